Background: an optimization exercise with open tools, aiming at small area and a short achievable clock period. Do not read the settings as production practice. Only simulation tests tie the RTL to the original design; equivalence was not proved. Order is by start time. A run may have started before the one above it ended, and the first run may already hold edits. Some runs may be left out. An edit can pass the tests and still lose a function that they never use. The flow treats the clock pin as an ideal source, which a real chip does not have. Power figures rest on the tool's default switching activity, not on a simulated workload.

==> flow/design.v <==
package mem_stage_ctrl_pkg;
   localparam int WORD_LEN_DEF    = 32;
   localparam int ADDRESS_LEN_DEF = 32;
   localparam int DEPTH_DEF       = 64;
   localparam int BASE_ADDR_DEF   = 1024;
   localparam int WAIT_CYCLES_DEF = 2;
endpackage
module mem_array (
   input  logic        clk,
   input  logic        rst,
   input  logic [15:0] ring,     
   input  logic        wr3,      
   input  logic        wr3_n,    
   input  logic [3:0]  be,       
   input  logic [31:0] wdata,    
   input  logic [31:0] tsel_n,   
   output logic        vtap,     
   output logic [31:0] rtap      
);
   logic [63:0]       valid_q;
   logic [63:0][31:0] word_q;
   genvar gr, gs, gl;
   generate
      for (gr = 0; gr < 16; gr++) begin : g_ring
         logic wr;
         assign wr = wr3 & ring[gr];
         always_ff @(posedge clk or posedge rst) begin
            if (rst) valid_q[gr*4 +: 4] <= '0;
            else     valid_q[gr*4 +: 4] <= {valid_q[gr*4 +: 3], valid_q[gr*4 + 3] | wr};
         end
         for (gs = 1; gs < 4; gs++) begin : g_slot
            always_ff @(posedge clk) word_q[gr*4 + gs] <= word_q[gr*4 + gs - 1];
         end
         for (gl = 0; gl < 4; gl++) begin : g_lane
            logic lwr, lhold;
            assign lwr   = wr3 & ring[gr] & (be[gl] | ~valid_q[gr*4 + 3]);
            assign lhold = wr3_n | ~ring[gr] | (~be[gl] & valid_q[gr*4 + 3]);
            always_ff @(posedge clk)
               word_q[gr*4][gl*8 +: 8] <= (word_q[gr*4 + 3][gl*8 +: 8] & {8{lhold}})
                                        | (wdata[gl*8 +: 8] & {8{lwr}});
         end
      end
   endgenerate
   always_comb begin
      vtap = 1'b1;
      rtap = '1;
      for (int r = 0; r < 16; r++) begin
         vtap = vtap & (tsel_n[2*r]     | valid_q[r*4 + 1]);
         vtap = vtap & (tsel_n[2*r + 1] | valid_q[r*4 + 3]);
         rtap = rtap & ({32{tsel_n[2*r]}}     | word_q[r*4 + 1]);
         rtap = rtap & ({32{tsel_n[2*r + 1]}} | word_q[r*4 + 3]);
      end
   end
endmodule
module mem_stage_ctrl (
   input  logic        clk,
   input  logic        rst,
   input  logic [31:0] pc_in,
   output logic [31:0] pc,
   input  logic        MEM_R_EN,
   input  logic        MEM_W_EN,
   input  logic        mem_byte,
   input  logic [31:0] ALU_Res,
   input  logic [31:0] Val_Rm,
   output logic [31:0] memory_out,
   output logic        ready,
   output logic        addr_err
);
   logic req;
   assign req = MEM_R_EN | MEM_W_EN;
   logic nidle_q, idle_r, busy_q, w1_q, w2_q, idle;
   assign idle = ~nidle_q;
   always_ff @(posedge clk or posedge rst) begin
      if (rst) begin
         nidle_q <= 1'b0;
         idle_r  <= 1'b1;
         busy_q  <= 1'b0;
         w1_q    <= 1'b0;
         w2_q    <= 1'b0;
      end else begin
         nidle_q <= (idle & req) | w1_q | w2_q;
         idle_r  <= ~((idle & req) | w1_q | w2_q);
         busy_q  <= (idle & req) | w1_q;
         w1_q    <= idle & req;
         w2_q    <= w1_q;
      end
   end
   logic [1:0] ph_q, ph_d;
   assign ph_d = ph_q + 2'd1;
   always_ff @(posedge clk or posedge rst) begin
      if (rst) ph_q <= '0;
      else     ph_q <= ph_d;
   end
   logic        in_rng;
   logic [1:0]  lane_q, j_q, j_d;
   logic        byte_q, wr_q, oor_q;
   logic [15:0] ring_q, ring_d;
   logic [31:0] wd_q;
   logic [3:0]  be_q;
   assign in_rng = (ALU_Res[31:8] == 24'h000004) & (mem_byte | (ALU_Res[1:0] == 2'b00));
   always_comb begin
      for (int r = 0; r < 16; r++) ring_d[r] = idle ? (ALU_Res[7:4] == 4'(r)) : ring_q[r];
      j_d = idle ? ALU_Res[3:2] : j_q;
   end
   always_ff @(posedge clk) begin
      ring_q <= ring_d;
      j_q    <= j_d;
      if (idle) begin
         lane_q <= ALU_Res[1:0];
         byte_q <= mem_byte;
         wr_q   <= MEM_W_EN;
         oor_q  <= ~in_rng;
         for (int l = 0; l < 4; l++)
            be_q[l] <= ~mem_byte | (ALU_Res[1:0] == 2'(l));
      end
   end
   logic [1:0] slot_d;
   assign slot_d = j_d + ph_d;
   logic pend_q, pend_d, wr3_q, wr3_n_q;
   assign pend_d = (idle & MEM_W_EN & in_rng) | (pend_q & ~wr3_q);
   always_ff @(posedge clk or posedge rst) begin
      if (rst) begin
         pend_q  <= 1'b0;
         wr3_q   <= 1'b0;
         wr3_n_q <= 1'b1;
      end else begin
         pend_q  <= pend_d;
         wr3_q   <= pend_d & (slot_d == 2'd3);
         wr3_n_q <= ~(pend_d & (slot_d == 2'd3));
      end
   end
   logic [31:0] tsel_n_q;
   always_ff @(posedge clk) begin
      for (int r = 0; r < 16; r++) begin
         tsel_n_q[2*r]     <= ~(ring_d[r] & (slot_d == 2'd1));
         tsel_n_q[2*r + 1] <= ~(ring_d[r] & (slot_d == 2'd3));
      end
   end
   logic        vtap;
   logic [31:0] rtap;
   logic rd1, rd2_q, vh_q;
   assign rd1 = w1_q & ~wr_q & ~slot_d[0];    
   always_ff @(posedge clk) begin
      rd2_q <= w1_q & slot_d[0];
      if (idle) begin
         for (int l = 0; l < 4; l++)
            wd_q[l*8 +: 8] <= mem_byte ? ((ALU_Res[1:0] == 2'(l)) ? Val_Rm[7:0] : 8'h00)
                                       : Val_Rm[l*8 +: 8];
      end else if (rd1) begin
         wd_q <= rtap;
      end
      if (rd1) vh_q <= vtap;
   end
   mem_array u_mem_array (
      .clk    (clk),
      .rst    (rst),
      .ring   (ring_q),
      .wr3    (wr3_q),
      .wr3_n  (wr3_n_q),
      .be     (be_q),
      .wdata  (wd_q),
      .tsel_n (tsel_n_q),
      .vtap   (vtap),
      .rtap   (rtap)
   );
   logic        ld_q, ow_q;
   logic [3:0]  ob_q;
   always_ff @(posedge clk) begin
      ow_q <= ~byte_q & ~oor_q;
      for (int l = 0; l < 4; l++)
         ob_q[l] <= (~byte_q & (l == 0) | byte_q & (lane_q == 2'(l))) & ~oor_q;
   end
   logic [31:0] mout_q, mout_d, src;
   logic        vsrc;
   always_comb begin
      src          = rd2_q ? rtap : wd_q;
      vsrc         = rd2_q ? vtap : vh_q;
      mout_d[31:8] = src[31:8] & {24{ow_q & vsrc}};
      mout_d[7:0]  = '0;
      for (int l = 0; l < 4; l++) mout_d[7:0] = mout_d[7:0] | (src[l*8 +: 8] & {8{ob_q[l] & vsrc}});
   end
   logic err_q;
   always_ff @(posedge clk or posedge rst) begin
      if (rst) begin
         ld_q   <= 1'b0;
         mout_q <= '0;
         err_q  <= 1'b0;
      end else begin
         ld_q  <= w1_q & ~wr_q;
         if (ld_q) mout_q <= mout_d;
         err_q <= w2_q & oor_q;
      end
   end
   assign memory_out = mout_q;
   assign addr_err   = err_q;
   assign ready      = ~(busy_q | (idle_r & (MEM_R_EN | MEM_W_EN)));
   assign pc         = pc_in;
endmodule
==> flow/flow/run.sh <==
#!/bin/bash
# Layout flow: the standard flow (standard.sh), with two changes:
#  - port buffers are plain buf_4 cells instead of the delay buffers buffer_ports picks by default;
#  - CTS does not add dummy loads.
# Each tool's output stays in the ORFS logs; standard.sh's own output goes to standard.log.
cp standard.sh standard_sh.txt
export BUFFER_PORTS_ARGS="-buffer_cell sky130_fd_sc_hd__buf_4"
export CTS_ARGS="-sink_clustering_enable -repair_clock_nets -dont_use_dummy_load"
bash standard.sh > standard.log 2>&1
rc=$?
grep -h "RSZ-002[78]\|Dummy loads\|CTS-0018" orfs/logs/*/*/*/3_3_place_gp.log orfs/logs/*/*/*/4_1_cts.log 2>/dev/null
exit $rc
==> flow/standard.sh <==
#!/bin/bash
# synth_recipe.tcl (not shown) runs the flow's synth.tcl, then flattens the netlist and writes it again
# the make line also repeats each setting of config.mk as NAME=value (left out here)
make -C /OpenROAD-flow-scripts/flow DESIGN_CONFIG=/design/flow/config.mk WORK_HOME=/design/flow/orfs CLKGATE_MAP_FILE= SYNTH_SCRIPT=/design/flow/synth_recipe.tcl "${@:-finish}"
==> flow/config.mk <==
export PLATFORM = sky130hd
export DESIGN_NAME = mem_stage_ctrl
export DESIGN_NICKNAME = mem_stage_ctrl
export VERILOG_FILES = /design/flow/design.v
export SDC_FILE = /design/flow/constraint.sdc
export NUM_CORES = 4
export LEC_CHECK = 0
export CAP_MARGIN = 20
export CORE_MARGIN = 2
export CORE_UTILIZATION = 45
export SETUP_SLACK_MARGIN = 3.3
export SLEW_MARGIN = 20
==> flow/constraint.sdc <==
create_clock -name core_clock -period 6.0 [get_ports {clk}]
set_input_delay 1.2000 -clock core_clock [delete_from_list [all_inputs] [get_ports {clk}]]
set_output_delay 1.2000 -clock core_clock [all_outputs]
set_load 0.01 [all_outputs]
==> run_results.csv, run 1 <==
group,metric,value,unit
critical_path,r2r_end,"mout_q[2]$_DFFE_PP0P_",
layout,layout.nets,4689,
synthesis,post-synth-top-area-cell,"dfxtp_1",
placement,port_buffers,102,
synthesis,synth_nets,4480,
cts,cts_buffers,205,
detailed_routing,ant_nets,0,
floorplanning,io_pins,167,
synthesis,yosysUniqueCellTypes,55,
cts,hold_buffers,0,
detailed_routing,first_iter_violations,5728,
synthesis,synth_edf_count,42,
synthesis,synth_common_cells,"dfxtp_1, a22o_1, o22ai_1",
synthesis,ys_seq_area_share,77.27,%
critical_path,reg2reg_depth,7,
detailed_routing,remaining_drc_errors,0,
cts,root_buffer,"clkbuf_16",
synthesis,synth.most_common_cell,"dfxtp_1",
cts,clk_latency,0.83,ns
sta,fmax,0.3496,GHz
synthesis,syn_inst,4378,
synthesis,synth-seq-cells,2254,
layout,syn_to_final_growth,15.30,%
critical_path,criticalPathCategory,"in -> out",
sta,period_share,47.67,%
floorplanning,initial_core_util,45.37,%
synthesis,muxShareOfSynthArea,0.03776,%
floorplanning,dieArea,0.1355,mm^2
critical_path,end_kind,"output pin",
critical_path,r2r_slack,3.19,ns
synthesis,ys_dominant_reg_cell,"dfxtp_1",
pwr,peakVddDrop,0.3182,mV
layout,drive_gt1_share,13.11,%
status,status,"no timing/DRC/antenna violations",
sta,fin_crit,2.860,ns
synthesis,yosys.area_share.simple,3.942,%
pwr,p_total,35.89,mW
placement,gp_congestion,1.074,
critical_path,arrival,1.66,ns
placement,dp_cells,6082,
synthesis,synth_area,0.05964,mm^2
detailed_routing,viasPerCell,6.275,
critical_path,path_max_fanout,2,
synthesis,post-synth-top-area-fraction,70.62,%
synthesis,synth-xor-area-share,0.04405,%
sta,setup_viol,0,
sta,worstMarginPinSlew,1.230,ns
synthesis,yosys_warnings,2,
sta,rsz0062_at_grt,"yes",
floorplanning,die_h,368.1,um
layout,multi_input_area,0.01264,mm^2
pwr,powerDensity,521.9,mW/mm^2
cts,cts.clk_slew.worst_paths,0.06,ns
critical_path,crit_required,4.80,ns
cts,cts_htree_levels,4,
global_routing,antenna_found_initial,1,
synthesis,synth_comb_area_leader,"compound AO/OA/AOI/OAI gates",
sta,hold_violations,0,
global_routing,grt_remaining_overflow,0,
cts,cts_tree,"built",
floorplanning,chipWidth,368.1,um
floorplanning,rows,133,
critical_path,rr_startpoint,"tsel_n_q[23]$_DFF_P_",
hold_path,hp-start,"u_mem_array.word_q[95]$_DFF_P_",
layout,fin_util,52.31,%
synthesis,synth-async-reset-ratio,4.791,%
layout,final_cells,6342,
hold_path,hold_path.class,"reg -> reg",
global_routing,grt_pass1_vias,38090,
global_routing,track_usage,31.73,%
placement,dp_hpwl,139100,um
sta,maxSlewViolCount,0,
floorplanning,coreArea,0.1315,mm^2
layout,regArea,0.04619,mm^2
layout,stdcell_area,0.06876,mm^2
global_routing,grt_max_degree,62,
cts,cts_buffer_depth,3,
layout,n_fill_cell,11190,
sta,finalClockSkew,0.05222,ns
detailed_routing,wl_per_cell,34.71,um
critical_path,start_kind,"input pin",
global_routing,grt_pass1_wl,299700,um
hold_path,hold_path_depth,0,
synthesis,synthTopCellsByArea,"dfxtp_1, a22o_1, o22ai_1, dfrtp_1, edfxtp_1",
hold_path,holdPathEnd,"u_mem_array.word_q[127]$_DFF_P_",
detailed_routing,vias,39800,
detailed_routing,dr.pass1.iters,7,
job,cap_violations,0,
sta,fin_setup_tns,0,ns
sta,slew_headroom,17.43,%
pwr,total_leakage_power,27.75,nW
placement,dpl_cell_area,0.06246,mm^2
synthesis,synthAdderAreaFrac,0.02098,%
cts,cts.sink_count,2254,
detailed_routing,wirelength,220200,um
synthesis,synth_compound_area_share,16.36,%
synthesis,avgSynthCellArea,13.62,um^2
[placed cells by master, fill, tap and decap left out, types with 19 or more instances in the layout]
master,netlist,layout
clkbuf_16,0,205
edfxtp_1,42,42
o22ai_1,526,525
a21oi_1,82,53
a22o_1,527,527
nor4_1,104,94
nand2_1,120,120
dfxtp_4,0,19
dfxtp_1,2104,2072
nor2_1,77,76
inv_1,33,30
o21ai_0,31,28
nor2b_1,51,51
buf_4,35,232
dfrtp_1,106,98
o21ai_1,65,53
nand3_1,33,32
[where the power goes]
| part | total (mW) | switching (mW) | leakage, nW | internal, mW |
|---|---|---|---|---|
| clock | 11.0 | 5.08 | 2.53 | 5.95 |
| sequential | 19.8 | 2.17 | 19.0 | 17.6 |
| combinational | 5.08 | 3.35 | 6.21 | 1.72 |
| total | 35.9 | 10.6 | 27.8 | 25.3 |
[worst max-delay path, cell delays in order]
cell and delay, ns:
buf_12 0.10, nor2_4 0.09, nor2b_1 0.05, nor2_1 0.10, buf_4 0.12
[through the flow]
| stage | setup slack, ns | hold slack, ns |
|---|---|---|
| finish | 3.140 | 0.2770 |
| global route | 3.094 | 0.2876 |
| CTS | 3.127 | 0.2814 |
| detailed placement | 2.384 | 0.3121 |
| global placement | 2.466 | 0.3096 |
| floorplan | 3.298 | 0.3096 |
[what timing repair did]
item | CTS | global route
pin swaps | 4 | 4
endpoints found under the setup margin | 165 | 172
gates cloned | 2 | 0
gates resized for setup | 109 | 50
setup buffers | 21 | 30
[final cells by class]
class / count / share of cell area (%)
multi-input cells: 1816 / 18.39
inverters: 34 / 0.2056
well taps: 1755 / 3.193
flip-flops and latches: 2254 / 67.17
repair buffers: 276 / 3.579
clock buffers: 205 / 7.460
diodes: 2 / 0.007278
[cell families (layout without fill, tap and decap cells)]
kind of cell,after synthesis,after routing
buffers and inverters,309,515
adder cells (fa/ha/maj),1,1
other,0,2
AO/OA/AOI/OAI,1350,1350
multiplexers,2,2
flip-flops,2254,2254
AND/OR/NAND/NOR,459,460
XOR/XNOR,3,3
[worst max-delay path by stage]
stage | startpoint | to | slack [ns] | cells past startpoint
floorplan | MEM_W_EN | ready | 3.30 | 3
global placement | tsel_n_q[27]$_DFF_P_ | mout_q[28]$_DFFE_PP0P_ | 2.47 | 6
CTS | idle_r$_DFF_PP1_ | ready | 3.13 | 3
finish | MEM_W_EN | ready | 3.14 | 5
detailed placement | tsel_n_q[27]$_DFF_P_ | mout_q[24]$_DFFE_PP0P_ | 2.38 | 6
global route | MEM_W_EN | ready | 3.09 | 5
[flip-flops by register name (all words and copies together) (netlist names), 4 cells and up]
register             count
be_q                     4
mout_q                  32
ob_q                     4
ring_q                  16
tsel_n_q                32
u_mem_array.valid_q     64
u_mem_array.word_q    2048
wd_q                    32
[routing by layer]
layer | routed length (um) | track usage, %
met5 | 50 | 0
met1 | 90060 | 43.60
met3 | 27330 | 9.947
met4 | 12550 | 16.38
met2 | 90170 | 44.75
==> run 2: changes to the inputs <==
--- a/flow/design.v
+++ b/flow/design.v
@@ -14,7 +14,8 @@
    input  logic [3:0]  be,       
    input  logic [31:0] wdata,    
    input  logic [31:0] tsel_n,   
-   output logic        vtap,     
+   input  logic [1:0]  vslot,    
+   output logic        vring,    
    output logic [31:0] rtap      
 );
    logic [63:0]       valid_q;
@@ -42,13 +43,12 @@
       end
    endgenerate
    always_comb begin
-      vtap = 1'b1;
-      rtap = '1;
+      vring = 1'b0;
+      rtap  = '1;
       for (int r = 0; r < 16; r++) begin
-         vtap = vtap & (tsel_n[2*r]     | valid_q[r*4 + 1]);
-         vtap = vtap & (tsel_n[2*r + 1] | valid_q[r*4 + 3]);
-         rtap = rtap & ({32{tsel_n[2*r]}}     | word_q[r*4 + 1]);
-         rtap = rtap & ({32{tsel_n[2*r + 1]}} | word_q[r*4 + 3]);
+         vring = vring | (ring[r] & valid_q[r*4 + vslot]);
+         rtap  = rtap & ({32{tsel_n[2*r]}}     | word_q[r*4 + 1]);
+         rtap  = rtap & ({32{tsel_n[2*r + 1]}} | word_q[r*4 + 3]);
       end
    end
 endmodule
@@ -136,12 +136,11 @@
          tsel_n_q[2*r + 1] <= ~(ring_d[r] & (slot_d == 2'd3));
       end
    end
-   logic        vtap;
+   logic        vring;
    logic [31:0] rtap;
-   logic rd1, rd2_q, vh_q;
+   logic rd1;
    assign rd1 = w1_q & ~wr_q & ~slot_d[0];    
    always_ff @(posedge clk) begin
-      rd2_q <= w1_q & slot_d[0];
       if (idle) begin
          for (int l = 0; l < 4; l++)
             wd_q[l*8 +: 8] <= mem_byte ? ((ALU_Res[1:0] == 2'(l)) ? Val_Rm[7:0] : 8'h00)
@@ -149,7 +148,6 @@
       end else if (rd1) begin
          wd_q <= rtap;
       end
-      if (rd1) vh_q <= vtap;
    end
    mem_array u_mem_array (
       .clk    (clk),
@@ -160,35 +158,48 @@
       .be     (be_q),
       .wdata  (wd_q),
       .tsel_n (tsel_n_q),
-      .vtap   (vtap),
+      .vslot  (j_q + ph_q),
+      .vring  (vring),
       .rtap   (rtap)
    );
-   logic        ld_q, ow_q;
-   logic [3:0]  ob_q;
-   always_ff @(posedge clk) begin
-      ow_q <= ~byte_q & ~oor_q;
+   logic       ld, ok, ld_n_q, ow2_q, ow1_q;
+   logic [3:0] ob2_q, ob1_q, ob;
+   always_comb begin
+      ld = w1_q & ~wr_q;
+      ok = ld & ~oor_q & vring;
       for (int l = 0; l < 4; l++)
-         ob_q[l] <= (~byte_q & (l == 0) | byte_q & (lane_q == 2'(l))) & ~oor_q;
-   end
-   logic [31:0] mout_q, mout_d, src;
-   logic        vsrc;
-   always_comb begin
-      src          = rd2_q ? rtap : wd_q;
-      vsrc         = rd2_q ? vtap : vh_q;
-      mout_d[31:8] = src[31:8] & {24{ow_q & vsrc}};
-      mout_d[7:0]  = '0;
-      for (int l = 0; l < 4; l++) mout_d[7:0] = mout_d[7:0] | (src[l*8 +: 8] & {8{ob_q[l] & vsrc}});
+         ob[l] = ok & (byte_q ? (lane_q == 2'(l)) : (l == 0));
+   end
+   always_ff @(posedge clk or posedge rst) begin
+      if (rst) begin
+         ld_n_q <= 1'b1;
+         ow2_q  <= 1'b0;
+         ow1_q  <= 1'b0;
+         ob2_q  <= '0;
+         ob1_q  <= '0;
+      end else begin
+         ld_n_q <= ~ld;
+         ow2_q  <= ok & ~byte_q & slot_d[0];
+         ow1_q  <= ok & ~byte_q & ~slot_d[0];
+         ob2_q  <= ob & {4{slot_d[0]}};
+         ob1_q  <= ob & {4{~slot_d[0]}};
+      end
+   end
+   logic [31:0] mout_q, mout_d;
+   always_comb begin
+      mout_d[31:8] = (rtap[31:8] & {24{ow2_q}}) | (wd_q[31:8] & {24{ow1_q}}) | (mout_q[31:8] & {24{ld_n_q}});
+      mout_d[7:0]  = mout_q[7:0] & {8{ld_n_q}};
+      for (int l = 0; l < 4; l++)
+         mout_d[7:0] = mout_d[7:0] | (rtap[l*8 +: 8] & {8{ob2_q[l]}}) | (wd_q[l*8 +: 8] & {8{ob1_q[l]}});
    end
    logic err_q;
    always_ff @(posedge clk or posedge rst) begin
       if (rst) begin
-         ld_q   <= 1'b0;
          mout_q <= '0;
          err_q  <= 1'b0;
       end else begin
-         ld_q  <= w1_q & ~wr_q;
-         if (ld_q) mout_q <= mout_d;
-         err_q <= w2_q & oor_q;
+         mout_q <= mout_d;
+         err_q  <= w2_q & oor_q;
       end
    end
    assign memory_out = mout_q;
==> run 2 against run 1 <==
Net effect:
- still clean
- flip-flop and latch count is 3 higher
- die area is 0.52% lower
- combinational power is about 10% lower
- hold slack better by 0.0066 ns
- via count is 1.8% lower
- sequential power hardly changed
- register-to-register slack worse by 0.02 ns
- non-clock buffer count is 53 lower
- global-route usage is 0.94 points lower
- utilization is 0.57 points lower
- sequential share of layout area is 1.0 points higher
- critical path depth stayed put
==> run_results.csv, run 2 <==
group,metric,value,unit
status,status,"no timing/DRC/antenna violations",
synthesis,ys_dominant_reg_cell,"dfxtp_1",
layout,largest_reg_flops,2048,
layout,layout.nets,4607,
layout,fin_util,51.74,%
global_routing,grt_remaining_overflow,0,
layout,drive_gt1_share,12.53,%
synthesis,synth_compound_area_share,16.37,%
sta,setup_viol,0,
cts,cts.clk_slew.worst_paths,0.07,ns
critical_path,crit_required,4.80,ns
sta,hold_violations,0,
layout,syn_to_final_growth,14.36,%
cts,root_buffer,"clkbuf_16",
floorplanning,initial_core_util,45.25,%
cts,cts_htree_levels,4,
placement,port_buffers,102,
global_routing,grt_pass1_vias,37580,
cts,cts_buffer_depth,3,
placement,dp_cells,6050,
job,cap_violations,0,
layout,final_cell_mix,"dfxtp_1, a22o_1, o22ai_1, buf_4, clkbuf_16",
layout,largestRegisters,"u_mem_array.word_q: 2048 flops, u_mem_array.valid_q: 64 flops",
pwr,peakVddDrop,0.3234,mV
cts,cts.sink_count,2257,
synthesis,syn_inst,4315,
synthesis,synth_edf_count,41,
placement,gp_congestion,1.031,
synthesis,synth-seq-cells,2257,
critical_path,r2r_slack,3.17,ns
floorplanning,die_h,367.1,um
synthesis,synth_common_cells,"dfxtp_1, a22o_1, o22ai_1",
synthesis,yosysUniqueCellTypes,53,
synthesis,synth-async-reset-ratio,5.228,%
placement,dp_hpwl,133400,um
detailed_routing,dr.pass1.iters,6,
sta,finalClockSkew,0.05209,ns
layout,regMostFlops,"u_mem_array.word_q",
layout,final_cells,6259,
synthesis,yosys.area_share.simple,3.646,%
detailed_routing,ant_nets,0,
synthesis,post-synth-top-area-fraction,70.79,%
sta,maxSlewViolCount,0,
pwr,p_total,35.52,mW
detailed_routing,wirelength,213400,um
detailed_routing,viasPerCell,6.243,
floorplanning,io_pins,167,
sta,slew_headroom,14.15,%
floorplanning,chipWidth,367.1,um
global_routing,grt_pass1_wl,291100,um
floorplanning,coreArea,0.1311,mm^2
critical_path,start_kind,"input pin",
cts,cts_tree,"built",
cts,clk_latency,0.83,ns
sta,fin_setup_tns,0,ns
floorplanning,dieArea,0.1348,mm^2
pwr,powerDensity,523.6,mW/mm^2
synthesis,synthTopCellsByArea,"dfxtp_1, a22o_1, o22ai_1, dfrtp_1, edfxtp_1",
synthesis,yosys_warnings,2,
sta,fin_crit,2.841,ns
critical_path,end_kind,"output pin",
synthesis,synth_nets,4418,
layout,multi_input_area,0.01240,mm^2
cts,cts_buffers,203,
floorplanning,rows,133,
detailed_routing,first_iter_violations,5073,
global_routing,antenna_found_initial,9,
synthesis,muxShareOfSynthArea,0.05694,%
synthesis,synth.most_common_cell,"dfxtp_1",
detailed_routing,wl_per_cell,34.09,um
critical_path,criticalPathCategory,"in -> out",
synthesis,avgSynthCellArea,13.75,um^2
synthesis,synthAdderAreaFrac,0.04218,%
synthesis,post-synth-top-area-cell,"dfxtp_1",
synthesis,synth_comb_area_leader,"compound AO/OA/AOI/OAI gates",
layout,layout_commonest_cell,"dfxtp_1",
critical_path,arrival,1.64,ns
sta,fmax,0.3520,GHz
detailed_routing,vias,39080,
global_routing,grt_max_degree,87,
sta,rsz0062_at_grt,"yes",
critical_path,path_max_fanout,2,
global_routing,track_usage,30.78,%
layout,regArea,0.04628,mm^2
synthesis,ys_seq_area_share,77.85,%
synthesis,synth-xor-area-share,0.07381,%
synthesis,synth_area,0.05933,mm^2
pwr,total_leakage_power,27.37,nW
hold_path,hold_path.class,"reg -> reg",
detailed_routing,remaining_drc_errors,0,
layout,n_fill_cell,11290,
sta,worstMarginPinSlew,1.288,ns
sta,period_share,47.34,%
[run 2: changes by cell type after synthesis, moves of 12 or more]
cell / delta
buf_2: -63
clkbuf_1: +39
nor2b_1: -33
o22ai_1: -24
nand2_1: +21
a22oi_1: +19
a221oi_1: +18
nand3_1: -18
nor2_1: +17
a31oi_1: -16
or3_1: -14
a222oi_1: +13
o211ai_1: -12
[run 2: stage by stage]
step | instance area [um^2] | hold slack [ns] | setup slack, ns
after global placement | 62490 | 0.3095 | 2.695
after detailed placement | 62500 | 0.3121 | 2.692
final | 67850 | 0.2836 | 3.159
after global routing | 67840 | 0.2790 | 3.119
after CTS | 67680 | 0.2740 | 3.141
after floorplan | 59370 | 0.3096 | 3.298
[run 2: repair_timing]
item	CTS	global route
hold buffers	0	0
setup buffers	0	3
hold endpoints to repair	0	0
endpoints found under the setup margin	75	80
cloned	0	0
pin swaps	2	2
gates resized for setup	33	20
[run 2: layout make-up]
class	count	area share, %
multi-input combinational	1781	18.28
antenna	2	0.007376
inverter	38	0.2158
tap	1755	3.236
timing repair buffer	223	2.565
clock buffer	203	7.487
sequential	2257	68.21
[run 2: power breakdown]
group | internal [mW] | leakage [nW] | switching [mW] | total, mW
clock | 5.90 | 2.50 | 5.06 | 11.0
combinational | 1.52 | 5.80 | 3.05 | 4.57
sequential | 17.6 | 19.1 | 2.40 | 20.0
total | 25.0 | 27.4 | 10.5 | 35.5
[run 2: per-layer routing]
metal	routed length [um]	part of all wire, %	global-route usage (%)
met1	85330	40	40.67
met2	90830	43	45.37
met3	23390	11	8.156
met4	13810	6.5	18.25
met5	9	0.0042	0
[run 2: final timing paths]
kind	start	end	cells past startpoint
max	MEM_R_EN	ready	5
min reg2reg	u_mem_array.word_q[1858]$_DFF_P_	u_mem_array.word_q[1890]$_DFF_P_	0
min in group asynchronous	rst	mout_q[9]$_DFF_PP0_	2
max in group asynchronous	rst	nidle_q$_DFF_PP0_	3
max reg2reg	tsel_n_q[27]$_DFF_P_	mout_q[6]$_DFF_PP0_	6
min	u_mem_array.word_q[1858]$_DFF_P_	u_mem_array.word_q[1890]$_DFF_P_	0
[run 2: logic make-up (layout without fill, tap and decap cells)]
| group | after synthesis | in the layout |
|---|---|---|
| buffers and inverters | 277 | 464 |
| xor gates and xnor gates | 5 | 5 |
| DFF | 2257 | 2257 |
| other | 0 | 2 |
| adders and majority gates | 2 | 2 |
| muxes | 3 | 3 |
| and+or+nand+nor | 442 | 442 |
| AOI/OAI and AO/OA | 1329 | 1329 |
[run 2: critical path: stages]
cell	delay [ns]
buf_6	0.09
nor2_4	0.09
nor2b_1	0.05
nor2_1	0.08
buf_4	0.12
==> run 3: changes to the inputs <==
==> flow/flow/run.sh (replaced) <==
#!/bin/bash
# Layout flow: the standard flow (standard.sh), with two changes:
#  - port buffers are plain buf_2 cells instead of the delay buffers buffer_ports picks by default;
#  - CTS does not add dummy loads, and clusters up to 30 sinks (100 um) per leaf buffer.
# Each tool's output stays in the ORFS logs; standard.sh's own output goes to standard.log.
cp standard.sh standard_sh.txt
export BUFFER_PORTS_ARGS="-buffer_cell sky130_fd_sc_hd__buf_2"
export CTS_ARGS="-sink_clustering_enable -repair_clock_nets -dont_use_dummy_load -sink_clustering_size 30 -sink_clustering_max_diameter 100"
bash standard.sh > standard.log 2>&1
rc=$?
grep -h "RSZ-002[78]\|Dummy loads\|CTS-0018" orfs/logs/*/*/*/3_3_place_gp.log orfs/logs/*/*/*/4_1_cts.log 2>/dev/null
exit $rc
==> run 3 against run 2 <==
Net effect:
- highest routed layer unchanged
- critical path depth is the same
- largest cell class unchanged
- utilization shrank 2.4 points
- clock-buffer cell count shrank 118
- flip-flop and latch count is the same
- largest power group unchanged
- combinational power is essentially flat
- via count shrank 2.2%
- synthesized area is the same
- synthesized cell count is the same
- global-route usage shrank 0.19 points
- sequential power is essentially flat
- first-iteration DRC count shrank 2.2%
==> run_results.csv, run 3 <==
group,metric,value,unit
detailed_routing,dr.pass1.iters,7,
placement,dpl_cell_area,0.06221,mm^2
job,cap_violations,0,
pwr,powerDensity,486.1,mW/mm^2
synthesis,synth-seq-cells,2257,
synthesis,yosysUniqueCellTypes,53,
critical_path,crit_required,4.80,ns
critical_path,arrival,1.64,ns
synthesis,ys_seq_area_share,77.85,%
layout,drive_gt1_share,10.48,%
layout,final_cells,6141,
detailed_routing,remaining_drc_errors,0,
global_routing,antenna_found_initial,7,
pwr,p_total,31.43,mW
layout,regMostFlops,"u_mem_array.word_q",
layout,fin_util,49.30,%
critical_path,end_kind,"output pin",
sta,maxSlewViolCount,0,
global_routing,track_usage,30.60,%
placement,dp_hpwl,133800,um
floorplanning,initial_core_util,45.25,%
cts,cts.sink_count,2257,
synthesis,synthTopCellsByArea,"dfxtp_1, a22o_1, o22ai_1, dfrtp_1, edfxtp_1",
cts,root_buffer,"clkbuf_16",
critical_path,start_kind,"input pin",
placement,gp_congestion,0.9679,
floorplanning,die_h,367.1,um
detailed_routing,vias,38210,
hold_path,hold_path.class,"reg -> reg",
placement,port_buffers,102,
cts,cts_htree_levels,3,
pwr,peakVddDrop,0.3097,mV
layout,syn_to_final_growth,8.965,%
synthesis,synth.most_common_cell,"dfxtp_1",
synthesis,synth_nets,4418,
floorplanning,chipWidth,367.1,um
cts,clk_latency,0.75,ns
global_routing,grt_pass1_wl,288300,um
sta,slew_headroom,14.14,%
sta,fin_setup_tns,0,ns
status,status,"no timing/DRC/antenna violations",
synthesis,synth_common_cells,"dfxtp_1, a22o_1, o22ai_1",
layout,layout.nets,4485,
synthesis,synth_area,0.05933,mm^2
cts,cts.clk_slew.worst_paths,0.10,ns
detailed_routing,first_iter_violations,4959,
layout,final_cell_mix,"dfxtp_1, a22o_1, o22ai_1, nand2_1, dfrtp_1",
sta,period_share,47.36,%
layout,stdcell_area,0.06465,mm^2
layout,largest_reg_flops,2048,
synthesis,post-synth-top-area-cell,"dfxtp_1",
floorplanning,dieArea,0.1348,mm^2
critical_path,path_max_fanout,2,
sta,rsz0062_at_grt,"yes",
synthesis,post-synth-top-area-fraction,70.79,%
synthesis,synth_edf_count,41,
synthesis,ys_dominant_reg_cell,"dfxtp_1",
detailed_routing,viasPerCell,6.222,
sta,hold_violations,0,
detailed_routing,ant_nets,0,
synthesis,yosys_warnings,2,
layout,largestRegisters,"u_mem_array.word_q: 2048 flops, u_mem_array.valid_q: 64 flops",
floorplanning,io_pins,167,
global_routing,grt_pass1_vias,36440,
layout,layout_commonest_cell,"dfxtp_1",
detailed_routing,wl_per_cell,34.57,um
global_routing,grt_max_degree,88,
detailed_routing,wirelength,212300,um
cts,cts_buffer_depth,3,
pwr,total_leakage_power,25.84,nW
cts,hold_buffers,0,
sta,worstMarginPinSlew,1.288,ns
synthesis,syn_inst,4315,
sta,fin_crit,2.842,ns
global_routing,grt_remaining_overflow,0,
sta,fmax,0.3519,GHz
sta,finalClockSkew,0.07162,ns
placement,dp_cells,6031,
cts,cts_buffers,85,
floorplanning,coreArea,0.1311,mm^2
cts,cts_tree,"built",
sta,setup_viol,0,
critical_path,criticalPathCategory,"in -> out",
synthesis,avgSynthCellArea,13.75,um^2
floorplanning,rows,133,
synthesis,synth-async-reset-ratio,5.228,%
==> run 3: stage by stage <==
stage          worst slack (ns)  hold WS [ns]
3_3_place_gp              2.622        0.3095
4_1_cts                   3.146        0.3064
5_1_grt                   3.116        0.3143
6_report                  3.158        0.3029
2_1_floorplan             3.298        0.3096
3_5_place_dp              2.823        0.3121
==> run 3: layer usage <==
metal  track usage [%]  up-vias  wire length (um)
li1                  -    15870                 -
met2             45.71     2554             91770
met4             16.47        4             12500
met1             41.13    19200             85750
met5            0.7835        -               160
met3             7.129      579             22090
==> run 3: worst max-delay path, stage by stage <==
cell     delay (ns)
buf_6          0.09
nor2_4         0.10
nor2b_2        0.04
nor2_1         0.07
buf_2          0.13
==> run 3: final timing paths <==
check	startpoint	end	slack [ns]	depth (start not counted)
max reg2reg	tsel_n_q[31]$_DFF_P_	mout_q[6]$_DFF_PP0_	3.27	6
min reg2reg	u_mem_array.word_q[405]$_DFF_P_	u_mem_array.word_q[437]$_DFF_P_	0.30	0
max	MEM_R_EN	ready	3.16	5
min	u_mem_array.word_q[405]$_DFF_P_	u_mem_array.word_q[437]$_DFF_P_	0.30	0
min in group asynchronous	rst	mout_q[13]$_DFF_PP0_	0.34	2
max in group asynchronous	rst	nidle_q$_DFF_PP0_	4.53	3
==> run 3: kinds of logic after synthesis <==
group                    synth area share (%)
AO/OA/AOI/OAI                           16.37
multiplexers                          0.05694
adder cells (fa/ha/maj)               0.04217
AND/OR/NAND/NOR                         3.646
flip-flops                              77.85
XOR/XNOR                              0.07382
buffers and inverters                   1.965
==> run 3: layout make-up <==
cell class | instances | area (um^2)
antenna | 6 | 15.01
timing repair buffer | 219 | 1476
multi-input combinational | 1781 | 12400
fill | 11490 | 66480
inverter | 38 | 146.4
clock buffer | 85 | 2127
tap | 1755 | 2196
sequential | 2257 | 46290
==> run 3: what timing repair did <==
item	in CTS	in global routing
setup buffers	8	10
pin swaps	3	1
gates cloned	0	0
endpoints found under the setup margin	125	127
resized for setup	30	15
==> run 3: where the power goes <==
group          leakage, nW  total [mW]  switching (mW)  internal [mW]
registers             19.1        19.9            2.37           17.6
clock network         1.05        6.90            4.34           2.57
logic                 5.72        4.60            3.10           1.50
total                 25.8        31.4            9.80           21.6
==> run 4: changes to the inputs <==
==> flow/flow/run.sh (replaced) <==
#!/bin/bash
# Layout flow: the standard flow (standard.sh), with two changes:
#  - port buffers are plain buf_2 cells instead of the delay buffers buffer_ports picks by default;
#  - CTS does not add dummy loads, and clusters up to 24 sinks (80 um) per leaf buffer.
# Each tool's output stays in the ORFS logs; standard.sh's own output goes to standard.log.
cp standard.sh standard_sh.txt
export BUFFER_PORTS_ARGS="-buffer_cell sky130_fd_sc_hd__buf_2"
export CTS_ARGS="-sink_clustering_enable -repair_clock_nets -dont_use_dummy_load -sink_clustering_size 24 -sink_clustering_max_diameter 80"
bash standard.sh > standard.log 2>&1
rc=$?
grep -h "RSZ-002[78]\|Dummy loads\|CTS-0018" orfs/logs/*/*/*/3_3_place_gp.log orfs/logs/*/*/*/4_1_cts.log 2>/dev/null
exit $rc
==> run 4 against run 3 <==
Net effect:
- clock power is about 10% higher
- sequential share of layout area is 0.48 points lower
- hold slack worse by 0.022 ns
- largest cell class unchanged
- largest power group unchanged
==> run_results.csv, run 4 <==
group,metric,value,unit
critical_path,end_kind,"flip-flop",
synthesis,synth_nets,4418,
sta,setup_viol,0,
hold_path,hold_path_depth,0,
sta,rsz0062_at_grt,"yes",
floorplanning,io_pins,167,
critical_path,r2r_end,"u_mem_array.word_q[159]$_DFF_P_",
detailed_routing,wirelength,213300,um
pwr,peakVddDrop,0.2732,mV
cts,cts_tree,"built",
critical_path,rr_startpoint,"be_q[3]$_DFFE_PN_",
floorplanning,coreArea,0.1311,mm^2
synthesis,synth_area,0.05933,mm^2
detailed_routing,first_iter_violations,4837,
critical_path,r2r_slack,3.09,ns
synthesis,ys_seq_area_share,77.85,%
critical_path,start_kind,"flip-flop",
synthesis,synth_common_cells,"dfxtp_1, a22o_1, o22ai_1",
layout,regMostFlops,"u_mem_array.word_q",
detailed_routing,vias,38370,
cts,cts.clk_slew.worst_paths,0.10,ns
synthesis,yosys_warnings,2,
floorplanning,chipWidth,367.1,um
floorplanning,dieArea,0.1348,mm^2
critical_path,path_max_fanout,17,
sta,finalClockSkew,0.08163,ns
synthesis,synth_edf_count,41,
detailed_routing,ant_nets,0,
synthesis,synth-seq-cells,2257,
layout,layout.nets,4497,
status,status,"no timing/DRC/antenna violations",
global_routing,track_usage,30.71,%
placement,port_buffers,102,
layout,largest_reg_flops,2048,
floorplanning,initial_core_util,45.25,%
layout,drive_gt1_share,10.75,%
global_routing,grt_pass1_vias,36780,
job,cap_violations,0,
critical_path,cpPeakStageDelay,1.04,ns
cts,root_buffer,"clkbuf_16",
pwr,powerDensity,492.9,mW/mm^2
detailed_routing,remaining_drc_errors,0,
detailed_routing,wl_per_cell,34.68,um
floorplanning,die_h,367.1,um
sta,worstMarginPinSlew,1.279,ns
pwr,p_total,32.08,mW
cts,cts_htree_levels,3,
global_routing,grt_remaining_overflow,0,
placement,dp_hpwl,133800,um
synthesis,ys_dominant_reg_cell,"dfxtp_1",
sta,period_share,48.57,%
global_routing,antenna_found_initial,5,
synthesis,synth-async-reset-ratio,5.228,%
synthesis,avgSynthCellArea,13.75,um^2
layout,final_cell_mix,"dfxtp_1, a22o_1, o22ai_1, nand2_1, dfrtp_1",
global_routing,grt_max_degree,88,
critical_path,cp_num_buf_inv,1,
synthesis,post-synth-top-area-fraction,70.79,%
sta,fin_setup_tns,0,ns
synthesis,synth.most_common_cell,"dfxtp_1",
critical_path,critPathSlowestCell,"a21oi_2",
sta,hold_violations,0,
critical_path,critPathTopFamily,"compound AO/OA/AOI/OAI gates",
synthesis,syn_inst,4315,
sta,fmax,0.3432,GHz
sta,slew_headroom,14.77,%
synthesis,synthTopCellsByArea,"dfxtp_1, a22o_1, o22ai_1, dfrtp_1, edfxtp_1",
cts,cts.sink_count,2257,
layout,largestRegisters,"u_mem_array.word_q: 2048 flops, u_mem_array.valid_q: 64 flops",
synthesis,yosysUniqueCellTypes,53,
cts,cts_buffers,105,
layout,n_fill_cell,11450,
critical_path,criticalPathCategory,"reg -> reg",
sta,maxSlewViolCount,0,
synthesis,post-synth-top-area-cell,"dfxtp_1",
cts,cts_buffer_depth,3,
detailed_routing,viasPerCell,6.240,
sta,fin_crit,2.914,ns
layout,layout_commonest_cell,"dfxtp_1",
hold_path,hold_path.class,"reg -> reg",
hold_path,holdPathEnd,"u_mem_array.word_q[1589]$_DFF_P_",
hold_path,hp-start,"u_mem_array.word_q[1557]$_DFF_P_",
global_routing,grt_pass1_wl,289500,um
pwr,total_leakage_power,26.05,nW
critical_path,reg2reg_depth,3,
cts,hold_buffers,0,
critical_path,arrival,3.60,ns
floorplanning,rows,133,
detailed_routing,dr.pass1.iters,6,
sta,holdWs,0.2811,ns
critical_path,crit_required,6.69,ns
layout,syn_to_final_growth,9.694,%
critical_path,cp_cell_sequence,"inv_2 -> a21oi_2 -> a22o_1",
placement,gp_congestion,0.9679,
cts,clk_latency,0.75,ns
[run 4: worst max-delay path by stage]
stage                            from  depth (start not counted)                          endpoint
floorplan                    MEM_W_EN                          3                             ready
global placement           ALU_Res[2]                          7               tsel_n_q[0]$_DFF_P_
detailed placement         ALU_Res[2]                          4                wd_q[28]$_DFFE_PP_
CTS                 be_q[3]$_DFFE_PN_                          3  u_mem_array.word_q[1823]$_DFF_P_
global route        be_q[3]$_DFFE_PN_                          3   u_mem_array.word_q[794]$_DFF_P_
finish              be_q[3]$_DFFE_PN_                          3   u_mem_array.word_q[159]$_DFF_P_
[run 4: area by class of cell]
cell class | instances | area (um^2) | share of cell area [%]
Tap cell | 1755 | 2196 | 3.374
Sequential cell | 2257 | 46290 | 71.12
Antenna cell | 2 | 5.005 | 0.007690
Clock buffer | 105 | 2628 | 4.037
Timing Repair Buffer | 211 | 1416 | 2.176
Inverter | 38 | 146.4 | 0.2249
Multi-Input combinational cell | 1781 | 12400 | 19.06
[run 4: cells by family (layout without fill, tap and decap cells)]
logic type               after synthesis  count (layout)  synth area share (%)
adder cells (fa/ha/maj)                2               2               0.04217
flip-flops                          2257            2257                 77.85
multiplexers                           3               3               0.05694
other                                  0               2                     0
AO/OA/AOI/OAI                       1329            1329                 16.37
buffers and inverters                277             354                 1.965
XOR/XNOR                               5               5               0.07382
AND/OR/NAND/NOR                      442             442                 3.646
[run 4: repair_timing]
item | in CTS | in global routing
gates resized for setup | 31 | 15
setup buffers | 8 | 2
pin swaps | 3 | 0
setup endpoints to repair | 119 | 130
[run 4: routing by layer]
metal  global-route usage [%]  vias up  routed length (um)
met5                   0.7835        -                 172
met2                    46.11     2505               92000
met3                    7.105      618               21550
met1                    41.06    19340               86780
met4                    16.69        6               12750
li1                         -    15900                   -
[run 4: worst register-to-register path: stages (launching register included)]
cell and delay, ns:
edfxtp_1 1.03, inv_2 0.47, a21oi_2 1.04, a22o_1 0.31
[run 4: per-stage QoR]
step / cells / cell area [um^2] / util (%) / setup slack [ns]
after floorplan: 4315 / 59370 / - / 3.298
after global placement: 6031 / 62200 / 47.43 / 2.622
after detailed placement: 6031 / 62210 / 47.44 / 2.823
after CTS: 6144 / 64980 / 49.56 / 3.155
after global routing: 6147 / 65080 / 49.63 / 3.055
final: 6149 / 65080 / 49.63 / 3.086
[run 4: report_power, final]
part | switching [mW] | leakage, nW | internal [mW] | total, mW
logic | 3.05 | 5.68 | 1.48 | 4.52
clock network | 4.48 | 1.29 | 3.12 | 7.60
registers | 2.40 | 19.1 | 17.6 | 20.0
total | 9.92 | 26.1 | 22.2 | 32.1
==> run 5: changes to the inputs <==
--- a/flow/config.mk
+++ b/flow/config.mk
@@ -7,6 +7,6 @@
 export LEC_CHECK = 0
 export CAP_MARGIN = 20
 export CORE_MARGIN = 2
-export CORE_UTILIZATION = 45
+export CORE_UTILIZATION = 55
 export SETUP_SLACK_MARGIN = 3.3
 export SLEW_MARGIN = 20
==> run 5 against run 4 <==
Net effect:
- utilization rose by 11 points
- sequential share of layout area is 0.37 points higher
- clock power down 1%
- critical path type unchanged
- design area down 0.54%
- clock-buffer cell count decreased by 1
- worst setup slack improved by 0.016 ns
- via count grew 1.1%
- first-iteration DRC count is 10% higher
==> run_results.csv, run 5 <==
group,metric,value,unit
synthesis,synth_comb_area_leader,"compound AO/OA/AOI/OAI gates",
sta,fmax,0.3450,GHz
floorplanning,rows,120,
detailed_routing,wl_per_cell,36.42,um
pwr,p_clk_share,23.3,%
sta,fin_ws,3.102,ns
placement,dp_hpwl,131800,um
pwr,peakVddDrop,0.3431,mV
placement,gp_congestion,1.039,
layout,largest_reg_flops,2048,
detailed_routing,vias,38800,
pwr,total_leakage_power,26.17,nW
hold_path,hold_path_depth,0,
global_routing,antenna_found_initial,6,
cts,clk_latency,0.73,ns
layout,regArea,0.04628,mm^2
critical_path,end_kind,"flip-flop",
layout,drive_gt1_share,10.63,%
pwr,p_int,22.22,mW
synthesis,synth-xor-area-share,0.07381,%
cts,cts.clk_slew.worst_paths,0.10,ns
critical_path,critPathSlowestCell,"a21oi_2",
synthesis,synth-seq-cells,2257,
floorplanning,chipWidth,332.4,um
sta,rsz0062_at_grt,"yes",
cts,cts_htree_levels,3,
cts,root_buffer,"clkbuf_16",
sta,holdWs,0.2887,ns
cts,hold_buffers,0,
synthesis,yosys.area_share.simple,3.646,%
sta,maxSlewViolCount,0,
sta,finalClockSkew,0.03689,ns
global_routing,grt_max_degree,119,
synthesis,synth_edf_count,41,
global_routing,grt_pass1_wl,286800,um
synthesis,synth_common_cells,"dfxtp_1, a22o_1, o22ai_1",
critical_path,arrival,3.56,ns
layout,final_cells,5819,
detailed_routing,wirelength,211900,um
synthesis,synth_area,0.05933,mm^2
sta,hold_violations,0,
layout,stdcell_area,0.06473,mm^2
critical_path,r2r_end,"u_mem_array.word_q[1563]$_DFF_P_",
synthesis,synth.most_common_cell,"dfxtp_1",
synthesis,ys_dominant_reg_cell,"dfxtp_1",
pwr,power_frac_seq,61.7,%
synthesis,syn_inst,4315,
layout,n_fill_cell,8503,
critical_path,path_max_fanout,17,
pwr,powerDensity,499.1,mW/mm^2
floorplanning,initial_core_util,55.42,%
cts,cts.sink_count,2257,
critical_path,criticalPathCategory,"reg -> reg",
sta,fin_setup_tns,0,ns
placement,dpl_cell_area,0.06178,mm^2
synthesis,post-synth-top-area-cell,"dfxtp_1",
synthesis,yosysUniqueCellTypes,53,
hold_path,holdPathEnd,"u_mem_array.word_q[1636]$_DFF_P_",
hold_path,hp-start,"u_mem_array.word_q[1604]$_DFF_P_",
critical_path,r2r_slack,3.10,ns
synthesis,synth-async-reset-ratio,5.228,%
layout,layout_commonest_cell,"dfxtp_1",
layout,syn_to_final_growth,9.104,%
layout,final_cell_mix,"dfxtp_1, a22o_1, o22ai_1, nand2_1, buf_4",
job,cap_violations,0,
pwr,p_sw,10.09,mW
global_routing,grt_remaining_overflow,0,
floorplanning,die_h,332.4,um
synthesis,synthTopCellsByArea,"dfxtp_1, a22o_1, o22ai_1, dfrtp_1, edfxtp_1",
sta,fin_crit,2.898,ns
floorplanning,dieArea,0.1105,mm^2
cts,cts_buffers,104,
critical_path,rr_startpoint,"wr3_q$_DFF_PP0_",
sta,setup_viol,0,
sta,worstMarginPinSlew,1.279,ns
detailed_routing,ant_nets,0,
placement,dp_cells,5698,
floorplanning,io_pins,167,
pwr,p_total,32.31,mW
critical_path,cpPeakStageDelay,0.99,ns
cts,cts_buffer_depth,3,
synthesis,yosys_warnings,2,
global_routing,track_usage,37.28,%
placement,pre_cts_slack,2.737,ns
status,status,"no timing/DRC/antenna violations",
synthesis,post-synth-top-area-fraction,70.79,%
synthesis,synth_nets,4418,
synthesis,muxShareOfSynthArea,0.05694,%
detailed_routing,dr.pass1.iters,7,
synthesis,ys_seq_area_share,77.85,%
critical_path,reg2reg_depth,3,
global_routing,grt_pass1_vias,36570,
layout,multi_input_area,0.01236,mm^2
synthesis,synth_compound_area_share,16.37,%
placement,port_buffers,102,
layout,layout.nets,4518,
sta,slew_headroom,14.72,%
floorplanning,coreArea,0.1071,mm^2
critical_path,cp_cell_sequence,"nand2_1 -> a21oi_2 -> a22o_1",
layout,largestRegisters,"u_mem_array.word_q: 2048 flops, u_mem_array.valid_q: 64 flops",
hold_path,hold_path.class,"reg -> reg",
layout,fin_util,60.47,%
pwr,pwr-share-comb,15.0,%
critical_path,start_kind,"flip-flop",
layout,regMostFlops,"u_mem_array.word_q",
sta,period_share,48.31,%
detailed_routing,viasPerCell,6.668,
critical_path,crit_required,6.66,ns
pwr,swShare,31.22,%
detailed_routing,first_iter_violations,5338,
synthesis,synthAdderAreaFrac,0.04218,%
detailed_routing,remaining_drc_errors,0,
cts,cts_tree,"built",
synthesis,avgSynthCellArea,13.75,um^2
run 5: cell counts after synthesis:
Identical to the previous run, type by type.
run 5: power groups by stage:
stage / clock network [mW] / registers, mW / logic [mW]
after global placement: 0 / 20.1 / 4.36
after CTS: 7.56 / 19.8 / 4.50
after global routing: 8.05 / 20.1 / 4.95
after detailed placement: 0 / 20.1 / 4.39
after floorplan: 0 / 18.5 / 2.97
final: 7.52 / 19.9 / 4.83
run 5: worst max-delay path by stage:
| stage | startpoint | cells past startpoint | endpoint |
|---|---|---|---|
| final | wr3_q$_DFF_PP0_ | 3 | u_mem_array.word_q[1563]$_DFF_P_ |
| after global routing | MEM_R_EN | 5 | ready |
| after CTS | MEM_R_EN | 5 | ready |
| after global placement | ALU_Res[2] | 6 | tsel_n_q[16]$_DFF_P_ |
| after floorplan | MEM_W_EN | 3 | ready |
| after detailed placement | ALU_Res[2] | 7 | tsel_n_q[19]$_DFF_P_ |
run 5: routing by layer:
metal,wire (um),up-vias,GRT usage (%)
met3,25020,580,9.911
met4,11150,0,17.41
met5,0,-,0
li1,-,15930,-
met2,87810,2776,53.03
met1,87960,19510,53.04
run 5: logic make-up (layout without fill, tap and decap cells):
group	count (synthesis)	count (layout)
flip-flops	2257	2257
XOR/XNOR	5	5
AND/OR/NAND/NOR	442	442
multiplexers	3	3
buffers and inverters	277	375
other	0	3
adder cells (fa/ha/maj)	2	2
AO/OA/AOI/OAI	1329	1329
run 5: cell type report:
cell class              instances  area share (%)
repair buffers                233           2.441
clock buffers                 104           4.020
well taps                    1403           2.712
flip-flops and latches       2257           71.49
diodes                          3         0.01160
inverters                      38          0.2261
multi-input cells            1781           19.10
run 5: worst max-delay path: cells and delay by family (launching register included):
kind	cells	cell delay, ns
simple gates	1	0.58
compound gates	2	1.29
flops	1	0.95
run 5: timing repair:
item / 4_1_cts / 5_1_grt
pin swaps: 3 / 3
setup buffers: 10 / 2
setup endpoints to repair: 76 / 68
resized for setup: 34 / 25
==> run 6: changes to the inputs <==
--- a/flow/design.v
+++ b/flow/design.v
@@ -68,19 +68,19 @@
 );
    logic req;
    assign req = MEM_R_EN | MEM_W_EN;
-   logic nidle_q, idle_r, busy_q, w1_q, w2_q, idle;
+   logic nidle_q, busy_q, ndone_q, w1_q, w2_q, idle;
    assign idle = ~nidle_q;
    always_ff @(posedge clk or posedge rst) begin
       if (rst) begin
          nidle_q <= 1'b0;
-         idle_r  <= 1'b1;
          busy_q  <= 1'b0;
+         ndone_q <= 1'b1;
          w1_q    <= 1'b0;
          w2_q    <= 1'b0;
       end else begin
          nidle_q <= (idle & req) | w1_q | w2_q;
-         idle_r  <= ~((idle & req) | w1_q | w2_q);
          busy_q  <= (idle & req) | w1_q;
+         ndone_q <= ~w2_q;
          w1_q    <= idle & req;
          w2_q    <= w1_q;
       end
@@ -204,6 +204,6 @@
    end
    assign memory_out = mout_q;
    assign addr_err   = err_q;
-   assign ready      = ~(busy_q | (idle_r & (MEM_R_EN | MEM_W_EN)));
+   assign ready      = ~((MEM_R_EN | MEM_W_EN | busy_q) & ndone_q);
    assign pc         = pc_in;
 endmodule
--- a/flow/config.mk
+++ b/flow/config.mk
@@ -7,6 +7,6 @@
 export LEC_CHECK = 0
 export CAP_MARGIN = 20
 export CORE_MARGIN = 2
-export CORE_UTILIZATION = 55
-export SETUP_SLACK_MARGIN = 3.3
+export CORE_UTILIZATION = 45
+export SETUP_SLACK_MARGIN = 3.5
 export SLEW_MARGIN = 20
==> run 6 against run 5 <==
Net effect:
- flip-flop and latch count did not move
- power rose by 0.42%
- clock power rose by 0.7%
- still clean on timing, DRC and antenna
- synthesized cell count did not move
- sequential power barely moved
- final cell count rose by 6.1%
- clock skew rose by 0.016 ns
- maximum frequency rose by 1.6%
- global-route usage fell by 7.0 points
- combinational power barely moved
==> run_results.csv, run 6 <==
group,metric,value,unit
global_routing,met2_usage,43.36,%
sta,setup_viol,0,
synthesis,ys_dominant_reg_cell,"dfxtp_1",
cts,cts_buffer_depth,3,
layout,final_cells,6172,
synthesis,yosysUniqueCellTypes,53,
synthesis,synth-async-reset-ratio,5.228,%
floorplanning,coreArea,0.1311,mm^2
floorplanning,dieArea,0.1348,mm^2
sta,slew_headroom,17.54,%
global_routing,grt_pass1_wl,287200,um
placement,gp_congestion,1.054,
sta,period_share,47.57,%
detailed_routing,wirelength,211000,um
detailed_routing,ant_nets,0,
hold_path,hold_path.class,"reg -> reg",
cts,clk_latency,0.75,ns
floorplanning,io_pins,167,
global_routing,grt_remaining_overflow,0,
floorplanning,chipWidth,367.1,um
synthesis,syn_inst,4315,
cts,cts.clk_slew.worst_paths,0.11,ns
synthesis,post-synth-top-area-cell,"dfxtp_1",
cts,cts_tree,"built",
sta,fmax,0.3504,GHz
synthesis,synthTopCellsByArea,"dfxtp_1, a22o_1, o22ai_1, dfrtp_1, edfxtp_1",
synthesis,synth_common_cells,"dfxtp_1, a22o_1, o22ai_1",
global_routing,track_usage,30.29,%
critical_path,end_kind,"output pin",
critical_path,arrival,1.65,ns
pwr,peakVddDrop,0.3837,mV
cts,root_buffer,"clkbuf_16",
cts,cts.sink_count,2257,
layout,multi_input_area,0.01261,mm^2
global_routing,grt_use_met3,8.815,%
layout,syn_to_final_growth,10.62,%
global_routing,antenna_found_initial,7,
floorplanning,initial_core_util,45.24,%
detailed_routing,remaining_drc_errors,0,
detailed_routing,first_iter_violations,5704,
global_routing,grt.busiest_layer,"met2",
critical_path,path_max_fanout,2,
sta,fin_crit,2.854,ns
layout,drive_gt1_share,11.08,%
layout,n_fill_cell,11460,
sta,worstMarginPinSlew,1.237,ns
status,status,"no timing/DRC/antenna violations",
critical_path,crit_required,4.80,ns
layout,largestRegisters,"u_mem_array.word_q: 2048 flops, u_mem_array.valid_q: 64 flops",
synthesis,synth_nets,4418,
floorplanning,die_h,367.1,um
global_routing,grt_max_degree,64,
pwr,total_leakage_power,26.23,nW
cts,cts_buffers,104,
sta,fin_setup_tns,0,ns
placement,dp_hpwl,130200,um
sta,finalClockSkew,0.05303,ns
detailed_routing,dr.pass1.iters,7,
sta,maxSlewViolCount,0,
placement,dp_cells,6026,
synthesis,synth_edf_count,41,
critical_path,start_kind,"input pin",
layout,largest_reg_flops,2048,
placement,port_buffers,102,
global_routing,grt_pass1_vias,36800,
synthesis,yosys_warnings,2,
floorplanning,rows,133,
detailed_routing,vias,38530,
pwr,powerDensity,494.3,mW/mm^2
sta,rsz0062_at_grt,"yes",
layout,regArea,0.04632,mm^2
synthesis,avgSynthCellArea,13.75,um^2
sta,hold_violations,0,
layout,final_cell_mix,"dfxtp_1, a22o_1, o22ai_1, nand2_1, buf_4",
global_routing,use_met1,42.03,%
layout,regMostFlops,"u_mem_array.word_q",
critical_path,criticalPathCategory,"in -> out",
synthesis,post-synth-top-area-fraction,70.79,%
synthesis,synth-seq-cells,2257,
layout,layout.nets,4518,
synthesis,ys_seq_area_share,77.85,%
synthesis,synth.most_common_cell,"dfxtp_1",
cts,cts_htree_levels,3,
synthesis,synth_area,0.05933,mm^2
detailed_routing,viasPerCell,6.242,
detailed_routing,wl_per_cell,34.18,um
job,cap_violations,0,
layout,layout_commonest_cell,"dfxtp_1",
run 6: through the flow:
| step | util [%] | power (mW) | instance area (um^2) | hold slack (ns) | worst slack [ns] |
|---|---|---|---|---|---|
| floorplan | - | 21.49 | 59510 | 0.3096 | 3.312 |
| global placement | 47.32 | 24.36 | 62060 | 0.3095 | 2.773 |
| detailed placement | 47.34 | 24.41 | 62070 | 0.3121 | 2.765 |
| CTS | 49.71 | 32.01 | 65190 | 0.2957 | 3.145 |
| global route | 50.04 | 33.30 | 65620 | 0.3052 | 3.123 |
| finish | 50.05 | 32.44 | 65630 | 0.2973 | 3.146 |
run 6: worst paths after layout:
check                                                      start                                 to  slack (ns)  cells past startpoint
worst max-delay path                                    MEM_R_EN                              ready        3.15                      3
worst min-delay path            u_mem_array.word_q[1929]$_DFF_P_   u_mem_array.word_q[1961]$_DFF_P_        0.30                      0
worst max register to register                   wr3_q$_DFF_PP0_    u_mem_array.word_q[396]$_DFF_P_        3.43                      3
max in group asynchronous                                    rst  u_mem_array.valid_q[34]$_DFF_PP0_        4.45                      3
worst min register to register  u_mem_array.word_q[1929]$_DFF_P_   u_mem_array.word_q[1961]$_DFF_P_        0.30                      0
min in group asynchronous                                    rst               mout_q[14]$_DFF_PP0_        0.41                      2
run 6: layout make-up:
| class | count | area share, % |
|---|---|---|
| Timing Repair Buffer | 232 | 2.665 |
| Antenna cell | 4 | 0.01525 |
| Multi-Input combinational cell | 1783 | 19.22 |
| Tap cell | 1755 | 3.346 |
| Clock buffer | 104 | 3.965 |
| Inverter | 37 | 0.2173 |
| Sequential cell | 2257 | 70.57 |
run 6: metal layers:
layer / part of all wire, % / wire length [um] / up-vias
met5: 0 / 0 / -
met4: 5.2 / 11050 / 0
met3: 12 / 26300 / 587
met2: 41 / 87140 / 2851
met1: 41 / 86490 / 19160
li1: - / - / 15930
run 6: cells by family after synthesis:
kind of cell	Yosys count	share of synthesized area [%]
flip-flops	2257	77.85
AO/OA/AOI/OAI	1330	16.38
AND/OR/NAND/NOR	442	3.642
buffers and inverters	276	1.959
XOR/XNOR	5	0.07383
multiplexers	3	0.05694
adder cells (fa/ha/maj)	2	0.04217
run 6: repair_timing:
item                       in CTS  in global routing
resized for setup              85                 51
pin swaps                       8                  2
setup buffers                  19                 18
setup endpoints to repair     225                211
hold buffers                    0                  0
cloned                          1                  0
run 6: power by group:
part | internal (mW) | total, mW | switching (mW)
registers | 17.6 | 20.0 | 2.45
clock network | 3.09 | 7.57 | 4.47
logic | 1.66 | 4.86 | 3.20
total | 22.3 | 32.4 | 10.1
run 6: critical path: stages:
cell,delay [ns]
buf_6,0.10
o31ai_4,0.20
buf_2,0.16
==> run 7: changes to the inputs <==
==> flow/flow/run.sh (replaced) <==
#!/bin/bash
# Layout flow: the standard flow (standard.sh), with two changes:
#  - port buffers are plain buf_2 cells instead of the delay buffers buffer_ports picks by default;
#  - CTS does not add dummy loads, and clusters up to 28 sinks (90 um) per leaf buffer.
# Each tool's output stays in the ORFS logs; standard.sh's own output goes to standard.log.
cp standard.sh standard_sh.txt
export BUFFER_PORTS_ARGS="-buffer_cell sky130_fd_sc_hd__buf_2"
export CTS_ARGS="-sink_clustering_enable -repair_clock_nets -dont_use_dummy_load -sink_clustering_size 28 -sink_clustering_max_diameter 90"
bash standard.sh > standard.log 2>&1
rc=$?
grep -h "RSZ-002[78]\|Dummy loads\|CTS-0018" orfs/logs/*/*/*/3_3_place_gp.log orfs/logs/*/*/*/4_1_cts.log 2>/dev/null
exit $rc
==> run 7 against run 6 <==
Net effect:
- non-clock buffer count down 8
- still clean on timing, DRC and antenna
- largest cell class unchanged
- hold slack gained 0.012 ns
- design area decreased by 0.63%
- critical endpoint unchanged
- clock skew up 0.0043 ns
- utilization decreased by 0.31 points
- critical path type unchanged
- combinational power about the same
- critical path depth is the same
- sequential share of layout area up 0.45 points
- first-iteration DRC count increased by 1.0%
- sequential power barely moved
- synthesized area unchanged
==> run_results.csv, run 7 <==
group,metric,value,unit
status,status,"no timing/DRC/antenna violations",
synthesis,post-synth-top-area-fraction,70.79,%
detailed_routing,vias,38630,
sta,setup_viol,0,
synthesis,post-synth-top-area-cell,"dfxtp_1",
layout,drive_gt1_share,10.61,%
global_routing,antenna_found_initial,8,
job,cap_violations,0,
detailed_routing,wl_per_cell,34.27,um
synthesis,ys_dominant_reg_cell,"dfxtp_1",
synthesis,yosysUniqueCellTypes,53,
cts,cts_htree_levels,3,
critical_path,cpPeakStageDelay,0.20,ns
layout,n_fill_cell,11520,
critical_path,cp_cell_sequence,"buf_6 -> o31ai_4 -> buf_2",
layout,layout.nets,4496,
critical_path,criticalPathCategory,"in -> out",
cts,cts.clk_slew.worst_paths,0.10,ns
floorplanning,io_pins,167,
critical_path,path_max_fanout,2,
floorplanning,dieArea,0.1348,mm^2
detailed_routing,first_iter_violations,5762,
floorplanning,rows,133,
sta,hold_violations,0,
layout,regMostFlops,"u_mem_array.word_q",
critical_path,arrival,1.65,ns
sta,slew_headroom,15.43,%
synthesis,synth_common_cells,"dfxtp_1, a22o_1, o22ai_1",
floorplanning,die_h,367.1,um
critical_path,critPathSlowestCell,"o31ai_4",
global_routing,grt_pass1_wl,286900,um
critical_path,cp_num_buf_inv,2,
sta,holdWs,0.3097,ns
synthesis,avgSynthCellArea,13.75,um^2
sta,worstMarginPinSlew,1.268,ns
cts,cts_buffer_depth,3,
global_routing,grt_pass1_vias,36630,
critical_path,end_kind,"output pin",
layout,layout_commonest_cell,"dfxtp_1",
layout,fin_util,49.74,%
synthesis,synth_edf_count,41,
synthesis,synthTopCellsByArea,"dfxtp_1, a22o_1, o22ai_1, dfrtp_1, edfxtp_1",
sta,period_share,47.55,%
pwr,peakVddDrop,0.3790,mV
pwr,p_total,31.99,mW
global_routing,grt_max_degree,64,
sta,maxSlewViolCount,0,
detailed_routing,dr.pass1.iters,6,
synthesis,synth-async-reset-ratio,5.228,%
synthesis,syn_inst,4315,
critical_path,critPathTopFamily,"buffers and inverters",
floorplanning,coreArea,0.1311,mm^2
pwr,powerDensity,490.5,mW/mm^2
cts,cts_buffers,90,
sta,fmax,0.3505,GHz
cts,root_buffer,"clkbuf_16",
sta,finalClockSkew,0.05733,ns
sta,fin_setup_tns,0,ns
critical_path,r2r_slack,3.38,ns
critical_path,start_kind,"input pin",
synthesis,yosys_warnings,2,
global_routing,track_usage,30.23,%
floorplanning,chipWidth,367.1,um
hold_path,hold_path.class,"reg -> reg",
detailed_routing,wirelength,210700,um
placement,port_buffers,102,
sta,rsz0062_at_grt,"yes",
pwr,total_leakage_power,26.02,nW
placement,gp_congestion,1.054,
layout,largestRegisters,"u_mem_array.word_q: 2048 flops, u_mem_array.valid_q: 64 flops",
synthesis,synth_area,0.05933,mm^2
detailed_routing,viasPerCell,6.284,
synthesis,synth_nets,4418,
detailed_routing,remaining_drc_errors,0,
cts,clk_latency,0.75,ns
synthesis,synth-seq-cells,2257,
global_routing,grt_remaining_overflow,0,
cts,cts_tree,"built",
layout,syn_to_final_growth,9.929,%
synthesis,ys_seq_area_share,77.85,%
sta,fin_crit,2.853,ns
layout,final_cell_mix,"dfxtp_1, a22o_1, o22ai_1, nand2_1, nor4_1",
floorplanning,initial_core_util,45.24,%
placement,dp_hpwl,130200,um
detailed_routing,ant_nets,0,
critical_path,crit_required,4.80,ns
layout,largest_reg_flops,2048,
synthesis,synth.most_common_cell,"dfxtp_1",
cts,cts.sink_count,2257,
## run 7: changes by cell type in the layout (fill, tap and decap cells not counted)
cell,before,now
buf_4,109,101
nor2_2,8,6
dfrtp_2,14,13
diode_2,4,2
dfxtp_4,27,28
buf_12,1,2
buf_16,2,1
dfxtp_2,5,4
clkbuf_16,104,90
nor2_4,3,5
dfrtp_1,100,101
## run 7: through the flow
| step | instance area [um^2] | cells | worst slack [ns] |
|---|---|---|---|
| 2_1_floorplan | 59510 | 4315 | 3.312 |
| 3_3_place_gp | 62060 | 6026 | 2.773 |
| 3_5_place_dp | 62070 | 6026 | 2.765 |
| 4_1_cts | 64830 | 6135 | 3.145 |
| 5_1_grt | 65220 | 6146 | 3.123 |
| 6_report | 65220 | 6148 | 3.147 |
## run 7: cell type report
class,instances,area [um^2],area share (%)
Antenna cell,2,5.005,0.007674
Clock buffer,90,2252,3.453
Inverter,37,142.6,0.2187
Multi-Input combinational cell,1783,12620,19.36
Sequential cell,2257,46320,71.02
Tap cell,1755,2196,3.367
Timing Repair Buffer,224,1682,2.578
## run 7: where the power goes
| part | switching (mW) | internal [mW] |
|---|---|---|
| Clock | 4.36 | 2.71 |
| Sequential | 2.48 | 17.6 |
| Combinational | 3.22 | 1.67 |
## run 7: per-layer routing
metal | track usage, % | share of wire (%)
met1 | 42.06 | 41
met2 | 43.28 | 41
met3 | 8.997 | 13
met4 | 13.71 | 5.1
met5 | 0 | 0
## run 7: path summary, 6_finish.rpt
| check | startpoint | end | cells past startpoint |
|---|---|---|---|
| max in group asynchronous | rst | u_mem_array.valid_q[49]$_DFF_PP0_ | 3 |
| setup reg to reg | wr3_q$_DFF_PP0_ | u_mem_array.word_q[394]$_DFF_P_ | 3 |
| hold reg to reg | u_mem_array.word_q[159]$_DFF_P_ | u_mem_array.word_q[191]$_DFF_P_ | 0 |
| min in group asynchronous | rst | mout_q[5]$_DFF_PP0_ | 2 |
| setup / recovery | MEM_R_EN | ready | 3 |
| hold / removal | u_mem_array.word_q[159]$_DFF_P_ | u_mem_array.word_q[191]$_DFF_P_ | 0 |
## run 7: logic make-up after synthesis
family | Yosys count | share of synthesized area (%)
buf+inv | 276 | 1.959
simple gates | 442 | 3.642
mux | 3 | 0.05694
flops | 2257 | 77.85
compound gates | 1330 | 16.38
xor+xnor | 5 | 0.07383
fa+ha+maj | 2 | 0.04217
## run 7: timing repair
action | CTS | global route
gates resized for setup | 84 | 54
pin swaps | 9 | 2
endpoints found under the setup margin | 240 | 221
gates cloned | 1 | 0
setup buffers | 18 | 11
hold buffers | 0 | 0
==> run 8: changes to the inputs <==
==> flow/flow/run.sh (replaced) <==
#!/bin/bash
# Layout flow: the standard flow (standard.sh), with two changes:
#  - port buffers are plain buf_2 cells instead of the delay buffers buffer_ports picks by default;
#  - CTS does not add dummy loads, and clusters up to 24 sinks (80 um) per leaf buffer.
# Each tool's output stays in the ORFS logs; standard.sh's own output goes to standard.log.
cp standard.sh standard_sh.txt
export BUFFER_PORTS_ARGS="-buffer_cell sky130_fd_sc_hd__buf_2"
export CTS_ARGS="-sink_clustering_enable -repair_clock_nets -dont_use_dummy_load -sink_clustering_size 24 -sink_clustering_max_diameter 80"
bash standard.sh > standard.log 2>&1
rc=$?
grep -h "RSZ-002[78]\|Dummy loads\|CTS-0018" orfs/logs/*/*/*/3_3_place_gp.log orfs/logs/*/*/*/4_1_cts.log 2>/dev/null
exit $rc
--- a/flow/config.mk
+++ b/flow/config.mk
@@ -5,8 +5,8 @@
 export SDC_FILE = /design/flow/constraint.sdc
 export NUM_CORES = 4
 export LEC_CHECK = 0
-export CAP_MARGIN = 20
+export CAP_MARGIN = 10
 export CORE_MARGIN = 2
 export CORE_UTILIZATION = 45
 export SETUP_SLACK_MARGIN = 3.5
-export SLEW_MARGIN = 20
+export SLEW_MARGIN = 10
==> run 8 against run 7 <==
Net effect:
- still clean on timing, DRC and antenna
- die area did not move
- clock skew fell by 0.0046 ns
- design area rose by 0.64%
- maximum frequency rose by 0.11%
- synthesized cell count did not move
==> run_results.csv, run 8 <==
group,metric,value,unit
floorplanning,coreArea,0.1311,mm^2
pwr,total_leakage_power,26.24,nW
global_routing,met2_usage,43.17,%
global_routing,grt_remaining_overflow,0,
placement,gp_congestion,1.054,
detailed_routing,ant_nets,0,
sta,rsz0062_at_grt,"yes",
pwr,p_int,22.31,mW
floorplanning,chipWidth,367.1,um
critical_path,r2r_slack,3.39,ns
layout,layout_commonest_cell,"dfxtp_1",
cts,cts_buffers,104,
critical_path,crit_path_end,"ready",
global_routing,grt_max_degree,64,
synthesis,syn_inst,4315,
cts,cts.sink_count,2257,
sta,slew_headroom,14.17,%
global_routing,grt_use_met3,8.122,%
critical_path,start_kind,"input pin",
floorplanning,dieArea,0.1348,mm^2
cts,cts_htree_levels,3,
global_routing,grt_pass1_wl,286600,um
layout,final_cell_mix,"dfxtp_1, a22o_1, o22ai_1, nand2_1",
synthesis,synth_area,0.05933,mm^2
critical_path,path_max_fanout,2,
pwr,swShare,31.22,%
floorplanning,rows,133,
cts,root_buffer,"clkbuf_16",
cts,cts.clk_slew.worst_paths,0.10,ns
pwr,powerDensity,494.1,mW/mm^2
layout,largest_reg_flops,2048,
sta,fin_crit,2.850,ns
critical_path,end_kind,"output pin",
status,status,"no timing/DRC/antenna violations",
synthesis,post-synth-top-area-fraction,70.79,%
synthesis,synth.most_common_cell,"dfxtp_1",
detailed_routing,vias,38470,
sta,hold_violations,0,
hold_path,hold_path.class,"reg -> reg",
floorplanning,io_pins,167,
hold_path,hold_path_depth,0,
placement,dp_hpwl,130000,um
critical_path,crit_required,4.80,ns
pwr,p_clk_share,23.3,%
sta,fmax,0.3509,GHz
synthesis,synthTopCellsByArea,"dfxtp_1, a22o_1, o22ai_1, dfrtp_1, edfxtp_1",
synthesis,synth-async-reset-ratio,5.228,%
global_routing,grt_pass1_vias,36570,
cts,cts_tree,"built",
sta,worstMarginPinSlew,1.271,ns
floorplanning,die_h,367.1,um
synthesis,synth_nets,4418,
layout,largestRegisters,"u_mem_array.word_q: 2048 flops, u_mem_array.valid_q: 64 flops",
detailed_routing,remaining_drc_errors,0,
detailed_routing,first_iter_violations,5618,
synthesis,yosys_warnings,2,
critical_path,r2r_end,"u_mem_array.word_q[277]$_DFF_P_",
global_routing,antenna_found_initial,9,
synthesis,yosysUniqueCellTypes,53,
synthesis,avgSynthCellArea,13.75,um^2
synthesis,ys_seq_area_share,77.85,%
placement,port_buffers,102,
job,cap_violations,0,
layout,syn_to_final_growth,10.64,%
critical_path,crit_start,"MEM_R_EN",
cts,clk_latency,0.76,ns
synthesis,ys_dominant_reg_cell,"dfxtp_1",
layout,drive_gt1_share,11.01,%
sta,maxSlewViolCount,0,
detailed_routing,viasPerCell,6.234,
detailed_routing,wirelength,211100,um
pwr,peakVddDrop,0.3330,mV
pwr,p_sw,10.13,mW
sta,period_share,47.50,%
cts,hold_buffers,0,
detailed_routing,wl_per_cell,34.22,um
layout,layout.nets,4519,
synthesis,post-synth-top-area-cell,"dfxtp_1",
floorplanning,initial_core_util,45.24,%
global_routing,use_met1,42.32,%
sta,finalClockSkew,0.05278,ns
pwr,pwr-share-comb,14.9,%
critical_path,criticalPathCategory,"in -> out",
synthesis,synth-seq-cells,2257,
global_routing,track_usage,30.21,%
synthesis,synth_common_cells,"dfxtp_1, a22o_1, o22ai_1",
layout,regMostFlops,"u_mem_array.word_q",
layout,stdcell_area,0.06564,mm^2
placement,dpl_cell_area,0.06206,mm^2
critical_path,rr_startpoint,"wr3_q$_DFF_PP0_",
sta,setup_viol,0,
critical_path,reg2reg_depth,3,
global_routing,grt.busiest_layer,"met2",
detailed_routing,dr.pass1.iters,6,
critical_path,arrival,1.65,ns
synthesis,synth_edf_count,41,
sta,fin_setup_tns,0,ns
pwr,power_frac_seq,61.8,%
cts,cts_buffer_depth,3,
[run 8: layout make-up]
class	instances	area (um^2)
fillers	11480	65490
diodes	2	5.005
multi-input cells	1783	12580
repair buffers	233	1797
well taps	1755	2196
inverters	37	142.6
clock buffers	104	2603
flip-flops and latches	2257	46320
[run 8: logic make-up (layout without fill, tap and decap cells)]
| logic type | after synthesis | count (layout) | synth area share, % |
|---|---|---|---|
| muxes | 3 | 3 | 0.05694 |
| DFF | 2257 | 2257 | 77.85 |
| other | 0 | 2 | 0 |
| AOI/OAI and AO/OA | 1330 | 1331 | 16.38 |
| and+or+nand+nor | 442 | 442 | 3.642 |
| adders and majority gates | 2 | 2 | 0.04217 |
| buffers and inverters | 276 | 374 | 1.959 |
| xor gates and xnor gates | 5 | 5 | 0.07383 |
[run 8: how the worst min path moves through the flow]
stage                                               start                               end  slack [ns]
after floorplan           u_mem_array.word_q[968]$_DFF_P_  u_mem_array.word_q[1000]$_DFF_P_        0.31
after global placement    u_mem_array.word_q[795]$_DFF_P_   u_mem_array.word_q[827]$_DFF_P_        0.31
after detailed placement  u_mem_array.word_q[469]$_DFF_P_   u_mem_array.word_q[501]$_DFF_P_        0.31
after CTS                 u_mem_array.word_q[652]$_DFF_P_   u_mem_array.word_q[684]$_DFF_P_        0.27
after global routing      u_mem_array.word_q[652]$_DFF_P_   u_mem_array.word_q[684]$_DFF_P_        0.29
final                     u_mem_array.word_q[652]$_DFF_P_   u_mem_array.word_q[684]$_DFF_P_        0.28
[run 8: power groups by stage]
stage          Sequential (mW)  Combinational (mW)  Clock, mW
2_1_floorplan             18.5                2.99          0
3_3_place_gp              20.3                4.09          0
3_5_place_dp              20.3                4.13          0
4_1_cts                   19.9                4.47       7.60
5_1_grt                   20.2                4.96       8.12
6_report                  20.0                4.84       7.55
[run 8: critical path, stage by stage]
cell and delay, ns:
buf_6 0.10, o31ai_4 0.19, buf_2 0.16
[run 8: timing repair]
action / 4_1_cts / 5_1_grt
setup endpoints to repair: 202 / 258
setup buffers: 18 / 20
gates resized for setup: 83 / 56
cloned: 1 / 0
pin swaps: 7 / 2
[run 8: stage by stage]
stage	power [mW]	setup slack, ns	instances	util, %	hold slack (ns)
final	32.43	3.150	6171	50.06	0.2832
after global routing	33.25	3.125	6169	50.05	0.2863
after CTS	31.99	3.147	6149	49.67	0.2715
after detailed placement	24.41	2.767	6026	47.32	0.3121
after global placement	24.36	2.773	6026	47.32	0.3095
after floorplan	21.49	3.312	4315	-	0.3096
[run 8: metal layers]
layer  part of all wire, %  up-vias  wire [um]
met2                    41     2787      87420
li1                      -    15940          -
met1                    42    19140      87710
met3                    12      599      24820
met5                 0.024        -         51
met4                   5.3        4      11140
==> run 9: changes to the inputs <==
==> flow/flow/run.sh (replaced) <==
#!/bin/bash
# Layout flow: the standard flow (standard.sh), with two changes:
#  - port buffers are plain buf_4 cells instead of the delay buffers buffer_ports picks by default;
#  - CTS does not add dummy loads, and clusters up to 24 sinks (80 um) per leaf buffer.
# Each tool's output stays in the ORFS logs; standard.sh's own output goes to standard.log.
cp standard.sh standard_sh.txt
export BUFFER_PORTS_ARGS="-buffer_cell sky130_fd_sc_hd__buf_4"
export CTS_ARGS="-sink_clustering_enable -repair_clock_nets -dont_use_dummy_load -sink_clustering_size 24 -sink_clustering_max_diameter 80"
bash standard.sh > standard.log 2>&1
rc=$?
grep -h "RSZ-002[78]\|Dummy loads\|CTS-0018" orfs/logs/*/*/*/3_3_place_gp.log orfs/logs/*/*/*/4_1_cts.log 2>/dev/null
exit $rc
==> run 9 against run 8 <==
Net effect:
- worst setup slack worse by 0.0061 ns
- sequential power about the same
- utilization up 0.17 points
- non-clock buffer count down 6
- via count up 0.82%
- flip-flop and latch count unchanged
- combinational power down 2%
- sequential share of layout area down 0.25 points
==> run_results.csv, run 9 <==
group,metric,value,unit
sta,setup_viol,0,
layout,drive_gt1_share,11.10,%
synthesis,post-synth-top-area-cell,"dfxtp_1",
critical_path,cpPeakStageDelay,0.22,ns
synthesis,synth_area,0.05933,mm^2
layout,final_cells,6166,
placement,dp_hpwl,130100,um
synthesis,syn_inst,4315,
placement,port_buffers,102,
layout,layout.nets,4512,
critical_path,critPathSlowestCell,"o31ai_4",
pwr,total_leakage_power,26.26,nW
critical_path,arrival,1.66,ns
layout,regArea,0.04632,mm^2
sta,hold_violations,0,
synthesis,synth_edf_count,41,
global_routing,antenna_found_initial,9,
cts,cts.sink_count,2257,
critical_path,end_kind,"output pin",
hold_path,hold_path.class,"reg -> reg",
layout,multi_input_area,0.01260,mm^2
synthesis,synthTopCellsByArea,"dfxtp_1, a22o_1, o22ai_1, dfrtp_1, edfxtp_1",
layout,regMostFlops,"u_mem_array.word_q",
detailed_routing,viasPerCell,6.290,
floorplanning,chipWidth,367.1,um
sta,maxSlewViolCount,0,
layout,syn_to_final_growth,11.02,%
pwr,powerDensity,490.7,mW/mm^2
synthesis,synth-async-reset-ratio,5.228,%
cts,hold_buffers,0,
sta,period_share,47.60,%
placement,gp_congestion,1.039,
detailed_routing,wl_per_cell,34.11,um
synthesis,post-synth-top-area-fraction,70.79,%
sta,finalClockSkew,0.04845,ns
layout,final_cell_mix,"dfxtp_1, a22o_1, o22ai_1, buf_4, nand2_1",
cts,cts_buffers,104,
floorplanning,rows,133,
detailed_routing,remaining_drc_errors,0,
placement,dp_cells,6028,
layout,largestRegisters,"u_mem_array.word_q: 2048 flops, u_mem_array.valid_q: 64 flops",
critical_path,criticalPathCategory,"in -> out",
synthesis,synth_nets,4418,
cts,clk_latency,0.77,ns
synthesis,muxShareOfSynthArea,0.05694,%
cts,cts_buffer_depth,3,
critical_path,start_kind,"input pin",
layout,largest_reg_flops,2048,
synthesis,ys_dominant_reg_cell,"dfxtp_1",
floorplanning,coreArea,0.1311,mm^2
synthesis,synthAdderAreaFrac,0.04218,%
global_routing,grt_pass1_vias,36530,
floorplanning,die_h,367.1,um
synthesis,synth_compound_area_share,16.38,%
detailed_routing,ant_nets,0,
layout,fin_util,50.23,%
synthesis,synth_comb_area_leader,"compound AO/OA/AOI/OAI gates",
detailed_routing,vias,38790,
global_routing,track_usage,30.12,%
detailed_routing,first_iter_violations,6134,
sta,fin_setup_tns,0,ns
sta,fin_crit,2.856,ns
global_routing,grt_pass1_wl,285000,um
synthesis,synth-xor-area-share,0.07381,%
sta,slew_headroom,5.382,%
synthesis,synth_common_cells,"dfxtp_1, a22o_1, o22ai_1",
critical_path,path_max_fanout,2,
synthesis,synth.most_common_cell,"dfxtp_1",
job,cap_violations,0,
sta,rsz0062_at_grt,"yes",
synthesis,ys_seq_area_share,77.85,%
synthesis,avgSynthCellArea,13.75,um^2
floorplanning,initial_core_util,45.24,%
layout,n_fill_cell,11360,
cts,cts.clk_slew.worst_paths,0.09,ns
detailed_routing,wirelength,210300,um
global_routing,grt_remaining_overflow,0,
critical_path,crit_required,4.80,ns
global_routing,grt_max_degree,119,
critical_path,cp_cell_sequence,"buf_8 -> o31ai_4 -> buf_6",
synthesis,yosys_warnings,2,
cts,cts_tree,"built",
synthesis,synth-seq-cells,2257,
pwr,peakVddDrop,0.3017,mV
floorplanning,io_pins,167,
sta,fmax,0.3501,GHz
layout,layout_commonest_cell,"dfxtp_1",
cts,cts_htree_levels,3,
status,status,"no timing/DRC/antenna violations",
floorplanning,dieArea,0.1348,mm^2
detailed_routing,dr.pass1.iters,9,
synthesis,yosys.area_share.simple,3.642,%
synthesis,yosysUniqueCellTypes,53,
cts,root_buffer,"clkbuf_16",
sta,worstMarginPinSlew,1.410,ns
-- run 9: cell counts after synthesis --
No cell type changed its count.
-- run 9: per-stage QoR --
stage,worst slack (ns),total power [mW],cell area [um^2],hold slack [ns]
5_1_grt,3.121,33.13,65860,0.3068
2_1_floorplan,3.312,21.49,59510,0.3096
6_report,3.144,32.32,65870,0.3070
4_1_cts,3.147,31.87,65370,0.2988
3_5_place_dp,2.836,24.37,62400,0.3121
3_3_place_gp,2.797,24.33,62380,0.3096
-- run 9: layout make-up --
type                    instances  share of cell area, %
diodes                          4                0.01520
clock buffers                 104                  3.951
inverters                      37                 0.2165
multi-input cells            1782                  19.13
flip-flops and latches       2257                  70.32
well taps                    1755                  3.334
repair buffers                227                  3.039
-- run 9: where the power goes --
part / switching [mW] / total, mW / internal (mW)
Clock: 4.49 / 7.58 / 3.09
Combinational: 3.11 / 4.74 / 1.63
Sequential: 2.44 / 20.0 / 17.6
Total: 10.0 / 32.3 / 22.3
-- run 9: what timing repair did --
| item | 4_1_cts | 5_1_grt |
|---|---|---|
| resized for setup | 95 | 54 |
| endpoints found under the setup margin | 153 | 259 |
| setup buffers | 10 | 20 |
| pin swaps | 7 | 2 |
-- run 9: kinds of logic (layout without fill, tap and decap cells) --
logic type | Yosys count | in the layout
other | 0 | 4
flip-flops | 2257 | 2257
XOR/XNOR | 5 | 5
multiplexers | 3 | 3
buffers and inverters | 276 | 368
adder cells (fa/ha/maj) | 2 | 2
AO/OA/AOI/OAI | 1330 | 1330
AND/OR/NAND/NOR | 442 | 442
-- run 9: critical path: cells and delay by family --
kind / cells / cell delay (ns)
buffers and inverters: 2 / 0.23
AOI/OAI and AO/OA: 1 / 0.22
-- run 9: final timing paths --
kind | startpoint | endpoint | slack, ns | cells past startpoint
worst min register to register | u_mem_array.word_q[920]$_DFF_P_ | u_mem_array.word_q[952]$_DFF_P_ | 0.31 | 0
worst max register to register | tsel_n_q[21]$_DFF_P_ | mout_q[6]$_DFF_PP0_ | 3.40 | 6
min in group asynchronous | rst | mout_q[11]$_DFF_PP0_ | 0.53 | 3
max in group asynchronous | rst | mout_q[23]$_DFF_PP0_ | 4.73 | 3
worst max-delay path | MEM_W_EN | ready | 3.14 | 3
worst min-delay path | u_mem_array.word_q[920]$_DFF_P_ | u_mem_array.word_q[952]$_DFF_P_ | 0.31 | 0
-- run 9: layer usage --
metal  part of all wire, %  GRT usage (%)
met1                    41          41.95
met2                    41          43.11
met3                    13          8.098
met4                   5.6          14.98
met5                 0.055              0
==> run 10: changes to the inputs <==
==> flow/flow/run.sh (replaced) <==
#!/bin/bash
# Layout flow: the standard flow (standard.sh), with two changes:
#  - port buffers are plain buf_2 cells instead of the delay buffers buffer_ports picks by default;
#  - CTS does not add dummy loads, and clusters up to 24 sinks (80 um) per leaf buffer, with clkbuf_8 or clkbuf_16 buffers.
# Each tool's output stays in the ORFS logs; standard.sh's own output goes to standard.log.
cp standard.sh standard_sh.txt
export BUFFER_PORTS_ARGS="-buffer_cell sky130_fd_sc_hd__buf_2"
export CTS_ARGS="-sink_clustering_enable -repair_clock_nets -dont_use_dummy_load -sink_clustering_size 24 -sink_clustering_max_diameter 80 -buf_list {sky130_fd_sc_hd__clkbuf_8 sky130_fd_sc_hd__clkbuf_16}"
bash standard.sh > standard.log 2>&1
rc=$?
grep -h "RSZ-002[78]\|Dummy loads\|CTS-0018" orfs/logs/*/*/*/3_3_place_gp.log orfs/logs/*/*/*/4_1_cts.log 2>/dev/null
exit $rc
--- a/flow/config.mk
+++ b/flow/config.mk
@@ -5,8 +5,8 @@
 export SDC_FILE = /design/flow/constraint.sdc
 export NUM_CORES = 4
 export LEC_CHECK = 0
-export CAP_MARGIN = 10
+export CAP_MARGIN = 20
 export CORE_MARGIN = 2
 export CORE_UTILIZATION = 45
 export SETUP_SLACK_MARGIN = 3.5
-export SLEW_MARGIN = 10
+export SLEW_MARGIN = 20
==> run 10 against run 9 <==
Net effect:
- non-clock buffer count rose by 5
- clock-buffer cell count is the same
- register-to-register slack better by 0.03 ns
- via count decreased by 0.67%
- wire length rose by 0.31%
- critical path depth stayed put
- flip-flop and latch count unchanged
- worst setup slack gained 0.0019 ns
- largest power group unchanged
==> run_results.csv, run 10 <==
group,metric,value,unit
detailed_routing,first_iter_violations,5704,
global_routing,antenna_found_initial,7,
synthesis,synth_edf_count,41,
synthesis,post-synth-top-area-fraction,70.79,%
job,cap_violations,0,
critical_path,cp_cell_sequence,"buf_6 -> o31ai_4 -> buf_2",
placement,gp_congestion,1.054,
synthesis,synthTopCellsByArea,"dfxtp_1, a22o_1, o22ai_1, dfrtp_1, edfxtp_1",
cts,cts_tree,"built",
synthesis,synth_common_cells,"dfxtp_1, a22o_1, o22ai_1",
synthesis,synth-seq-cells,2257,
layout,layout_commonest_cell,"dfxtp_1",
sta,rsz0062_at_grt,"yes",
critical_path,crit_required,4.80,ns
critical_path,arrival,1.65,ns
synthesis,synth_nets,4418,
critical_path,end_kind,"output pin",
layout,n_fill_cell,11460,
layout,final_cells,6172,
sta,maxSlewViolCount,0,
cts,cts.sink_count,2257,
sta,slew_headroom,17.54,%
floorplanning,io_pins,167,
sta,hold_violations,0,
pwr,total_leakage_power,26.23,nW
sta,period_share,47.57,%
pwr,p_total,32.44,mW
cts,cts.clk_slew.worst_paths,0.11,ns
sta,fmax,0.3504,GHz
layout,regMostFlops,"u_mem_array.word_q",
global_routing,grt_max_degree,64,
sta,fin_ws,3.146,ns
synthesis,synth_area,0.05933,mm^2
synthesis,syn_inst,4315,
placement,dpl_cell_area,0.06207,mm^2
pwr,powerDensity,494.3,mW/mm^2
global_routing,grt_pass1_vias,36800,
layout,largestRegisters,"u_mem_array.word_q: 2048 flops, u_mem_array.valid_q: 64 flops",
synthesis,synth.most_common_cell,"dfxtp_1",
synthesis,synth-async-reset-ratio,5.228,%
global_routing,grt_pass1_wl,287200,um
floorplanning,initial_core_util,45.24,%
placement,port_buffers,102,
floorplanning,chipWidth,367.1,um
floorplanning,dieArea,0.1348,mm^2
sta,worstMarginPinSlew,1.237,ns
cts,cts_htree_levels,3,
critical_path,cp_num_buf_inv,2,
hold_path,hold_path.class,"reg -> reg",
layout,layout.nets,4518,
sta,setup_viol,0,
detailed_routing,viasPerCell,6.242,
cts,hold_buffers,0,
sta,finalClockSkew,0.05303,ns
cts,root_buffer,"clkbuf_16",
detailed_routing,wl_per_cell,34.18,um
critical_path,start_kind,"input pin",
cts,clk_latency,0.75,ns
detailed_routing,wirelength,211000,um
synthesis,yosys_warnings,2,
synthesis,yosysUniqueCellTypes,53,
layout,largest_reg_flops,2048,
critical_path,critPathSlowestCell,"o31ai_4",
placement,pre_cts_slack,2.765,ns
detailed_routing,dr.pass1.iters,7,
status,status,"no timing/DRC/antenna violations",
placement,dp_cells,6026,
cts,cts_buffers,104,
synthesis,ys_dominant_reg_cell,"dfxtp_1",
synthesis,post-synth-top-area-cell,"dfxtp_1",
synthesis,ys_seq_area_share,77.85,%
floorplanning,coreArea,0.1311,mm^2
global_routing,track_usage,30.29,%
critical_path,path_max_fanout,2,
sta,fin_setup_tns,0,ns
layout,drive_gt1_share,11.08,%
layout,syn_to_final_growth,10.62,%
cts,cts_buffer_depth,3,
layout,final_cell_mix,"dfxtp_1, a22o_1, o22ai_1, nand2_1, buf_4",
placement,dp_hpwl,130200,um
critical_path,criticalPathCategory,"in -> out",
floorplanning,die_h,367.1,um
layout,stdcell_area,0.06563,mm^2
sta,fin_crit,2.854,ns
synthesis,avgSynthCellArea,13.75,um^2
floorplanning,rows,133,
critical_path,critPathTopFamily,"buffers and inverters",
detailed_routing,remaining_drc_errors,0,
pwr,peakVddDrop,0.3837,mV
global_routing,grt_remaining_overflow,0,
critical_path,cpPeakStageDelay,0.20,ns
detailed_routing,ant_nets,0,
detailed_routing,vias,38530,
[run 10: cell count changes in the layout (fill, tap and decap cells not counted), sizes merged]
| cell | previous run | this run |
|---|---|---|
| o21ai | 95 | 96 |
| clkbuf | 105 | 104 |
| buf | 226 | 232 |
[run 10: report_power, final]
group	internal [mW]	total [mW]	switching, mW	leakage, nW
logic	1.66	4.86	3.20	5.89
clock network	3.09	7.57	4.47	1.28
registers	17.6	20.0	2.45	19.1
[run 10: repair_timing]
action / in CTS / in global routing
gates cloned: 1 / 0
pin swaps: 8 / 2
gates resized for setup: 85 / 51
setup endpoints to repair: 225 / 211
setup buffers: 19 / 18
[run 10: final timing paths]
path,startpoint,cells after the start,end,slack (ns)
min in group asynchronous,rst,2,mout_q[14]$_DFF_PP0_,0.41
max reg2reg,wr3_q$_DFF_PP0_,3,u_mem_array.word_q[396]$_DFF_P_,3.43
max,MEM_R_EN,3,ready,3.15
max in group asynchronous,rst,3,u_mem_array.valid_q[34]$_DFF_PP0_,4.45
min reg2reg,u_mem_array.word_q[1929]$_DFF_P_,0,u_mem_array.word_q[1961]$_DFF_P_,0.30
min,u_mem_array.word_q[1929]$_DFF_P_,0,u_mem_array.word_q[1961]$_DFF_P_,0.30
[run 10: kinds of logic (layout without fill, tap and decap cells)]
group,Yosys count,in the layout,synth area share [%]
AOI/OAI and AO/OA,1330,1331,16.38
xor gates and xnor gates,5,5,0.07383
adders and majority gates,2,2,0.04217
buffers and inverters,276,373,1.959
DFF,2257,2257,77.85
muxes,3,3,0.05694
other,0,4,0
and+or+nand+nor,442,442,3.642
[run 10: area by class of cell]
type | count | area [um^2] | area share, %
sequential | 2257 | 46320 | 70.57
multi-input combinational | 1783 | 12610 | 19.22
clock buffer | 104 | 2603 | 3.965
tap | 1755 | 2196 | 3.346
timing repair buffer | 232 | 1749 | 2.665
inverter | 37 | 142.6 | 0.2173
antenna | 4 | 10.01 | 0.01525
[run 10: through the flow]
step	utilization [%]	hold WS (ns)
final	50.05	0.2973
after global routing	50.04	0.3052
after CTS	49.71	0.2957
after detailed placement	47.34	0.3121
after global placement	47.32	0.3095
after floorplan	-	0.3096
[run 10: per-layer routing]
metal / wire length (um) / vias to the layer above / GRT usage, %
met1: 86490 / 19160 / 42.03
met2: 87140 / 2851 / 43.36
li1: - / 15930 / -
met3: 26300 / 587 / 8.815
met4: 11050 / 0 / 14.39
met5: 0 / - / 0
==> run 11: changes to the inputs <==
==> flow/flow/run.sh (replaced) <==
#!/bin/bash
# Layout flow: the standard flow (standard.sh), with two changes:
#  - port buffers are plain buf_2 cells instead of the delay buffers buffer_ports picks by default;
#  - CTS does not add dummy loads, and clusters up to 16 sinks (60 um) per leaf buffer, with clkbuf_8 buffers.
# Each tool's output stays in the ORFS logs; standard.sh's own output goes to standard.log.
cp standard.sh standard_sh.txt
export BUFFER_PORTS_ARGS="-buffer_cell sky130_fd_sc_hd__buf_2"
export CTS_ARGS="-sink_clustering_enable -repair_clock_nets -dont_use_dummy_load -sink_clustering_size 16 -sink_clustering_max_diameter 60 -buf_list sky130_fd_sc_hd__clkbuf_8"
bash standard.sh > standard.log 2>&1
rc=$?
grep -h "RSZ-002[78]\|Dummy loads\|CTS-0018" orfs/logs/*/*/*/3_3_place_gp.log orfs/logs/*/*/*/4_1_cts.log 2>/dev/null
exit $rc
==> run 11 against run 10 <==
Net effect:
- still clean
- die area is the same
- clock power decreased by 8.6%
- utilization fell by 0.36 points
- maximum frequency down 2.3%
- critical path depth stayed put
- synthesized cell count stayed put
- combinational power hardly changed
- sequential share of layout area up 0.52 points
- critical path type unchanged
==> run_results.csv, run 11 <==
group,metric,value,unit
critical_path,start_kind,"input pin",
synthesis,ys_dominant_reg_cell,"dfxtp_1",
synthesis,post-synth-top-area-cell,"dfxtp_1",
critical_path,end_kind,"output pin",
detailed_routing,vias,39150,
layout,largestRegisters,"u_mem_array.word_q: 2048 flops, u_mem_array.valid_q: 64 flops",
synthesis,yosysUniqueCellTypes,53,
layout,layout.nets,4569,
layout,largest_reg_flops,2048,
sta,fin_ws,3.077,ns
sta,fin_crit,2.923,ns
layout,layout_commonest_cell,"dfxtp_1",
cts,clk_latency,0.93,ns
placement,dpl_cell_area,0.06207,mm^2
layout,syn_to_final_growth,9.830,%
detailed_routing,remaining_drc_errors,0,
critical_path,r2r_slack,3.45,ns
cts,cts_htree_levels,4,
global_routing,grt_pass1_vias,37260,
floorplanning,coreArea,0.1311,mm^2
detailed_routing,dr.pass1.iters,8,
synthesis,synth.most_common_cell,"dfxtp_1",
synthesis,synth_common_cells,"dfxtp_1, a22o_1, o22ai_1",
job,cap_violations,0,
layout,regMostFlops,"u_mem_array.word_q",
synthesis,synthTopCellsByArea,"dfxtp_1, a22o_1, o22ai_1, dfrtp_1, edfxtp_1",
sta,worstMarginPinSlew,1.278,ns
critical_path,reg2reg_depth,6,
sta,finalClockSkew,0.08167,ns
layout,final_cell_mix,"dfxtp_1, a22o_1, o22ai_1, clkbuf_8, nand2_1",
global_routing,grt_pass1_wl,289200,um
sta,period_share,48.71,%
global_routing,track_usage,30.55,%
synthesis,synth_area,0.05933,mm^2
cts,cts.sink_count,2257,
cts,cts_buffers,162,
layout,n_fill_cell,11580,
sta,slew_headroom,14.78,%
critical_path,criticalPathCategory,"in -> out",
floorplanning,io_pins,167,
synthesis,syn_inst,4315,
placement,gp_congestion,1.054,
status,status,"no timing/DRC/antenna violations",
sta,hold_violations,0,
layout,drive_gt1_share,12.10,%
floorplanning,die_h,367.1,um
detailed_routing,first_iter_violations,6005,
critical_path,r2r_end,"wd_q[4]$_DFFE_PP_",
sta,setup_viol,0,
global_routing,antenna_found_initial,9,
detailed_routing,ant_nets,0,
synthesis,synth_edf_count,41,
synthesis,yosys_warnings,2,
synthesis,post-synth-top-area-fraction,70.79,%
critical_path,crit_required,4.80,ns
floorplanning,chipWidth,367.1,um
pwr,peakVddDrop,0.3815,mV
placement,dp_hpwl,130200,um
cts,cts.clk_slew.worst_paths,0.10,ns
detailed_routing,wirelength,212700,um
detailed_routing,wl_per_cell,34.17,um
sta,rsz0062_at_grt,"yes",
sta,fmax,0.3421,GHz
cts,cts_buffer_depth,3,
sta,maxSlewViolCount,0,
hold_path,hold_path.class,"in -> async",
synthesis,synth-async-reset-ratio,5.228,%
pwr,p_total,31.80,mW
critical_path,rr_startpoint,"tsel_n_q[27]$_DFF_P_",
cts,hold_buffers,0,
floorplanning,dieArea,0.1348,mm^2
placement,port_buffers,102,
critical_path,arrival,1.72,ns
global_routing,grt_max_degree,64,
layout,multi_input_area,0.01257,mm^2
synthesis,avgSynthCellArea,13.75,um^2
layout,regArea,0.04632,mm^2
pwr,total_leakage_power,26.07,nW
synthesis,synth_nets,4418,
synthesis,synth-seq-cells,2257,
global_routing,grt_remaining_overflow,0,
sta,fin_setup_tns,0,ns
layout,stdcell_area,0.06516,mm^2
placement,pre_cts_slack,2.765,ns
synthesis,ys_seq_area_share,77.85,%
floorplanning,rows,133,
cts,root_buffer,"clkbuf_8",
sta,holdWs,0.2390,ns
critical_path,path_max_fanout,4,
cts,cts_tree,"built",
pwr,powerDensity,488.1,mW/mm^2
detailed_routing,viasPerCell,6.290,
floorplanning,initial_core_util,45.24,%
run 11: cell counts after synthesis:
Identical to the previous run, type by type.
run 11: cell families (layout without fill, tap and decap cells):
logic type | count (synthesis) | after routing | share of synthesized area [%]
adder cells (fa/ha/maj) | 2 | 2 | 0.04217
other | 0 | 5 | 0
multiplexers | 3 | 3 | 0.05694
XOR/XNOR | 5 | 5 | 0.07383
buffers and inverters | 276 | 424 | 1.959
flip-flops | 2257 | 2257 | 77.85
AO/OA/AOI/OAI | 1330 | 1331 | 16.38
AND/OR/NAND/NOR | 442 | 442 | 3.642
run 11: power breakdown:
| part | total (mW) | switching, mW | internal, mW |
|---|---|---|---|
| clock | 6.92 | 4.50 | 2.42 |
| sequential | 20.1 | 2.49 | 17.6 |
| combinational | 4.83 | 3.18 | 1.65 |
run 11: how the worst max path moves through the flow:
stage	cells past startpoint	endpoint	startpoint	slack, ns
after global placement	8	wr3_q$_DFF_PP0_	ALU_Res[2]	2.77
after CTS	2	ready	busy_q$_DFF_PP0_	3.07
after floorplan	3	wd_q[0]$_DFFE_PP_	ALU_Res[2]	3.31
final	3	ready	MEM_W_EN	3.08
after global routing	3	ready	MEM_W_EN	3.05
after detailed placement	8	wr3_q$_DFF_PP0_	ALU_Res[2]	2.76
run 11: area by class of cell:
type                            instances  share of cell area, %
Antenna cell                            5                0.01920
Clock buffer                          162                  3.422
Inverter                               37                 0.2189
Multi-Input combinational cell       1783                  19.29
Sequential cell                      2257                  71.09
Tap cell                             1755                  3.370
Timing Repair Buffer                  225                  2.598
run 11: timing repair:
action	CTS	global route
gates resized for setup	83	48
cloned	1	0
endpoints found under the setup margin	247	200
pin swaps	6	1
setup buffers	19	11
run 11: metal layers:
layer	up-vias	part of all wire [%]	global-route usage, %
met3	687	12	9.231
met4	0	5.3	14.70
li1	16030	-	-
met5	-	0	0
met2	3074	41	43.57
met1	19360	41	42.22
run 11: worst max-delay path, stage by stage:
cell and delay (ns):
buf_4 0.14, o31ai_4 0.23, buf_2 0.16
run 11: through the flow:
stage          instances  util, %
2_1_floorplan       4315        -
3_3_place_gp        6026    47.32
3_5_place_dp        6026    47.34
4_1_cts             6208    49.43
5_1_grt             6220    49.68
6_report            6224    49.69

static timing again, ports no longer ideal:
How much do the figures lean on ideal ports? The routed layouts below were timed once more, with nothing changed but the port constraints.
Step 1: set_driving_cell puts a clkbuf_16 on clk and a buf_2 on each other input, an assumption about the parent block.
Step 2 also shifts input and output timing later by t, the mid clock arrival at the registers, as if the neighbouring blocks saw the same clock.
Three values: ideal ports, drivers, drivers and shift; two values: the first two.
run	shift t [ns]	slack for setup (ns)	worst setup path at the end
run 1	0.874	3.140 / 3.083 / 2.815	input to register
run 2	0.881	3.159 / 3.108 / 2.756	input to register
run 3	0.790	3.158 / 3.127 / 2.927	input to register
run 4	0.797	3.086 / 3.086 / 2.980	input to register
run 5	0.784	3.102 / 3.102 / 2.892	input to register
run 6	0.804	3.146 / 3.115 / 2.918	input to register
run 7	0.805	3.147 / 3.116 / 2.886	input to register
run 8	0.808	3.150 / 3.117 / 2.869	input to register
run 9	0.818	3.144 / 3.106 / 2.849	input to register
run 10	0.804	3.146 / 3.115 / 2.918	input to register
run 11	0.975	3.077 / 3.055 / 2.869	input to register
After both steps setup and hold are still met in every run listed. The setup slack of run 2, which loses most, moves by -0.051 ns with the drivers and by -0.403 ns with both steps.
